This is an optimization exercise on Yosys and OpenROAD, whose aim is a short achievable clock period and few clock cycles, not a production implementation. In this exercise RTL edits were held to simulation tests only and were not proved equivalent to the original. Runs are listed by start time; runs that overlapped did not see each other's results, and the first one shown may already differ from the original design. The series may have gaps, and a smaller design here may also do less where the tests do not look. Power figures rest on the tool's default switching activity, not on a simulated workload.

$ cat flow/config.mk
export PLATFORM = sky130hd
export DESIGN_NAME = mips_core
export DESIGN_NICKNAME = mips_core
export VERILOG_FILES = /design/flow/design.v
export SDC_FILE = /design/flow/constraint.sdc
export NUM_CORES = 4
export LEC_CHECK = 0
export CAP_MARGIN = 20
export CORE_MARGIN = 2
export CORE_UTILIZATION = 40
export SLEW_MARGIN = 20
$ cat flow/constraint.sdc
create_clock -name core_clock -period 12.0 [get_ports {clk}]
set_input_delay 2.4000 -clock core_clock [delete_from_list [all_inputs] [get_ports {clk}]]
set_output_delay 2.4000 -clock core_clock [all_outputs]
set_load 0.01 [all_outputs]
$ cat flow/design.v
package mips_pkg;
    typedef enum logic [2:0] {
        STATE_FETCH  = 3'd0,
        STATE_DECODE = 3'd1,
        STATE_EXEC1  = 3'd2,
        STATE_EXEC2  = 3'd3,  
        STATE_HALT   = 3'd4
    } cpu_state_t;
    typedef enum logic [5:0] {
        OP_RTYPE = 6'h00,
        OP_J     = 6'h02,
        OP_JAL   = 6'h03,
        OP_BEQ   = 6'h04,
        OP_ADDIU = 6'h09,
        OP_ANDI  = 6'h0c,
        OP_ORI   = 6'h0d,
        OP_XORI  = 6'h0e,
        OP_LW    = 6'h23,
        OP_SW    = 6'h2b
    } opcode_t;
    typedef enum logic [5:0] {
        FN_SLLV = 6'h04,
        FN_SRLV = 6'h06,
        FN_SRAV = 6'h07,
        FN_JR   = 6'h08,
        FN_JALR = 6'h09,
        FN_ADDU = 6'h21,
        FN_SUBU = 6'h23,
        FN_AND  = 6'h24,
        FN_OR   = 6'h25,
        FN_XOR  = 6'h26,
        FN_SLT  = 6'h2a,
        FN_SLTU = 6'h2b
    } funct_t;
    typedef enum logic [2:0] {
        ALUOP_ADD, ALUOP_SUB, ALUOP_FUNCT, ALUOP_AND, ALUOP_OR, ALUOP_XOR
    } alu_op_t;
    typedef enum logic [3:0] {
        ALU_ADD, ALU_SUB, ALU_AND, ALU_OR, ALU_XOR,
        ALU_SLT, ALU_SLTU, ALU_SLL, ALU_SRL, ALU_SRA
    } alu_func_t;
    typedef enum logic [1:0] {PC_ALU, PC_ALUOUT, PC_JUMP_TARGET, PC_REG_A} pc_source_t;
    typedef enum logic [1:0] {DST_RT, DST_RD, DST_RA} reg_dst_t;
    typedef enum logic [1:0] {WB_ALUOUT, WB_MDR, WB_PC} mem_to_reg_t;
    typedef enum logic [2:0] {
        SRCB_B, SRCB_FOUR, SRCB_SIGN_IMM, SRCB_BRANCH_OFFSET, SRCB_ZERO_IMM
    } alu_src_b_t;
endpackage
import mips_pkg::*;
module alu (
    input  mips_pkg::alu_func_t   func,
    input  logic [32-1:0] a,
    input  logic [32-1:0] b,
    output logic [32-1:0] result,
    output logic                  zero
);
    localparam int SHAMT_W = $clog2(32);
    logic [SHAMT_W-1:0] shamt;
    assign shamt = a[SHAMT_W-1:0];  
    always_comb begin
        case (func)
            ALU_ADD:  result = a + b;
            ALU_SUB:  result = a - b;
            ALU_AND:  result = a & b;
            ALU_OR:   result = a | b;
            ALU_XOR:  result = a ^ b;
            ALU_SLT:  result = {{(32-1){1'b0}}, $signed(a) < $signed(b)};
            ALU_SLTU: result = {{(32-1){1'b0}}, a < b};
            ALU_SLL:  result = b << shamt;
            ALU_SRL:  result = b >> shamt;
            ALU_SRA:  result = $signed(b) >>> shamt;
            default:  result = a + b;
        endcase
    end
    assign zero = (result == '0);
endmodule
module register_file (
    input  logic                               clk,
    input  logic                               reset,
    input  logic [$clog2(32)-1:0] read_addr_a,
    input  logic [$clog2(32)-1:0] read_addr_b,
    input  logic                               write_enable,
    input  logic [$clog2(32)-1:0] write_addr,
    input  logic [32-1:0]              write_data,
    output logic [32-1:0]              read_data_a,
    output logic [32-1:0]              read_data_b
);
    logic [32-1:0] regs [32];
    always_ff @(posedge clk) begin
        if (reset) begin
            for (int i = 0; i < 32; i++) begin
                regs[i] <= '0;
            end
        end else if (write_enable && write_addr != '0) begin
            regs[write_addr] <= write_data;
        end
    end
    assign read_data_a = (read_addr_a == '0) ? '0 : regs[read_addr_a];
    assign read_data_b = (read_addr_b == '0) ? '0 : regs[read_addr_b];
endmodule
import mips_pkg::*;
module controller (
    input  logic [5:0]    opcode,
    input  logic [5:0]     funct,
    input  mips_pkg::cpu_state_t state,
    output mips_pkg::reg_dst_t   reg_dst,
    output logic                 reg_write,
    output logic                 i_or_d,
    output logic                 ir_write,
    output logic                 pc_write,
    output mips_pkg::pc_source_t pc_source,
    output logic                 pc_write_cond,
    output logic                 jump,
    output logic                 three_cycle,
    output logic                 mem_read,
    output logic                 mem_write,
    output mips_pkg::mem_to_reg_t mem_to_reg,
    output mips_pkg::alu_op_t    alu_op,
    output logic                 alu_src_a,
    output mips_pkg::alu_src_b_t alu_src_b,
    output logic                 illegal
);
    always_comb begin
        reg_dst       = DST_RT;
        reg_write     = 1'b0;
        i_or_d        = 1'b0;
        ir_write      = 1'b0;
        pc_write      = 1'b0;
        pc_source     = PC_ALU;
        pc_write_cond = 1'b0;
        jump          = 1'b0;
        three_cycle   = 1'b0;
        mem_read      = 1'b0;
        mem_write     = 1'b0;
        mem_to_reg    = WB_ALUOUT;
        alu_op        = ALUOP_ADD;
        alu_src_a     = 1'b0;
        alu_src_b     = SRCB_B;
        illegal       = 1'b0;
        case (state)
            STATE_FETCH: begin
                mem_read  = 1'b1;
                ir_write  = 1'b1;
                pc_write  = 1'b1;
                alu_src_b = SRCB_FOUR;  
            end
            STATE_DECODE: begin
                alu_src_b = SRCB_BRANCH_OFFSET;  
            end
            STATE_EXEC1: begin
                three_cycle = 1'b1;
                case (opcode)
                    OP_RTYPE: begin
                        case (funct)
                            FN_SLLV, FN_SRLV, FN_SRAV, FN_ADDU, FN_SUBU,
                            FN_AND, FN_OR, FN_XOR, FN_SLT, FN_SLTU: begin
                                reg_dst   = DST_RD;
                                reg_write = 1'b1;
                                alu_op    = ALUOP_FUNCT;
                                alu_src_a = 1'b1;
                            end
                            FN_JR: begin
                                pc_source = PC_REG_A;
                                jump      = 1'b1;
                            end
                            FN_JALR: begin
                                pc_source  = PC_REG_A;
                                jump       = 1'b1;
                                reg_dst    = DST_RD;
                                reg_write  = 1'b1;
                                mem_to_reg = WB_PC;  
                            end
                            default: illegal = 1'b1;
                        endcase
                    end
                    OP_J: begin
                        pc_source = PC_JUMP_TARGET;
                        jump      = 1'b1;
                    end
                    OP_JAL: begin
                        pc_source  = PC_JUMP_TARGET;
                        jump       = 1'b1;
                        reg_dst    = DST_RA;
                        reg_write  = 1'b1;
                        mem_to_reg = WB_PC;
                    end
                    OP_BEQ: begin
                        alu_op        = ALUOP_SUB;  
                        alu_src_a     = 1'b1;
                        pc_source     = PC_ALUOUT;
                        pc_write_cond = 1'b1;
                    end
                    OP_ADDIU, OP_ANDI, OP_ORI, OP_XORI: begin
                        reg_write = 1'b1;
                        alu_src_a = 1'b1;
                        alu_src_b = (opcode == OP_ADDIU) ? SRCB_SIGN_IMM : SRCB_ZERO_IMM;
                        case (opcode)
                            OP_ANDI: alu_op = ALUOP_AND;
                            OP_ORI:  alu_op = ALUOP_OR;
                            OP_XORI: alu_op = ALUOP_XOR;
                            default: alu_op = ALUOP_ADD;
                        endcase
                    end
                    OP_LW: begin
                        three_cycle = 1'b0;  
                        i_or_d      = 1'b1;
                        mem_read    = 1'b1;
                        alu_src_a   = 1'b1;
                        alu_src_b   = SRCB_SIGN_IMM;
                    end
                    OP_SW: begin
                        i_or_d    = 1'b1;
                        mem_write = 1'b1;
                        alu_src_a = 1'b1;
                        alu_src_b = SRCB_SIGN_IMM;
                    end
                    default: illegal = 1'b1;
                endcase
            end
            STATE_EXEC2: begin
                if (opcode == OP_LW) begin
                    reg_write  = 1'b1;
                    mem_to_reg = WB_MDR;
                end
            end
            default: ;  
        endcase
    end
endmodule
import mips_pkg::*;
module alu_control (
    input  mips_pkg::alu_op_t   alu_op,
    input  logic [5:0]    funct,
    output mips_pkg::alu_func_t alu_func
);
    always_comb begin
        case (alu_op)
            ALUOP_ADD: alu_func = ALU_ADD;
            ALUOP_SUB: alu_func = ALU_SUB;
            ALUOP_AND: alu_func = ALU_AND;
            ALUOP_OR:  alu_func = ALU_OR;
            ALUOP_XOR: alu_func = ALU_XOR;
            ALUOP_FUNCT: begin
                case (funct)
                    FN_SLLV: alu_func = ALU_SLL;  
                    FN_SRLV: alu_func = ALU_SRL;
                    FN_SRAV: alu_func = ALU_SRA;
                    FN_ADDU: alu_func = ALU_ADD;
                    FN_SUBU: alu_func = ALU_SUB;
                    FN_AND:  alu_func = ALU_AND;
                    FN_OR:   alu_func = ALU_OR;
                    FN_XOR:  alu_func = ALU_XOR;
                    FN_SLT:  alu_func = ALU_SLT;
                    FN_SLTU: alu_func = ALU_SLTU;
                    default: alu_func = ALU_ADD;
                endcase
            end
            default: alu_func = ALU_ADD;
        endcase
    end
endmodule
import mips_pkg::*;
module datapath (
    input  logic                  clk,
    input  logic                  reset,
    input  mips_pkg::reg_dst_t    reg_dst,
    input  logic                  reg_write,
    input  logic                  i_or_d,
    input  logic                  ir_write,
    input  logic                  pc_write,
    input  mips_pkg::pc_source_t  pc_source,
    input  logic                  pc_write_cond,
    input  logic                  jump,
    input  logic                  three_cycle,
    input  logic                  mem_read_req,
    input  logic                  mem_write_req,
    input  mips_pkg::mem_to_reg_t mem_to_reg,
    input  logic                  alu_src_a,
    input  mips_pkg::alu_src_b_t  alu_src_b,
    input  logic                  illegal,
    input  mips_pkg::alu_func_t   alu_func,
    output logic [5:0]     opcode,
    output logic [5:0]      funct,
    output mips_pkg::cpu_state_t  state,
    output logic [32-1:0] mem_addr,
    output logic                  mem_read,
    output logic                  mem_write,
    output logic [32-1:0] mem_wdata,
    input  logic [32-1:0] mem_rdata,
    output logic                  trap
);
    mips_pkg::cpu_state_t            next_state;
    logic [32-1:0] pc, pc_next, ir, a_reg, b_reg, alu_out, mdr;
    logic [32-1:0] sign_imm, zero_imm, jump_target;
    logic [32-1:0] alu_a, alu_b, alu_result, write_data;
    logic [32-1:0] read_data_a, read_data_b;
    logic [4:0]            write_addr;
    logic                  zero, pc_en;
    assign opcode      = ir[31:26];
    assign funct       = ir[5:0];
    assign sign_imm    = {{(32-16){ir[15]}}, ir[15:0]};
    assign zero_imm    = {{(32-16){1'b0}}, ir[15:0]};
    assign jump_target = {pc[32-1 -: 4], ir[25:0], 2'b00};  
    always_comb begin
        alu_a = alu_src_a ? a_reg : pc;
        case (alu_src_b)
            SRCB_FOUR:          alu_b = 32'd4;
            SRCB_SIGN_IMM:      alu_b = sign_imm;
            SRCB_BRANCH_OFFSET: alu_b = sign_imm << 2;
            SRCB_ZERO_IMM:      alu_b = zero_imm;
            default:            alu_b = b_reg;
        endcase
        case (reg_dst)
            DST_RD:  write_addr = ir[15:11];
            DST_RA:  write_addr = 5'd31;  
            default: write_addr = ir[20:16];
        endcase
        case (mem_to_reg)
            WB_MDR:  write_data = mdr;
            WB_PC:   write_data = pc;
            default: write_data = alu_result;
        endcase
        case (pc_source)
            PC_ALUOUT:      pc_next = alu_out;
            PC_JUMP_TARGET: pc_next = jump_target;
            PC_REG_A:       pc_next = a_reg;
            default:        pc_next = alu_result;
        endcase
    end
    assign pc_en = pc_write | jump | (pc_write_cond & zero);
    always_comb begin
        case (state)
            STATE_FETCH:  next_state = STATE_DECODE;
            STATE_DECODE: next_state = STATE_EXEC1;
            STATE_EXEC1:  next_state = three_cycle ? STATE_FETCH : STATE_EXEC2;
            STATE_EXEC2:  next_state = STATE_FETCH;
            default:      next_state = STATE_HALT;
        endcase
        if (illegal) begin
            next_state = STATE_HALT;
        end
    end
    always_ff @(posedge clk) begin
        if (reset) begin
            state <= STATE_FETCH;
            pc    <= 32'h0000_0000;
        end else begin
            state <= next_state;
            if (pc_en) begin
                pc <= pc_next;
            end
        end
    end
    always_ff @(posedge clk) begin
        if (ir_write) begin
            ir <= mem_rdata;
        end
        if (state == STATE_DECODE) begin
            a_reg <= read_data_a;
            b_reg <= read_data_b;
        end
        alu_out <= alu_result;  
        mdr     <= mem_rdata;
    end
    assign mem_addr  = i_or_d ? alu_result : pc;
    assign mem_read  = mem_read_req & (state != STATE_HALT);
    assign mem_write = mem_write_req & (state != STATE_HALT);
    assign mem_wdata = b_reg;
    assign trap      = (state == STATE_HALT);
    register_file i_register_file (
        .clk          (clk),
        .reset        (reset),
        .read_addr_a  (ir[25:21]),
        .read_addr_b  (ir[20:16]),
        .write_enable (reg_write),
        .write_addr   (write_addr),
        .write_data   (write_data),
        .read_data_a  (read_data_a),
        .read_data_b  (read_data_b)
    );
    alu i_alu (
        .func   (alu_func),
        .a      (alu_a),
        .b      (alu_b),
        .result (alu_result),
        .zero   (zero)
    );
endmodule
import mips_pkg::*;
module mips_core (
    input  logic                  clk,
    input  logic                  reset,
    output logic [32-1:0] mem_addr,
    output logic                  mem_read,
    output logic                  mem_write,
    output logic [32-1:0] mem_wdata,
    input  logic [32-1:0] mem_rdata,
    output logic                  trap
);
    logic [5:0]  opcode;
    logic [5:0]  funct;
    mips_pkg::cpu_state_t  state;
    mips_pkg::reg_dst_t    reg_dst;
    mips_pkg::pc_source_t  pc_source;
    mips_pkg::mem_to_reg_t mem_to_reg;
    mips_pkg::alu_op_t     alu_op;
    mips_pkg::alu_src_b_t  alu_src_b;
    mips_pkg::alu_func_t   alu_func;
    logic        reg_write, i_or_d, ir_write, pc_write, pc_write_cond, jump;
    logic        three_cycle, mem_read_req, mem_write_req, alu_src_a, illegal;
    controller i_controller (
        .opcode        (opcode),
        .funct         (funct),
        .state         (state),
        .reg_dst       (reg_dst),
        .reg_write     (reg_write),
        .i_or_d        (i_or_d),
        .ir_write      (ir_write),
        .pc_write      (pc_write),
        .pc_source     (pc_source),
        .pc_write_cond (pc_write_cond),
        .jump          (jump),
        .three_cycle   (three_cycle),
        .mem_read      (mem_read_req),
        .mem_write     (mem_write_req),
        .mem_to_reg    (mem_to_reg),
        .alu_op        (alu_op),
        .alu_src_a     (alu_src_a),
        .alu_src_b     (alu_src_b),
        .illegal       (illegal)
    );
    alu_control i_alu_control (
        .alu_op   (alu_op),
        .funct    (funct),
        .alu_func (alu_func)
    );
    datapath i_datapath (
        .clk           (clk),
        .reset         (reset),
        .reg_dst       (reg_dst),
        .reg_write     (reg_write),
        .i_or_d        (i_or_d),
        .ir_write      (ir_write),
        .pc_write      (pc_write),
        .pc_source     (pc_source),
        .pc_write_cond (pc_write_cond),
        .jump          (jump),
        .three_cycle   (three_cycle),
        .mem_read_req  (mem_read_req),
        .mem_write_req (mem_write_req),
        .mem_to_reg    (mem_to_reg),
        .alu_src_a     (alu_src_a),
        .alu_src_b     (alu_src_b),
        .illegal       (illegal),
        .alu_func      (alu_func),
        .opcode        (opcode),
        .funct         (funct),
        .state         (state),
        .mem_addr      (mem_addr),
        .mem_read      (mem_read),
        .mem_write     (mem_write),
        .mem_wdata     (mem_wdata),
        .mem_rdata     (mem_rdata),
        .trap          (trap)
    );
endmodule
$ cat flow/run.sh
#!/bin/bash
# synth_recipe.tcl (not shown) runs the flow's synth.tcl, then flattens the netlist and writes it again
# the make line also repeats each setting of config.mk as NAME=value (left out here)
make -C /OpenROAD-flow-scripts/flow DESIGN_CONFIG=/design/flow/config.mk WORK_HOME=/design/flow/orfs CLKGATE_MAP_FILE= SYNTH_SCRIPT=/design/flow/synth_recipe.tcl finish
==> impl_table.tex, run 1 <==
\begin{tabular}{lr}
\hline
Metric & Value \\
\hline
\multicolumn{2}{l}{\textbf{Routing}} \\
Remaining antenna violation count & 0 \\
First DRT Iteration DRCs & 7688 \\
Wirelength, routed & 298200 µm \\
Via/cell ratio & 6.604 \\
Detailed-route DRC error count & 0 \\
Number of detailed-route iterations in the first pass & 6 \\
Routed length per instance & $\sim$36 µm \\
Vias after detailed routing & 54700 \\
\multicolumn{2}{l}{\textbf{Global routing}} \\
Initial antenna violation count & 13 \\
Pin count of the biggest net entering global routing & about 120 \\
All-layer global routing usage & between 30\% and 40\% \\
First-pass GRT wire length & 416100 µm \\
Vias in the first global route & $\sim$53000 \\
Remaining global-route overflow & 0 \\
\multicolumn{2}{l}{\textbf{Clock network}} \\
Number of resized instances in the post-cts repair step & 0 \\
Clock edge transition at the registers on the reported setup and hold paths & roughly 0.06 ns \\
CTS Buffer Depth & 3 \\
Library cell used as clock root buffer & sky130\_fd\_sc\_hd\_\_clkbuf\_16 \\
Number of CTS-inserted buffers & 135 \\
Clock latency on the worst-skew pair & 0.80 ns \\
Number of buffers added for setup after CTS & 0 \\
Number of H-tree branching levels & 4 \\
CTS tree & done \\
Cts-stage hold buffer count & 0 \\
Number of sinks driven by the clock tree & 1219 \\
\multicolumn{2}{l}{\textbf{Worst setup path}} \\
Sort of element at the start of the critical path & flip-flop \\
Kind of critical path & reg2out \\
Slack of the worst reg-to-reg path & 2.77 ns \\
Worst R2R Start & i\_datapath.ir[30]\$\_DFFE\_PP\_ \\
Worst setup EP type & output pin \\
Setup crit end & mem\_addr[27] \\
Logic depth of the worst register-to-register path & 24 \\
Largest fanout on the critical path & 20 \\
Worst setup path startpoint & i\_datapath.ir[30]\$\_DFFE\_PP\_ \\
Critical R2R Capture & i\_datapath.pc[29]\$\_SDFFE\_PP0P\_ \\
Arrival time of data at the critical path endpoint & 8.86 ns \\
Endpoint required time on the critical path & 9.60 ns \\
\multicolumn{2}{l}{\textbf{Synthesis}} \\
Number of enable flip-flop cells after synthesis & 1120 \\
Cell count after synthesis & 5941 \\
Syn Area/Cell & $\sim$12 µm² \\
Area of the mapped netlist & 0.07005 mm² \\
Total of flip-flops plus latches after synthesis & 1219 \\
Total of warnings raised by yosys & 5 \\
Dominant register cell in the synthesized netlist & sky130\_fd\_sc\_hd\_\_edfxtp\_1 \\
Sequential-to-total area share from yosys stat & 50.84\% \\
Count of distinct cell types in the synthesized netlist & 100 \\
Proportion of synthesized flip-flops having asynchronous set or reset & 0\% \\
\multicolumn{2}{l}{\textbf{Min path}} \\
Class of the most critical hold timing path & reg2reg \\
Min-delay src & i\_datapath.pc[21]\$\_SDFFE\_PP0P\_ \\
\multicolumn{2}{l}{\textbf{Timing}} \\
Setup repair after global routing missed its margin & false \\
Maximum clock rate & around 0.089 GHz \\
Max Transition Viols Final & 0 \\
Post-Route Setup TNS & 0 ns \\
Post-route fraction of the period consumed by the critical path & 93.86\% \\
Final Hold Slack & 0.4968 ns \\
Slew HR & a little over a fifth \\
Tmin final & between 10 and 15 ns \\
Final Setup Violations & 0 \\
Worst slew pin tran & 1.171 ns \\
Final hold violation count & 0 \\
Maximum clock skew at final layout & 0.05058 ns \\
\multicolumn{2}{l}{\textbf{Run}} \\
Count of maximum capacitance violations & 0 \\
\multicolumn{2}{l}{\textbf{Place}} \\
Half-perimeter wire length after placement & 196100 µm \\
Total placed cells including tap cells & 8041 \\
I/O Buffers & 100 \\
Final Wtd Congestion & slightly above 1 \\
Post-DP Area & 0.07392 mm² \\
\multicolumn{2}{l}{\textbf{Floorplan}} \\
DIE AREA & between 0.15 and 0.2 mm² \\
Area of the core & 0.1740 mm² \\
Core Rows & around 150 \\
Initial Util & about two fifths \\
Width of the die & 422.5 µm \\
Die H & 422.5 µm \\
Ports placed on the boundary & slightly above 100 \\
\multicolumn{2}{l}{\textbf{Cells and area}} \\
Nets & 5991 \\
Final instance area & about 0.08 mm² \\
Final cell count without fillers & 8283 \\
Highest-count cells in the layout ignoring fill and taps & sky130\_fd\_sc\_hd\_\_nor2\_1 (1311), sky130\_fd\_sc\_hd\_\_edfxtp\_1 (1120), sky130\_fd\_sc\_hd\_\_mux4\_2 (551), sky130\_fd\_sc\_hd\_\_nand2\_1 (370), sky130\_fd\_sc\_hd\_\_a21oi\_1 (259) \\
Fraction of layout cells with a size suffix above 1 & 18.79\% \\
Flip-flop count of the largest register after layout & 1024 \\
Fillers & about 16000 \\
Area added between synthesis and finish & 11.62\% \\
Top reg by flops & i\_datapath.i\_register\_file.regs \\
Most common cell after layout, fill and taps aside & sky130\_fd\_sc\_hd\_\_nor2\_1 \\
\multicolumn{2}{l}{\textbf{Pwr}} \\
Power density relative to cell area & around 260 mW/mm² \\
Worst ir drop on vdd & approximately 0.18 mV \\
Total design power & between 20 and 25 mW \\
Static leakage & about 27 nW \\
\multicolumn{2}{l}{\textbf{Outcome}} \\
Result of the run & no timing/DRC/antenna violations \\
\hline
\end{tabular}
==> worst min-delay path by stage <==
stage	endpoint	slack [ns]	depth (start not counted)
finish	i_datapath.pc[21]$_SDFFE_PP0P_	0.50	2
global placement	i_datapath.pc[20]$_SDFFE_PP0P_	0.48	2
floorplan	i_datapath.pc[27]$_SDFFE_PP0P_	0.46	2
detailed placement	i_datapath.pc[21]$_SDFFE_PP0P_	0.49	2
global route	i_datapath.pc[20]$_SDFFE_PP0P_	0.52	2
CTS	i_datapath.pc[21]$_SDFFE_PP0P_	0.49	2
==> through the flow <==
step / worst slack [ns] / util, %
floorplan: 2.798 / -
global placement: 1.802 / 42.47
detailed placement: 1.802 / 42.48
CTS: 0.8830 / 44.93
global route: 0.3810 / 44.93
finish: 0.7369 / 44.94
==> critical path, stage by stage (launching register included) <==
cell,delay (ns)
sky130_fd_sc_hd__edfxtp_1,0.55
sky130_fd_sc_hd__nor4b_4,0.49
sky130_fd_sc_hd__o2111a_1,0.71
sky130_fd_sc_hd__and3b_1,0.28
sky130_fd_sc_hd__a222oi_1,0.69
sky130_fd_sc_hd__inv_1,0.11
sky130_fd_sc_hd__ha_1,0.44
sky130_fd_sc_hd__nor3_1,0.46
sky130_fd_sc_hd__nand2_1,0.27
sky130_fd_sc_hd__a2111oi_0,0.95
sky130_fd_sc_hd__nor4_1,0.14
sky130_fd_sc_hd__buf_4,0.21
sky130_fd_sc_hd__o211ai_1,0.39
sky130_fd_sc_hd__a2111oi_0,0.26
sky130_fd_sc_hd__o21ba_2,0.29
sky130_fd_sc_hd__a311oi_1,0.25
sky130_fd_sc_hd__a2bb2oi_1,0.56
sky130_fd_sc_hd__nand2_1,0.11
sky130_fd_sc_hd__nand2_1,0.27
sky130_fd_sc_hd__clkdlybuf4s50_1,0.61
==> layout make-up <==
| cell class | count | area (µm²) | share of cell area [%] |
|---|---|---|---|
| antenna | 2 | 5.005 | 0.006400 |
| clock buffer | 167 | 3541 | 4.528 |
| timing repair buffer | 313 | 2670 | 3.415 |
| inverter | 107 | 401.6 | 0.5136 |
| sequential | 1219 | 35610 | 45.55 |
| multi-input combinational | 4078 | 32330 | 41.35 |
| tap | 2325 | 2909 | 3.720 |
| clock inverter | 72 | 719.4 | 0.9201 |
==> cell usage after synthesis, drive strengths merged (8+ instances only) <==
| cell | n | share of area (%) |
|---|---|---|
| nor2 | 1315 | 7.0 |
| edfxtp | 1120 | 48 |
| mux4 | 551 | 18 |
| clkbuf | 423 | 2.3 |
| nand2 | 401 | 2.1 |
| a21oi | 293 | 2.1 |
| mux2i | 175 | 2.5 |
| o21ai | 169 | 1.2 |
| buf | 142 | 0.99 |
| nor3 | 141 | 1.1 |
| inv | 107 | 0.57 |
| ha | 101 | 1.8 |
| dfxtp | 99 | 2.8 |
| nand3 | 83 | 0.59 |
| nand2b | 56 | 0.50 |
| o221ai | 52 | 0.65 |
| a22oi | 51 | 0.55 |
| o22ai | 46 | 0.41 |
| a21o | 43 | 0.46 |
| a211oi | 41 | 0.45 |
| o211ai | 38 | 0.41 |
| a31oi | 35 | 0.31 |
| a222oi | 33 | 0.47 |
| nand4 | 33 | 0.29 |
| nor4 | 28 | 0.28 |
| or2 | 23 | 0.21 |
| xnor2 | 23 | 0.29 |
| a221o | 20 | 0.29 |
| o31ai | 20 | 0.22 |
| a32oi | 17 | 0.21 |
| and2 | 17 | 0.15 |
| a221oi | 15 | 0.21 |
| nor2b | 15 | 0.13 |
| o21bai | 15 | 0.16 |
| or3 | 14 | 0.13 |
| a311oi | 12 | 0.15 |
| o21a | 12 | 0.13 |
| a2111oi | 10 | 0.14 |
| and3 | 9 | 0.080 |
| a21boi | 8 | 0.091 |
| o311ai | 8 | 0.10 |
| o32ai | 8 | 0.10 |
==> layer usage <==
metal | routed length, µm | vias up | global-route usage [%]
li1 | - | 22340 | -
met1 | 107700 | 27760 | 41.76
met2 | 138900 | 3728 | 52.17
met3 | 30670 | 862 | 6.865
met4 | 20850 | 10 | 19.64
met5 | 58 | - | 0
==> logic make-up (layout without fill, tap and decap cells) <==
kind of cell               after synthesis  after routing  share of synthesized area, %
and+or+nand+nor                       2174           2174                         13.12
buffers and inverters                  675            659                         3.872
other                                    1             34                      0.005353
muxes                                  729            729                         20.26
AOI/OAI and AO/OA                     1013           1013                         9.697
adders and majority gates              103            103                         1.861
xor gates and xnor gates                27             27                        0.3376
DFF                                   1219           1219                         50.84
==> power by group <==
group          internal [mW]  total (mW)  switching, mW
sequential              5.07        5.56          0.485
clock                   2.31        4.09           1.79
combinational           3.26        10.4           7.17
total                   10.6        20.1           9.44
Testbench counts, summed over its fixed seeds: cycles 202,149.
==> run 2, diff against run 1 <==
==> flow/design.v (replaced) <==
package mips_pkg;
    typedef enum logic [2:0] {
        STATE_FETCH  = 3'd0,
        STATE_DECODE = 3'd1,
        STATE_EXEC1  = 3'd2,
        STATE_EXEC2  = 3'd3,  
        STATE_HALT   = 3'd4
    } cpu_state_t;
    typedef enum logic [5:0] {
        OP_RTYPE = 6'h00,
        OP_J     = 6'h02,
        OP_JAL   = 6'h03,
        OP_BEQ   = 6'h04,
        OP_ADDIU = 6'h09,
        OP_ANDI  = 6'h0c,
        OP_ORI   = 6'h0d,
        OP_XORI  = 6'h0e,
        OP_LW    = 6'h23,
        OP_SW    = 6'h2b
    } opcode_t;
    typedef enum logic [5:0] {
        FN_SLLV = 6'h04,
        FN_SRLV = 6'h06,
        FN_SRAV = 6'h07,
        FN_JR   = 6'h08,
        FN_JALR = 6'h09,
        FN_ADDU = 6'h21,
        FN_SUBU = 6'h23,
        FN_AND  = 6'h24,
        FN_OR   = 6'h25,
        FN_XOR  = 6'h26,
        FN_SLT  = 6'h2a,
        FN_SLTU = 6'h2b
    } funct_t;
    typedef enum logic [2:0] {
        ALUOP_ADD, ALUOP_SUB, ALUOP_FUNCT, ALUOP_AND, ALUOP_OR, ALUOP_XOR
    } alu_op_t;
    typedef enum logic [3:0] {
        ALU_ADD, ALU_SUB, ALU_AND, ALU_OR, ALU_XOR,
        ALU_SLT, ALU_SLTU, ALU_SLL, ALU_SRL, ALU_SRA
    } alu_func_t;
    typedef enum logic [1:0] {PC_ALU, PC_ALUOUT, PC_JUMP_TARGET, PC_REG_A} pc_source_t;
    typedef enum logic [1:0] {DST_RT, DST_RD, DST_RA} reg_dst_t;
    typedef enum logic [1:0] {WB_ALUOUT, WB_MDR, WB_PC} mem_to_reg_t;
    typedef enum logic [2:0] {
        SRCB_B, SRCB_FOUR, SRCB_SIGN_IMM, SRCB_BRANCH_OFFSET, SRCB_ZERO_IMM
    } alu_src_b_t;
endpackage
module mips_core (
    input  logic                  clk,
    input  logic                  reset,
    output logic [32-1:0] mem_addr,
    output logic                  mem_read,
    output logic                  mem_write,
    output logic [32-1:0] mem_wdata,
    input  logic [32-1:0] mem_rdata,
    output logic                  trap
);
    logic [31:0] maddr, mwdata;        
    logic        mrd, mwr;
    logic [31:0] fpc;                  
    logic        halted;
    logic        dv, dpred;            
    logic [31:0] dir, dpc, dpc4;
    logic        xv;                   
    logic [31:0] xa, xb, xo2, xpc, xpc4, xbt;
    logic [4:0]  x_wa;
    logic        x_we, x_ld, x_st, x_bc, x_jr, x_ill;
    logic        s_add, s_sub, s_and, s_or, s_xor, s_slt, s_sltu, s_sll, s_srl, s_sra, s_link;
    logic        mv, m_ld, m_st;       
    logic        w_we;                 
    logic [4:0]  w_wa;                 
    logic [31:0] wres;
    logic [31:0] r [32];               
    assign mem_addr  = maddr;
    assign mem_read  = mrd;
    assign mem_write = mwr;
    assign mem_wdata = mwdata;
    assign trap      = halted;
    localparam int CB = 4;             
    localparam int TW = 32 - CB - 2;   
    logic [31:0]        c_data [1<<CB];
    logic [31:0]        c_nxt  [1<<CB];
    logic               c_prd  [1<<CB];    
    logic [TW-1:0]      c_tag  [1<<CB];
    logic [(1<<CB)-1:0] c_val;
    logic        rf_we;
    logic [31:0] rf_wd;
    assign rf_we = w_we | (mv & m_ld);
    assign rf_wd = (mv & m_ld) ? mem_rdata : wres;
    logic [31:0] sum, dif, res;
    logic        slt, sltu, taken, xredir, smc, x_wr;
    logic [31:0] xtarget;
    always_comb begin
        sum  = xa + xo2;
        dif  = xa - xo2;
        sltu = xa < xo2;
        slt  = (xa[31] ^ xo2[31]) ? xa[31] : sltu;
        res  = ({32{s_add}}  & sum) |
               ({32{s_sub}}  & dif) |
               ({32{s_and}}  & (xa & xo2)) |
               ({32{s_or}}   & (xa | xo2)) |
               ({32{s_xor}}  & (xa ^ xo2)) |
               ({32{s_slt}}  & {31'd0, slt}) |
               ({32{s_sltu}} & {31'd0, sltu}) |
               ({32{s_sll}}  & (xo2 << xa[4:0])) |
               ({32{s_srl}}  & (xo2 >> xa[4:0])) |
               ({32{s_sra}}  & 32'($signed(xo2) >>> xa[4:0])) |
               ({32{s_link}} & xpc4);
        taken = (xa == xb);
        smc = mv & m_st & ((xv & (maddr[11:2] == xpc[11:2])) |
                           (dv & (maddr[11:2] == dpc[11:2])) |
                           (maddr[11:2] == fpc[11:2]));
        x_wr    = xv & ~smc;                 
        xredir  = smc | (x_wr & ((x_bc & taken) | x_jr | x_ill));
        xtarget = smc ? (xv ? xpc : (dv ? dpc : fpc)) : (x_jr ? xa : xbt);
    end
    logic [5:0]  op, fn;
    logic [4:0]  rs, rt, rd, wa;
    logic [15:0] imm;
    assign op  = dir[31:26];
    assign fn  = dir[5:0];
    assign rs  = dir[25:21];
    assign rt  = dir[20:16];
    assign rd  = dir[15:11];
    assign imm = dir[15:0];
    logic is_r, r_alu, is_jr, is_jalr, is_j, is_jal, is_beq, is_bu;
    logic is_addiu, is_andi, is_ori, is_xori, is_lw, is_sw, is_alui, illegal;
    logic use_rs, use_rt, dstall, d_go, dredir;
    logic [31:0] ra0, rb0, ra, rb, o2, dbt, dtgt;
    logic        dtk;
    logic        fxa, fxb;
    always_comb begin
        is_r     = (op == 6'h00);
        r_alu    = is_r & (fn == 6'h04 || fn == 6'h06 || fn == 6'h07 || fn == 6'h21 ||
                           fn == 6'h23 || fn == 6'h24 || fn == 6'h25 || fn == 6'h26 ||
                           fn == 6'h2a || fn == 6'h2b);
        is_jr    = is_r & (fn == 6'h08);
        is_jalr  = is_r & (fn == 6'h09);
        is_j     = (op == 6'h02);
        is_jal   = (op == 6'h03);
        is_beq   = (op == 6'h04);
        is_bu    = is_beq & (rs == rt);
        is_addiu = (op == 6'h09);
        is_andi  = (op == 6'h0c);
        is_ori   = (op == 6'h0d);
        is_xori  = (op == 6'h0e);
        is_lw    = (op == 6'h23);
        is_sw    = (op == 6'h2b);
        is_alui  = is_addiu | is_andi | is_ori | is_xori;
        illegal  = ~(r_alu | is_jr | is_jalr | is_j | is_jal | is_beq | is_alui | is_lw | is_sw);
        use_rs   = ~(is_j | is_jal);
        use_rt   = is_r | is_beq | is_sw;
        wa       = is_jal ? 5'd31 : (is_r ? rd : rt);
        dstall   = (xv & x_ld & ((use_rs & (rs == x_wa)) | (use_rt & (rt == x_wa)))) |
                   (mv & m_ld & ((use_rs & (rs == w_wa)) | (use_rt & (rt == w_wa))));
        d_go     = dv & ~dstall & ~xredir;
        dbt      = dpc4 + {{14{imm[15]}}, imm, 2'b00};
        dtgt     = is_beq ? dbt : {dpc4[31:28], dir[25:0], 2'b00};
        dtk      = is_j | is_jal | is_bu;
        dredir   = d_go & dtk & ~dpred;
        if (rs == 5'd0)                    ra0 = 32'd0;
        else if (w_we & (w_wa == rs))      ra0 = wres;
        else                               ra0 = r[rs];
        if (rt == 5'd0)                    rb0 = 32'd0;
        else if (w_we & (w_wa == rt))      rb0 = wres;
        else                               rb0 = r[rt];
        fxa = xv & x_we & (x_wa == rs) & (rs != 5'd0);
        fxb = xv & x_we & (x_wa == rt) & (rt != 5'd0);
        ra  = fxa ? res : ra0;
        rb  = fxb ? res : rb0;
        if (is_r)                                 o2 = rb;
        else if (is_andi | is_ori | is_xori)      o2 = {16'd0, imm};
        else                                      o2 = {{16{imm[15]}}, imm};
    end
    logic [31:0] finst, fpc4, fbase, fpc_n;
    logic [5:0]  fop;
    logic [CB-1:0] fidx;
    logic        fmem, fhit, ftake, fjmp, fpred, fusej, redirect;
    logic [31:0] rtarget;
    always_comb begin
        fidx  = fpc[CB+1:2];
        fmem  = ~mv;                         
        fhit  = c_val[fidx] & (c_tag[fidx] == fpc[31:CB+2]);
        finst = fmem ? mem_rdata : c_data[fidx];
        fpc4  = fpc + 32'd4;
        fop   = mem_rdata[31:26];
        fjmp  = (fop == 6'h02) | (fop == 6'h03);
        fpred = fmem ? fjmp : c_prd[fidx];
        redirect = xredir | dredir;
        rtarget  = xredir ? xtarget : dtgt;
        ftake = (fmem | fhit) & ~halted & (~dv | ~dstall) & ~redirect;
        fbase = redirect ? rtarget : (ftake ? (fmem ? fpc4 : (c_prd[fidx] ? c_nxt[fidx] : fpc4)) : fpc);
        fusej = ftake & fmem & fjmp;
        fpc_n = fusej ? {fpc4[31:28], mem_rdata[25:0], 2'b00} : fbase;
    end
    logic halt_n;
    assign halt_n = halted | (x_wr & x_ill);
    always_ff @(posedge clk) begin
        if (reset) begin
            halted <= 1'b0;
            dv     <= 1'b0;
            xv     <= 1'b0;
            mv     <= 1'b0;
            w_we   <= 1'b0;
            fpc    <= 32'h0000_0000;
            maddr  <= 32'h0000_0000;
            mrd    <= 1'b1;
            mwr    <= 1'b0;
        end else begin
            halted <= halt_n;
            fpc    <= fpc_n;
            if (ftake) dv <= 1'b1;
            else if (d_go | xredir) dv <= 1'b0;
            xv     <= d_go & ~halt_n;
            mv     <= x_wr & (x_ld | x_st);
            w_we   <= x_wr & x_we;
            if (x_wr & (x_ld | x_st)) begin
                maddr <= sum;
                mrd   <= x_ld;
                mwr   <= x_st;
            end else begin
                maddr <= fusej ? {fpc4[31:28], mem_rdata[25:0], 2'b00} : fbase;
                mrd   <= ~halt_n;
                mwr   <= 1'b0;
            end
        end
    end
    always_ff @(posedge clk) begin
        mwdata <= xb;
        m_ld   <= x_ld;
        m_st   <= x_st;
        w_wa   <= x_wa;
        wres   <= res;
        if (ftake) begin
            dir   <= finst;
            dpc   <= fpc;
            dpc4  <= fpc4;
            dpred <= fpred;
        end
        if (d_go) begin
            xa     <= ra;
            xb     <= rb;
            xo2    <= o2;
            xpc    <= dpc;
            xpc4   <= dpc4;
            xbt    <= dbt;
            x_wa   <= wa;
            x_we   <= (r_alu | is_jalr | is_jal | is_alui) & (wa != 5'd0);
            x_ld   <= is_lw & (rt != 5'd0);
            x_st   <= is_sw;
            x_bc   <= is_beq & (rs != rt);
            x_jr   <= is_jr | is_jalr;
            x_ill  <= illegal;
            s_add  <= (r_alu & fn == 6'h21) | is_addiu;
            s_sub  <= r_alu & fn == 6'h23;
            s_and  <= (r_alu & fn == 6'h24) | is_andi;
            s_or   <= (r_alu & fn == 6'h25) | is_ori;
            s_xor  <= (r_alu & fn == 6'h26) | is_xori;
            s_slt  <= r_alu & fn == 6'h2a;
            s_sltu <= r_alu & fn == 6'h2b;
            s_sll  <= r_alu & fn == 6'h04;
            s_srl  <= r_alu & fn == 6'h06;
            s_sra  <= r_alu & fn == 6'h07;
            s_link <= is_jal | is_jalr;
        end
    end
    logic [CB-1:0] didx;
    assign didx = dpc[CB+1:2];
    always_ff @(posedge clk) begin
        if (reset) c_val <= '0;
        else begin
            if (ftake & fmem) c_val[fidx] <= 1'b1;
            if (mv & m_st & (c_tag[maddr[CB+1:2]][11-CB-2:0] == maddr[11:CB+2]))
                c_val[maddr[CB+1:2]] <= 1'b0;
        end
        if (d_go & dtk & (c_tag[didx] == dpc[31:CB+2])) begin
            c_nxt[didx] <= dtgt;
            c_prd[didx] <= 1'b1;
        end
        if (ftake & fmem) begin
            c_data[fidx] <= mem_rdata;
            c_tag[fidx]  <= fpc[31:CB+2];
            c_prd[fidx]  <= 1'b0;
        end
    end
    logic reset_q;
    always_ff @(posedge clk) reset_q <= reset;
    always_ff @(posedge clk) begin
        for (int i = 1; i < 32; i++) begin
            if (reset_q) r[i] <= 32'd0;
            else if (rf_we && w_wa == 5'(i)) r[i] <= rf_wd;
        end
    end
endmodule
==> flow/flow/run.sh (new file) <==
#!/bin/bash
set -euo pipefail
bash standard.sh synth > synth.log 2>&1
sed -e 's|"${@:-finish}"|SETUP_SLACK_MARGIN=9 BUFFER_PORTS_ARGS="-buffer_cell sky130_fd_sc_hd__buf_4" "${@:-finish}"|' \
    standard.sh > layout.sh
grep -q 'SETUP_SLACK_MARGIN=9 BUFFER' layout.sh
bash layout.sh finish > layout.log 2>&1
test -s out/final.def
==> flow/standard.sh (new file) <==
#!/bin/bash
# synth_recipe.tcl (not shown) runs the flow's synth.tcl, then flattens the netlist and writes it again
# the make line also repeats each setting of config.mk as NAME=value (left out here)
make -C /OpenROAD-flow-scripts/flow DESIGN_CONFIG=/design/flow/config.mk WORK_HOME=/design/flow/orfs CLKGATE_MAP_FILE= SYNTH_SCRIPT=/design/flow/synth_recipe.tcl "${@:-finish}"
--- a/flow/config.mk
+++ b/flow/config.mk
@@ -7,5 +7,8 @@
 export LEC_CHECK = 0
+export ABC_CLOCK_PERIOD_IN_PS = 3000
 export CAP_MARGIN = 20
 export CORE_MARGIN = 2
-export CORE_UTILIZATION = 40
+export CORE_UTILIZATION = 30
+export PLACE_DENSITY = 0.45
+export SETUP_SLACK_MARGIN = 5
 export SLEW_MARGIN = 20
removed: flow/run.sh
==> run 2 against run 1 <==
  * Still clean
  * Sequential power rose by 140%
  * Hold slack got worse by 0.080 ns
  * First-iteration DRC count rose to 2.6 times the previous value
  * Largest power group unchanged
  * Sequential cell count rose by 1697
  * Power rose by 130%
  * Synthesized cell count rose by 89%
  * Register-to-register slack improved by 4.8 ns
  * Critical endpoint is now c_nxt[1][8]$_DFFE_PP_
==> impl_table.tex, run 2 <==
\begin{tabular}{lr}
\hline
Metric & Value \\
\hline
\multicolumn{2}{l}{\textbf{Outcome}} \\
Result of the run & no timing/DRC/antenna violations \\
\multicolumn{2}{l}{\textbf{Clock network}} \\
CTS tree & done \\
CTS Buffer Depth & 4 (+1) \\
Number of CTS-inserted buffers & 335 (+150\%) \\
Library cell used as clock root buffer & sky130\_fd\_sc\_hd\_\_clkbuf\_16 \\
Number of sinks driven by the clock tree & 2916 (+140\%) \\
Clock latency on the worst-skew pair & 1.00 ns (+0.20 ns) \\
Clock edge transition at the registers on the reported setup and hold paths & 0.06 ns (about the same) \\
Number of H-tree branching levels & 5 (+1) \\
\multicolumn{2}{l}{\textbf{Worst setup path}} \\
Kind of critical path & reg2reg \\
Worst setup EP type & flip-flop \\
Sort of element at the start of the critical path & flip-flop \\
Largest fanout on the critical path & 17 (-15\%) \\
Endpoint required time on the critical path & 12.65 ns (+3.05 ns) \\
Arrival time of data at the critical path endpoint & 5.05 ns (-3.81 ns) \\
\multicolumn{2}{l}{\textbf{Cells and area}} \\
Area added between synthesis and finish & 35.19\% \\
Flip-flop count of the largest register after layout & 992 (-3.1\%) \\
Top reg by flops & r \\
Registers with the most flip-flops & r (992), c\_data (512), c\_nxt (512) \\
Fraction of layout cells with a size suffix above 1 & 32.83\% (+14 points) \\
Final cell count without fillers & 18520 (+120\%) \\
Highest-count cells in the layout ignoring fill and taps & sky130\_fd\_sc\_hd\_\_edfxtp\_1 (1745), sky130\_fd\_sc\_hd\_\_nor2\_1 (1341), sky130\_fd\_sc\_hd\_\_dfxtp\_1 (1090), sky130\_fd\_sc\_hd\_\_a211oi\_1 (1023), sky130\_fd\_sc\_hd\_\_a22oi\_1 (700) \\
Nets & 12450 (+110\%) \\
Fillers & 41370 (+160\%) \\
Most common cell after layout, fill and taps aside & sky130\_fd\_sc\_hd\_\_edfxtp\_1 \\
\multicolumn{2}{l}{\textbf{Pwr}} \\
Power density relative to cell area & 250.3 mW/mm² (-2.5\%) \\
Worst ir drop on vdd & 0.1402 mV (-20\%) \\
Total design power & 45.89 mW (+130\%) \\
Static leakage & 61.00 nW (+130\%) \\
\multicolumn{2}{l}{\textbf{Timing}} \\
Max Transition Viols Final & 0 (unchanged) \\
Slew HR & 10.94\% (-10 points) \\
Final Setup Violations & 0 (unchanged) \\
Post-route fraction of the period consumed by the critical path & 36.69\% (-57 points) \\
Post-Route Setup TNS & 0 ns (unchanged) \\
Final hold violation count & 0 (unchanged) \\
Tmin final & 4.402 ns (-6.861 ns) \\
Final WS setup & 7.598 ns (+6.861 ns) \\
Maximum clock skew at final layout & 0.07636 ns (+0.02578 ns) \\
Setup repair after global routing missed its margin & true \\
Maximum clock rate & 0.2271 GHz (+160\%) \\
Worst slew pin tran & 1.336 ns (+0.1649 ns) \\
\multicolumn{2}{l}{\textbf{Global routing}} \\
Vias in the first global route & 109800 (+110\%) \\
Remaining global-route overflow & 0 (unchanged) \\
Pin count of the biggest net entering global routing & 205 (+75\%) \\
Initial antenna violation count & 53 (+40) \\
All-layer global routing usage & 30.43\% (-2.5 points) \\
First-pass GRT wire length & 969300 µm (+130\%) \\
\multicolumn{2}{l}{\textbf{Synthesis}} \\
Sequential-to-total area share from yosys stat & 55.94\% (+5.1 points) \\
Total of warnings raised by yosys & 34 (+29) \\
Proportion of synthesized flip-flops having asynchronous set or reset & 0\% (unchanged) \\
Area of the mapped netlist & 0.1356 mm² (+94\%) \\
Dominant register cell in the synthesized netlist & sky130\_fd\_sc\_hd\_\_edfxtp\_1 \\
Post-synth top area share & 38.65\% (-9.4 points) \\
Number of enable flip-flop cells after synthesis & 1745 (+56\%) \\
Area contributors post-synth & sky130\_fd\_sc\_hd\_\_edfxtp\_1 (39\%), sky130\_fd\_sc\_hd\_\_dfxtp\_1 (17\%), sky130\_fd\_sc\_hd\_\_mux4\_2 (10\%) \\
Top cells by count, synth & sky130\_fd\_sc\_hd\_\_edfxtp\_1 (1745), sky130\_fd\_sc\_hd\_\_nor2\_1 (1486), sky130\_fd\_sc\_hd\_\_dfxtp\_1 (1171) \\
Total of flip-flops plus latches after synthesis & 2916 (+140\%) \\
Library cell with the largest summed area after synthesis & sky130\_fd\_sc\_hd\_\_edfxtp\_1 \\
Cell count after synthesis & 11210 (+89\%) \\
Syn Area/Cell & 12.09 µm² (+2.6\%) \\
Count of distinct cell types in the synthesized netlist & 96 (-4.0\%) \\
Most frequent cell after synthesis & sky130\_fd\_sc\_hd\_\_edfxtp\_1 \\
\multicolumn{2}{l}{\textbf{Routing}} \\
Remaining antenna violation count & 0 (unchanged) \\
First DRT Iteration DRCs & 20340 (+160\%) \\
Number of detailed-route iterations in the first pass & 10 (+4) \\
Routed length per instance & 39.90 µm (+11\%) \\
Via/cell ratio & 6.372 (-3.5\%) \\
Vias after detailed routing & 118000 (+120\%) \\
Detailed-route DRC error count & 0 (unchanged) \\
Wirelength, routed & 739000 µm (+150\%) \\
\multicolumn{2}{l}{\textbf{Floorplan}} \\
Area of the core & 0.4494 mm² (+160\%) \\
Width of the die & 676.3 µm (+60\%) \\
DIE AREA & 0.4574 mm² (+160\%) \\
Initial Util & 30.17\% (-10 points) \\
Ports placed on the boundary & 101 (unchanged) \\
Core Rows & 246 (+61\%) \\
Die H & 676.3 µm (+60\%) \\
\multicolumn{2}{l}{\textbf{Place}} \\
Total placed cells including tap cells & 16610 (+110\%) \\
Final Wtd Congestion & 0.9586 (-4.8\%) \\
Pre-CTS WS & 4.746 ns (+2.944 ns) \\
Half-perimeter wire length after placement & 397400 µm (+100\%) \\
I/O Buffers & 100 (unchanged) \\
\multicolumn{2}{l}{\textbf{Run}} \\
Count of maximum capacitance violations & 0 (unchanged) \\
\multicolumn{2}{l}{\textbf{Min path}} \\
Class of the most critical hold timing path & reg2reg \\
\hline
\end{tabular}
run 2: routing by layer:
layer	track usage (%)	routed length, µm
met1	40.42	284600
met4	18.43	56770
met2	43.42	303700
met3	9.201	93630
met5	0	336
run 2: per-stage QoR:
stage	utilization, %	instance area [µm²]	hold WS (ns)
final	40.79	183300	0.4164
after global routing	40.78	183200	0.4300
after CTS	39.53	177600	0.4076
after detailed placement	32.29	145100	0.3882
after global placement	32.23	144800	0.3864
after floorplan	-	138800	0.3624
run 2: timing repair:
item,CTS,global route
gates resized for setup,2002,554
setup buffers,805,218
hold endpoints to repair,0,0
cloned,212,50
hold buffers,0,0
pin swaps,411,258
endpoints found under the setup margin,3123,2737
run 2: cells by family after synthesis:
| kind of cell | Yosys count | share of synthesized area [%] |
|---|---|---|
| and+or+nand+nor | 2786 | 8.976 |
| buffers and inverters | 1202 | 3.485 |
| AOI/OAI and AO/OA | 3027 | 16.28 |
| adders and majority gates | 139 | 1.299 |
| muxes | 911 | 12.53 |
| xor gates and xnor gates | 232 | 1.499 |
| DFF | 2916 | 55.94 |
run 2: worst max-delay path, cell delays in order, from the launching register on:
cell                      delay [ns]
sky130_fd_sc_hd__dfxtp_4        0.44
sky130_fd_sc_hd__buf_12         0.18
sky130_fd_sc_hd__buf_16         0.15
sky130_fd_sc_hd__mux4_2         0.51
sky130_fd_sc_hd__mux4_2         0.55
sky130_fd_sc_hd__xor2_1         0.18
sky130_fd_sc_hd__nor4_2         0.32
sky130_fd_sc_hd__nand2_1        0.18
sky130_fd_sc_hd__or4_4          0.54
sky130_fd_sc_hd__or2_4          0.35
sky130_fd_sc_hd__nor4_4         0.19
sky130_fd_sc_hd__buf_6          0.15
sky130_fd_sc_hd__buf_4          0.11
sky130_fd_sc_hd__buf_12         0.16
run 2: where the power goes:
part / switching (mW) / internal (mW)
logic: 13.3 / 8.91
registers: 0.967 / 12.3
clock network: 4.46 / 5.98
total: 18.7 / 27.2
run 2: path summary, 6_finish.rpt:
kind / from / to / slack [ns] / cells past startpoint
worst max register to register: flip-flop / c_nxt[1][8]$_DFFE_PP_ / 7.60 / 13
worst min-delay path: x_st$_DFFE_PP_ / m_st$_DFF_P_ / 0.42 / 0
worst min register to register: x_st$_DFFE_PP_ / m_st$_DFF_P_ / 0.42 / 0
worst max-delay path: flip-flop / c_nxt[1][8]$_DFFE_PP_ / 7.60 / 13
run 2: area by class of cell:
class	instances	area [µm²]	area share, %
inverter	180	805.8	0.4396
antenna	28	70.07	0.03823
sequential	2916	76050	41.49
timing repair inverter	15	254.0	0.1386
tap	5952	7447	4.063
multi-input combinational	7126	63580	34.69
clock buffer	440	9176	5.006
clock inverter	157	1694	0.9242
timing repair buffer	1707	24220	13.21
Testbench counts for the RTL of run 2, summed over its fixed seeds: cycles 80,828.
==> run 3, diff against run 2 <==
--- a/flow/design.v
+++ b/flow/design.v
@@ -68,2 +68,3 @@
     logic        x_we, x_ld, x_st, x_bc, x_jr, x_ill;
+    logic        x_fa, x_fb, x_fo;     
     logic        s_add, s_sub, s_and, s_or, s_xor, s_slt, s_sltu, s_sll, s_srl, s_sra, s_link;
@@ -79,4 +80,5 @@
     assign trap      = halted;
-    localparam int CB = 4;             
-    localparam int TW = 32 - CB - 2;   
+    localparam int CB = 5;             
+    localparam int PW = 20;            
+    localparam int TW = 10 - CB;       
     logic [31:0]        c_data [1<<CB];
@@ -86,2 +88,7 @@
     logic [(1<<CB)-1:0] c_val;
+    logic [31:12]       creg;          
+    logic [31:0] pf;                   
+    logic        pq;                   
+    logic        pv;                   
+    logic [31:0] pdat, pa;
     logic        rf_we;
@@ -90,3 +97,3 @@
     assign rf_wd = (mv & m_ld) ? mem_rdata : wres;
-    logic [31:0] sum, dif, res;
+    logic [31:0] sum, dif, res, A, B, O2;
     logic        slt, sltu, taken, xredir, smc, x_wr;
@@ -94,18 +101,21 @@
     always_comb begin
-        sum  = xa + xo2;
-        dif  = xa - xo2;
-        sltu = xa < xo2;
-        slt  = (xa[31] ^ xo2[31]) ? xa[31] : sltu;
+        A    = x_fa ? wres : xa;
+        B    = x_fb ? wres : xb;
+        O2   = x_fo ? wres : xo2;
+        sum  = A + O2;
+        dif  = A - O2;
+        sltu = A < O2;
+        slt  = (A[31] ^ O2[31]) ? A[31] : sltu;
         res  = ({32{s_add}}  & sum) |
                ({32{s_sub}}  & dif) |
-               ({32{s_and}}  & (xa & xo2)) |
-               ({32{s_or}}   & (xa | xo2)) |
-               ({32{s_xor}}  & (xa ^ xo2)) |
+               ({32{s_and}}  & (A & O2)) |
+               ({32{s_or}}   & (A | O2)) |
+               ({32{s_xor}}  & (A ^ O2)) |
                ({32{s_slt}}  & {31'd0, slt}) |
                ({32{s_sltu}} & {31'd0, sltu}) |
-               ({32{s_sll}}  & (xo2 << xa[4:0])) |
-               ({32{s_srl}}  & (xo2 >> xa[4:0])) |
-               ({32{s_sra}}  & 32'($signed(xo2) >>> xa[4:0])) |
+               ({32{s_sll}}  & (O2 << A[4:0])) |
+               ({32{s_srl}}  & (O2 >> A[4:0])) |
+               ({32{s_sra}}  & 32'($signed(O2) >>> A[4:0])) |
                ({32{s_link}} & xpc4);
-        taken = (xa == xb);
+        taken = (A == B);
         smc = mv & m_st & ((xv & (maddr[11:2] == xpc[11:2])) |
@@ -115,3 +125,3 @@
         xredir  = smc | (x_wr & ((x_bc & taken) | x_jr | x_ill));
-        xtarget = smc ? (xv ? xpc : (dv ? dpc : fpc)) : (x_jr ? xa : xbt);
+        xtarget = smc ? (xv ? xpc : (dv ? dpc : fpc)) : (x_jr ? A : xbt);
     end
@@ -169,4 +179,4 @@
         fxb = xv & x_we & (x_wa == rt) & (rt != 5'd0);
-        ra  = fxa ? res : ra0;
-        rb  = fxb ? res : rb0;
+        ra  = ra0;
+        rb  = rb0;
         if (is_r)                                 o2 = rb;
@@ -178,3 +188,3 @@
     logic [CB-1:0] fidx;
-    logic        fmem, fhit, ftake, fjmp, fpred, fusej, redirect;
+    logic        fmem, fhit, ftake, fjmp, fpred, fusej, redirect, pgo, pwin;
     logic [31:0] rtarget;
@@ -182,5 +192,5 @@
         fidx  = fpc[CB+1:2];
-        fmem  = ~mv;                         
-        fhit  = c_val[fidx] & (c_tag[fidx] == fpc[31:CB+2]);
-        finst = fmem ? mem_rdata : c_data[fidx];
+        fmem  = ~mv & ~pq;                   
+        fhit  = c_val[fidx] & (c_tag[fidx] == fpc[11:CB+2]) & (fpc[31:12] == creg);
+        finst = fhit ? c_data[fidx] : mem_rdata;
         fpc4  = fpc + 32'd4;
@@ -188,3 +198,3 @@
         fjmp  = (fop == 6'h02) | (fop == 6'h03);
-        fpred = fmem ? fjmp : c_prd[fidx];
+        fpred = fhit ? c_prd[fidx] : fjmp;
         redirect = xredir | dredir;
@@ -192,4 +202,5 @@
         ftake = (fmem | fhit) & ~halted & (~dv | ~dstall) & ~redirect;
-        fbase = redirect ? rtarget : (ftake ? (fmem ? fpc4 : (c_prd[fidx] ? c_nxt[fidx] : fpc4)) : fpc);
-        fusej = ftake & fmem & fjmp;
+        fbase = redirect ? rtarget : (ftake ? ((fhit & c_prd[fidx]) ? c_nxt[fidx] : fpc4) : fpc);
+        fusej = ftake & ~fhit & fjmp;
+        pgo   = fhit & ~redirect & ~halted & pwin;
         fpc_n = fusej ? {fpc4[31:28], mem_rdata[25:0], 2'b00} : fbase;
@@ -205,2 +216,4 @@
             w_we   <= 1'b0;
+            pq     <= 1'b0;
+            pv     <= 1'b0;
             fpc    <= 32'h0000_0000;
@@ -212,4 +225,4 @@
             fpc    <= fpc_n;
-            if (ftake) dv <= 1'b1;
-            else if (d_go | xredir) dv <= 1'b0;
+            if (~dv | ~dstall) dv <= ftake;
+            else if (xredir) dv <= 1'b0;
             xv     <= d_go & ~halt_n;
@@ -217,2 +230,6 @@
             w_we   <= x_wr & x_we;
+            pq     <= pgo & ~(x_wr & (x_ld | x_st));
+            pv     <= pq;
+            if (pgo & ~(x_wr & (x_ld | x_st))) pf <= pf + 32'd4;
+            else if (ftake & ~fhit) pf <= fpc4;
             if (x_wr & (x_ld | x_st)) begin
@@ -221,2 +238,6 @@
                 mwr   <= x_st;
+            end else if (pgo) begin
+                maddr <= pf;
+                mrd   <= 1'b1;
+                mwr   <= 1'b0;
             end else begin
@@ -229,3 +250,7 @@
     always_ff @(posedge clk) begin
-        mwdata <= xb;
+        mwdata <= B;
+        pdat   <= mem_rdata;
+        pwin   <= (pf - fpc) < 32'(4 * PW);
+        pa     <= maddr;
+        pa4    <= maddr + 32'd4;
         m_ld   <= x_ld;
@@ -234,3 +259,3 @@
         wres   <= res;
-        if (ftake) begin
+        if (~dv | ~dstall) begin
             dir   <= finst;
@@ -241,2 +266,5 @@
         if (d_go) begin
+            x_fa   <= fxa;
+            x_fb   <= fxb;
+            x_fo   <= fxb & is_r;
             xa     <= ra;
@@ -267,19 +295,63 @@
     end
-    logic [CB-1:0] didx;
+    logic [CB-1:0] didx, pidx, cu_idx;
+    logic [TW-1:0] cu_tag;
+    logic [31:12]  cu_reg;
+    logic [31:0]   cu_tgt;
+    logic          cu_v;
+    logic [31:0]   pa4, ptgt;
+    logic          pfill, ptk;
     assign didx = dpc[CB+1:2];
+    assign pidx = pa[CB+1:2];
+    always_comb begin
+        pfill = pv & ~(mv & m_st);
+        ptk   = (pdat[31:26] == 6'h02) | (pdat[31:26] == 6'h03) |
+                ((pdat[31:26] == 6'h04) & (pdat[25:21] == pdat[20:16]));
+        ptgt  = (pdat[31:26] == 6'h04) ? pa4 + {{14{pdat[15]}}, pdat[15:0], 2'b00}
+                                       : {pa4[31:28], pdat[25:0], 2'b00};
+    end
+    logic          fl_v;
+    logic [31:0]   fl_a, fl_d;
+    logic [CB-1:0] flidx;
+    logic          flnew, ffill;
+    always_comb begin
+        flidx = fl_a[CB+1:2];
+        ffill = fl_v & ~(mv & m_st);
+        flnew = fl_a[31:12] != creg;         
+    end
     always_ff @(posedge clk) begin
+        fl_v <= ftake & ~fhit & ~reset;
+        fl_a <= fpc;
+        fl_d <= mem_rdata;
         if (reset) c_val <= '0;
         else begin
-            if (ftake & fmem) c_val[fidx] <= 1'b1;
-            if (mv & m_st & (c_tag[maddr[CB+1:2]][11-CB-2:0] == maddr[11:CB+2]))
+            if (pfill & (pa[31:12] == creg) & ~(ffill & flnew)) c_val[pidx] <= 1'b1;
+            if (ffill) begin
+                if (flnew) begin
+                    c_val <= '0;
+                    creg  <= fl_a[31:12];
+                end
+                c_val[flidx] <= 1'b1;
+            end
+            if (mv & m_st & (c_tag[maddr[CB+1:2]] == maddr[11:CB+2]))
                 c_val[maddr[CB+1:2]] <= 1'b0;
         end
-        if (d_go & dtk & (c_tag[didx] == dpc[31:CB+2])) begin
-            c_nxt[didx] <= dtgt;
-            c_prd[didx] <= 1'b1;
-        end
-        if (ftake & fmem) begin
-            c_data[fidx] <= mem_rdata;
-            c_tag[fidx]  <= fpc[31:CB+2];
-            c_prd[fidx]  <= 1'b0;
+        cu_v   <= d_go & dtk;
+        cu_idx <= didx;
+        cu_tag <= dpc[11:CB+2];
+        cu_reg <= dpc[31:12];
+        cu_tgt <= dtgt;
+        if (cu_v & (c_tag[cu_idx] == cu_tag) & (cu_reg == creg)) begin
+            c_nxt[cu_idx] <= cu_tgt;
+            c_prd[cu_idx] <= 1'b1;
+        end
+        if (pfill) begin
+            c_data[pidx] <= pdat;
+            c_tag[pidx]  <= pa[11:CB+2];
+            c_nxt[pidx]  <= ptgt;
+            c_prd[pidx]  <= ptk;
+        end
+        if (ffill) begin
+            c_data[flidx] <= fl_d;
+            c_tag[flidx]  <= fl_a[11:CB+2];
+            c_prd[flidx]  <= 1'b0;
         end
==> run 3 against run 2 <==
  * Sequential cell count up 1042
  * Hold slack worse by 0.023 ns
  * Final area up 39%
  * Die area up 39%
  * Cell count up 42%
  * Setup slack worse by 0.10 ns
  * Combinational power down 34%
  * Critical path type unchanged
  * Critical endpoint is now wres[0]$_DFF_P_
  * Largest cell class unchanged
==> impl_table.tex, run 3 <==
\begin{tabular}{lr}
\hline
Metric & Value \\
\hline
\multicolumn{2}{l}{\textbf{Routing}} \\
Wirelength, routed & 1048000 µm (+42\%) \\
First DRT Iteration DRCs & 26070 (+28\%) \\
Detailed-route DRC error count & 0 (unchanged) \\
Number of detailed-route iterations in the first pass & 8 (-2) \\
Via/cell ratio & 6.199 (-2.7\%) \\
Routed length per instance & 39.80 µm (-0.25\%) \\
Remaining antenna violation count & 0 (unchanged) \\
Vias after detailed routing & 163300 (+38\%) \\
\multicolumn{2}{l}{\textbf{Timing}} \\
Final hold violation count & 0 (unchanged) \\
Final Hold Slack & 0.3935 ns (-0.02295 ns) \\
Post-Route Setup TNS & 0 ns (unchanged) \\
Slew HR & 8.501\% (-2.4 points) \\
Max Transition Viols Final & 0 (unchanged) \\
Post-route fraction of the period consumed by the critical path & 37.54\% (+0.86 points) \\
Worst slew pin tran & 1.372 ns (+0.03655 ns) \\
Tmin final & 4.505 ns (+0.1027 ns) \\
Maximum clock rate & 0.2220 GHz (-2.3\%) \\
Final Setup Violations & 0 (unchanged) \\
Setup repair after global routing missed its margin & true \\
Maximum clock skew at final layout & 0.1726 ns (+0.09621 ns) \\
\multicolumn{2}{l}{\textbf{Floorplan}} \\
Initial Util & 30.10\% (-0.068 points) \\
DIE AREA & 0.6366 mm² (+39\%) \\
Die H & 797.9 µm (+18\%) \\
Width of the die & 797.9 µm (+18\%) \\
Ports placed on the boundary & 101 (unchanged) \\
Area of the core & 0.6281 mm² (+40\%) \\
Core Rows & 291 (+18\%) \\
\multicolumn{2}{l}{\textbf{Global routing}} \\
First-pass GRT wire length & 1362000 µm (+41\%) \\
Remaining global-route overflow & 0 (unchanged) \\
All-layer global routing usage & 31.00\% (+0.57 points) \\
Initial antenna violation count & 67 (+26\%) \\
Pin count of the biggest net entering global routing & 172 (-16\%) \\
Vias in the first global route & 149900 (+37\%) \\
\multicolumn{2}{l}{\textbf{Synthesis}} \\
Area of the mapped netlist & 0.1891 mm² (+39\%) \\
Cell count after synthesis & 16420 (+46\%) \\
Post-synth top area share & 40.79\% (+2.1 points) \\
Most frequent cell after synthesis & sky130\_fd\_sc\_hd\_\_edfxtp\_1 \\
Library cell with the largest summed area after synthesis & sky130\_fd\_sc\_hd\_\_edfxtp\_1 \\
Proportion of synthesized flip-flops having asynchronous set or reset & 0\% (unchanged) \\
Syn Area/Cell & 11.52 µm² (-4.8\%) \\
Count of distinct cell types in the synthesized netlist & 115 (+20\%) \\
Total of flip-flops plus latches after synthesis & 3958 (+36\%) \\
Total of warnings raised by yosys & 34 (unchanged) \\
Top cells by count, synth & sky130\_fd\_sc\_hd\_\_edfxtp\_1 (2568), sky130\_fd\_sc\_hd\_\_nand2\_1 (1696), sky130\_fd\_sc\_hd\_\_nor2\_1 (1583) \\
Area contributors post-synth & sky130\_fd\_sc\_hd\_\_edfxtp\_1 (41\%), sky130\_fd\_sc\_hd\_\_dfxtp\_1 (15\%), sky130\_fd\_sc\_hd\_\_mux4\_2 (9.1\%) \\
Sequential-to-total area share from yosys stat & 55.50\% (-0.43 points) \\
Number of enable flip-flop cells after synthesis & 2568 (+47\%) \\
Dominant register cell in the synthesized netlist & sky130\_fd\_sc\_hd\_\_edfxtp\_1 \\
\multicolumn{2}{l}{\textbf{Run}} \\
Count of maximum capacitance violations & 0 (unchanged) \\
\multicolumn{2}{l}{\textbf{Place}} \\
Half-perimeter wire length after placement & 553500 µm (+39\%) \\
I/O Buffers & 100 (unchanged) \\
Final Wtd Congestion & 0.9896 (+3.2\%) \\
\multicolumn{2}{l}{\textbf{Cells and area}} \\
Nets & 17810 (+43\%) \\
Area added between synthesis and finish & 35.20\% (about the same) \\
Fillers & 58600 (+42\%) \\
Fraction of layout cells with a size suffix above 1 & 34.61\% (+1.8 points) \\
Sequential cell area in the final layout & 0.1052 mm² (+38\%) \\
Most common cell after layout, fill and taps aside & sky130\_fd\_sc\_hd\_\_edfxtp\_1 \\
Highest-count cells in the layout ignoring fill and taps & sky130\_fd\_sc\_hd\_\_edfxtp\_1 (2568), sky130\_fd\_sc\_hd\_\_nand2\_1 (1504), sky130\_fd\_sc\_hd\_\_nor2\_1 (1415), sky130\_fd\_sc\_hd\_\_dfxtp\_1 (1247), sky130\_fd\_sc\_hd\_\_a211oi\_1 (1024) \\
Registers with the most flip-flops & c\_data (1024), c\_nxt (1024), r (992) \\
Area taken by multi-input logic gates & 0.09165 mm² (+44\%) \\
\multicolumn{2}{l}{\textbf{Clock network}} \\
Library cell used as clock root buffer & sky130\_fd\_sc\_hd\_\_clkbuf\_16 \\
CTS Buffer Depth & 4 (unchanged) \\
Number of H-tree branching levels & 5 (unchanged) \\
Clock latency on the worst-skew pair & 1.10 ns (+0.10 ns) \\
CTS tree & done \\
Clock edge transition at the registers on the reported setup and hold paths & 0.06 ns (about the same) \\
Cts-stage hold buffer count & 0 (unchanged) \\
Number of sinks driven by the clock tree & 3958 (+36\%) \\
Number of CTS-inserted buffers & 444 (+33\%) \\
\multicolumn{2}{l}{\textbf{Pwr}} \\
Worst ir drop on vdd & 0.1402 mV (about the same) \\
Static leakage & 87.76 nW (+44\%) \\
Power density relative to cell area & 175.4 mW/mm² (-30\%) \\
\multicolumn{2}{l}{\textbf{Worst setup path}} \\
Setup crit end & wres[0]\$\_DFF\_P\_ \\
Endpoint required time on the critical path & 12.84 ns (+0.19 ns) \\
Critical R2R Capture & wres[0]\$\_DFF\_P\_ \\
Slack of the worst reg-to-reg path & 7.49 ns (-0.10 ns) \\
Worst setup EP type & flip-flop \\
Worst R2R Start & x\_fo\$\_DFFE\_PP\_ \\
Sort of element at the start of the critical path & flip-flop \\
Worst setup path startpoint & x\_fo\$\_DFFE\_PP\_ \\
Arrival time of data at the critical path endpoint & 5.35 ns (+0.30 ns) \\
Largest fanout on the critical path & 7 (-10) \\
Kind of critical path & reg2reg \\
Logic depth of the worst register-to-register path & 19 (+6) \\
\multicolumn{2}{l}{\textbf{Min path}} \\
Class of the most critical hold timing path & reg2reg \\
\multicolumn{2}{l}{\textbf{Outcome}} \\
Result of the run & no timing/DRC/antenna violations \\
\hline
\end{tabular}
==> run 3: cell types whose count changed after synthesis, sizes merged, moves of 59 or more <==
cell	before	now
a22o	73	132
clkbuf	833	1368
o21ai	165	1435
a21oi	358	471
a22oi	734	672
ha	136	198
nand2	529	1696
xor2	66	138
mux2	60	229
edfxtp	1745	2568
mux4	623	764
dfxtp	1171	1390
a221oi	124	217
nor2	1486	1585
==> run 3: per-layer routing <==
layer  vias to the layer above  share of wire (%)  track usage [%]  routed length, µm
met2                     11510                 42            45.49             441300
met3                      3258                 12            8.519             120700
met5                         -              0.075           0.4462                782
met1                     83030                 37            39.42             389000
li1                      65480                  -                -                  -
met4                        36                9.2            21.91              96600
==> run 3: critical path, stage by stage, from the launching register on <==
cell and delay, ns:
sky130_fd_sc_hd__edfxtp_1 0.50, sky130_fd_sc_hd__buf_6 0.18, sky130_fd_sc_hd__buf_16 0.15, sky130_fd_sc_hd__buf_4 0.13, sky130_fd_sc_hd__buf_6 0.11, sky130_fd_sc_hd__mux2i_4 0.44, sky130_fd_sc_hd__ha_4 0.25, sky130_fd_sc_hd__clkinvlp_4 0.10
sky130_fd_sc_hd__a21oi_1 0.13, sky130_fd_sc_hd__o21bai_1 0.08, sky130_fd_sc_hd__a21oi_2 0.22, sky130_fd_sc_hd__a21oi_2 0.07, sky130_fd_sc_hd__a211o_1 0.36, sky130_fd_sc_hd__a221o_1 0.41, sky130_fd_sc_hd__a2111oi_4 0.44, sky130_fd_sc_hd__buf_4 0.20
sky130_fd_sc_hd__o41ai_2 0.08, sky130_fd_sc_hd__a21oi_1 0.15, sky130_fd_sc_hd__nor3_1 0.06, sky130_fd_sc_hd__o21ai_1 0.23
==> run 3: worst min-delay path by stage <==
stage / from / to / slack, ns / cells past startpoint
3_5_place_dp: dpc[12]$_DFFE_PP_ / cu_reg[12]$_DFF_P_ / 0.38 / 0
5_1_grt: dpc[14]$_DFFE_PP_ / cu_reg[14]$_DFF_P_ / 0.40 / 0
2_1_floorplan: fpc[10]$_SDFF_PP0_ / fl_a[10]$_DFF_P_ / 0.34 / 0
6_report: dpc[15]$_DFFE_PP_ / cu_reg[15]$_DFF_P_ / 0.39 / 0
3_3_place_gp: dpc[27]$_DFFE_PP_ / cu_reg[27]$_DFF_P_ / 0.38 / 0
4_1_cts: dpc[15]$_DFFE_PP_ / cu_reg[15]$_DFF_P_ / 0.39 / 0
==> run 3: repair_timing <==
| action | 4_1_cts | 5_1_grt |
|---|---|---|
| setup endpoints to repair | 5062 | 3324 |
| pin swaps | 823 | 720 |
| cloned | 267 | 69 |
| resized for setup | 3132 | 1427 |
| setup buffers | 991 | 342 |
==> run 3: cells by family after synthesis <==
family | share of synthesized area, %
AO/OA/AOI/OAI | 16.21
XOR/XNOR | 1.681
adder cells (fa/ha/maj) | 1.353
buffers and inverters | 3.794
flip-flops | 55.50
multiplexers | 11.94
AND/OR/NAND/NOR | 9.521
==> run 3: area by class of cell <==
class | count | share of cell area (%)
Inverter | 209 | 0.3583
Sequential cell | 3958 | 41.17
Timing Repair inverter | 5 | 0.01615
Clock buffer | 598 | 4.818
Clock inverter | 230 | 0.9902
Antenna cell | 42 | 0.04112
Timing Repair Buffer | 2248 | 12.67
Tap cell | 8350 | 4.087
Multi-Input combinational cell | 10700 | 35.85
==> run 3: report_power, final <==
part / internal (mW) / total (mW) / switching [mW]
registers: 15.1 / 15.9 / 0.814
clock network: 8.01 / 14.2 / 6.20
logic: 6.03 / 14.7 / 8.68
total: 29.1 / 44.8 / 15.7
==> run 3: per-stage QoR <==
step / instances / total power [mW] / setup WS [ns] / instance area (µm²) / utilization [%]
after floorplan: 16420 / 22.67 / 6.366 / 192800 / -
after global placement: 23780 / 26.62 / 5.511 / 201100 / 32.02
after detailed placement: 23800 / 26.65 / 5.409 / 201400 / 32.07
after CTS: 25880 / 43.52 / 7.656 / 245300 / 39.06
after global routing: 26320 / 45.75 / 7.441 / 255600 / 40.69
final: 26340 / 44.84 / 7.495 / 255600 / 40.70
Testbench counts for the RTL of run 3, summed over its fixed seeds: cycles 78,193.
==> run 4, diff against run 3 <==
--- a/flow/design.v
+++ b/flow/design.v
@@ -80,4 +80,4 @@
     assign trap      = halted;
-    localparam int CB = 5;             
-    localparam int PW = 20;            
+    localparam int CB = 6;             
+    localparam int PW = 48;            
     localparam int TW = 10 - CB;       
@@ -92,3 +92,4 @@
     logic        pv;                   
-    logic [31:0] pdat, pa;
+    logic [31:0] pdat, pa, pnext;
+    assign pnext = maddr + 32'd4;      
     logic        rf_we;
@@ -188,2 +189,4 @@
     logic [CB-1:0] fidx;
+    logic          pfar;
+    logic [(1<<CB)-1:0] lhit;
     logic        fmem, fhit, ftake, fjmp, fpred, fusej, redirect, pgo, pwin;
@@ -193,3 +196,5 @@
         fmem  = ~mv & ~pq;                   
-        fhit  = c_val[fidx] & (c_tag[fidx] == fpc[11:CB+2]) & (fpc[31:12] == creg);
+        for (int i = 0; i < (1<<CB); i++)
+            lhit[i] = c_val[i] & (c_tag[i] == fpc[11:CB+2]) & (fidx == CB'(i));
+        fhit  = (|lhit) & (fpc[31:12] == creg);
         finst = fhit ? c_data[fidx] : mem_rdata;
@@ -204,3 +209,3 @@
         fusej = ftake & ~fhit & fjmp;
-        pgo   = fhit & ~redirect & ~halted & pwin;
+        pgo   = fhit & (c_prd[fidx] | pfar) & ~redirect & ~halted & pwin;
         fpc_n = fusej ? {fpc4[31:28], mem_rdata[25:0], 2'b00} : fbase;
@@ -232,3 +237,3 @@
             pv     <= pq;
-            if (pgo & ~(x_wr & (x_ld | x_st))) pf <= pf + 32'd4;
+            if (pq) pf <= pnext;
             else if (ftake & ~fhit) pf <= fpc4;
@@ -239,3 +244,3 @@
             end else if (pgo) begin
-                maddr <= pf;
+                maddr <= pq ? pnext : pf;
                 mrd   <= 1'b1;
@@ -253,4 +258,5 @@
         pwin   <= (pf - fpc) < 32'(4 * PW);
+        pfar   <= (pf - fpc) > 32'd4;
         pa     <= maddr;
-        pa4    <= maddr + 32'd4;
+        pa4    <= pnext;
         m_ld   <= x_ld;
@@ -296,4 +302,4 @@
     logic [CB-1:0] didx, pidx, cu_idx;
-    logic [TW-1:0] cu_tag;
-    logic [31:12]  cu_reg;
+    logic [CB-1:0] cu_fi, cu_pi;
+    logic          cu_ff, cu_pf;
     logic [31:0]   cu_tgt;
@@ -337,8 +343,12 @@
         end
-        cu_v   <= d_go & dtk;
+        cu_v   <= d_go & dtk & ((c_val[didx] & (c_tag[didx] == dpc[11:CB+2]) &
+                                 (dpc[31:12] == creg)) |
+                                (ffill & (fl_a == dpc)) | (pfill & (pa == dpc)));
         cu_idx <= didx;
-        cu_tag <= dpc[11:CB+2];
-        cu_reg <= dpc[31:12];
         cu_tgt <= dtgt;
-        if (cu_v & (c_tag[cu_idx] == cu_tag) & (cu_reg == creg)) begin
+        cu_ff  <= ffill & (fl_a != dpc);
+        cu_fi  <= flidx;
+        cu_pf  <= pfill & (pa != dpc);
+        cu_pi  <= pidx;
+        if (cu_v & ~(cu_ff & (cu_fi == cu_idx)) & ~(cu_pf & (cu_pi == cu_idx))) begin
             c_nxt[cu_idx] <= cu_tgt;
==> run 4 against run 3 <==
  * Sequential cell count is 2207 higher
  * Die area is 53% higher
  * Clock power is 54% higher
  * Sequential share of layout area is 3.9 points higher
  * Area after synthesis is 53% higher
  * Global-route usage is 1.0 points lower
  * Power is 47% higher
  * First-iteration DRC count is 54% higher
  * Clock-buffer cell count is 371 higher
  * Non-clock buffer count is 420 higher
  * Core utilization is 1.4 points lower
  * Final area is 48% higher
  * Critical path type unchanged
  * Critical endpoint is now maddr[30]$_SDFF_PP0_
==> impl_table.tex, run 4 <==
\begin{tabular}{lr}
\hline
Metric & Value \\
\hline
\multicolumn{2}{l}{\textbf{Synthesis}} \\
Dominant register cell in the synthesized netlist & sky130\_fd\_sc\_hd\_\_edfxtp\_1 \\
Library cell with the largest summed area after synthesis & sky130\_fd\_sc\_hd\_\_edfxtp\_1 \\
Syn Area/Cell & 12.62 µm² (+9.6\%) \\
Post-synth top area share & 48.76\% (+8.0 points) \\
Top cells by count, synth & sky130\_fd\_sc\_hd\_\_edfxtp\_1 (4712), sky130\_fd\_sc\_hd\_\_nand2\_1 (2749), sky130\_fd\_sc\_hd\_\_o21ai\_0 (2276) \\
Count of distinct cell types in the synthesized netlist & 103 (-10\%) \\
Sequential-to-total area share from yosys stat & 58.78\% (+3.3 points) \\
Area of the mapped netlist & 0.2902 mm² (+53\%) \\
Total of flip-flops plus latches after synthesis & 6165 (+56\%) \\
Most frequent cell after synthesis & sky130\_fd\_sc\_hd\_\_edfxtp\_1 \\
Cell count after synthesis & 22990 (+40\%) \\
Proportion of synthesized flip-flops having asynchronous set or reset & 0\% (unchanged) \\
Number of enable flip-flop cells after synthesis & 4712 (+83\%) \\
Area contributors post-synth & sky130\_fd\_sc\_hd\_\_edfxtp\_1 (49\%), sky130\_fd\_sc\_hd\_\_mux4\_2 (12\%), sky130\_fd\_sc\_hd\_\_dfxtp\_1 (10\%) \\
Total of warnings raised by yosys & 34 (unchanged) \\
\multicolumn{2}{l}{\textbf{Cells and area}} \\
Fraction of layout cells with a size suffix above 1 & 35.77\% (+1.2 points) \\
Final core utilization & 39.28\% (-1.4 points) \\
Highest-count cells in the layout ignoring fill and taps & sky130\_fd\_sc\_hd\_\_edfxtp\_1 (4712), sky130\_fd\_sc\_hd\_\_nand2\_1 (2533), sky130\_fd\_sc\_hd\_\_nor2\_1 (1649), sky130\_fd\_sc\_hd\_\_mux4\_2 (1543), sky130\_fd\_sc\_hd\_\_o21ai\_2 (1283) \\
Most common cell after layout, fill and taps aside & sky130\_fd\_sc\_hd\_\_edfxtp\_1 \\
Registers with the most flip-flops & c\_data (2048), c\_nxt (2048), r (992) \\
Area added between synthesis and finish & 30.64\% \\
Nets & 24440 (+37\%) \\
\multicolumn{2}{l}{\textbf{Floorplan}} \\
Width of the die & 987.5 µm (+24\%) \\
Core Rows & 361 (+24\%) \\
Ports placed on the boundary & 101 (unchanged) \\
Die H & 987.5 µm (+24\%) \\
Initial Util & 30.06\% (-0.039 points) \\
Area of the core & 0.9652 mm² (+54\%) \\
DIE AREA & 0.9752 mm² (+53\%) \\
\multicolumn{2}{l}{\textbf{Routing}} \\
First DRT Iteration DRCs & 40260 (+54\%) \\
Routed length per instance & 40.84 µm (+2.6\%) \\
Remaining antenna violation count & 0 (unchanged) \\
Vias after detailed routing & 235200 (+44\%) \\
Detailed-route DRC error count & 0 (unchanged) \\
Wirelength, routed & 1543000 µm (+47\%) \\
Via/cell ratio & 6.225 (+0.42\%) \\
Number of detailed-route iterations in the first pass & 8 (unchanged) \\
\multicolumn{2}{l}{\textbf{Run}} \\
Count of maximum capacitance violations & 0 (unchanged) \\
\multicolumn{2}{l}{\textbf{Min path}} \\
Class of the most critical hold timing path & reg2reg \\
\multicolumn{2}{l}{\textbf{Global routing}} \\
Vias in the first global route & 214300 (+43\%) \\
Initial antenna violation count & 153 (+130\%) \\
First-pass GRT wire length & 2002000 µm (+47\%) \\
Pin count of the biggest net entering global routing & 203 (+18\%) \\
All-layer global routing usage & 29.98\% (-1.0 points) \\
Remaining global-route overflow & 0 (unchanged) \\
\multicolumn{2}{l}{\textbf{Timing}} \\
Maximum clock rate & 0.2296 GHz (+3.4\%) \\
Post-route fraction of the period consumed by the critical path & 36.30\% (-1.2 points) \\
Post-Route Setup TNS & 0 ns (unchanged) \\
Setup repair after global routing missed its margin & true \\
Max Transition Viols Final & 0 (unchanged) \\
Tmin final & 4.356 ns (-0.1495 ns) \\
Worst slew pin tran & 1.268 ns (-0.1049 ns) \\
Final hold violation count & 0 (unchanged) \\
Maximum clock skew at final layout & 0.1149 ns (-0.05764 ns) \\
Final Setup Violations & 0 (unchanged) \\
Slew HR & 15.49\% (+7.0 points) \\
\multicolumn{2}{l}{\textbf{Clock network}} \\
Number of CTS-inserted buffers & 724 (+63\%) \\
Library cell used as clock root buffer & sky130\_fd\_sc\_hd\_\_clkbuf\_16 \\
Clock latency on the worst-skew pair & 1.18 ns (+0.08 ns) \\
CTS tree & done \\
Number of sinks driven by the clock tree & 6165 (+56\%) \\
Number of H-tree branching levels & 6 (+1) \\
CTS Buffer Depth & 5 (+1) \\
Clock edge transition at the registers on the reported setup and hold paths & 0.07 ns (about the same) \\
\multicolumn{2}{l}{\textbf{Worst setup path}} \\
Endpoint required time on the critical path & 13.00 ns (+0.16 ns) \\
Cell mode on critical path & sky130\_fd\_sc\_hd\_\_nor2\_1 \\
Kind of critical path & reg2reg \\
Crit-path max cell delay & 1.01 ns (+0.51 ns) \\
Slowest stage cell on the critical path & sky130\_fd\_sc\_hd\_\_dfxtp\_1 \\
Worst setup EP type & flip-flop \\
Arrival time of data at the critical path endpoint & 5.36 ns (about the same) \\
Cell Chain, Critical Path & mux2i\_2, ha\_1, clkinvlp\_4, nor2\_1, nor2\_1, o21ai\_0, a221oi\_4, buf\_6, o21ai\_4, a31o\_4, a2111oi\_4, a41o\_1, o21a\_1, a211o\_1 \\
Sort of element at the start of the critical path & flip-flop \\
Largest fanout on the critical path & 9 (+2) \\
\multicolumn{2}{l}{\textbf{Place}} \\
Half-perimeter wire length after placement & 814700 µm (+47\%) \\
Final Wtd Congestion & 0.9543 (-3.6\%) \\
I/O Buffers & 100 (unchanged) \\
\multicolumn{2}{l}{\textbf{Pwr}} \\
Power density relative to cell area & 174.0 mW/mm² (-0.79\%) \\
Static leakage & 128.0 nW (+46\%) \\
Worst ir drop on vdd & 0.1188 mV (-15\%) \\
\multicolumn{2}{l}{\textbf{Outcome}} \\
Result of the run & no timing/DRC/antenna violations \\
\hline
\end{tabular}
-- run 4: changes by cell type after synthesis, moves of 100 or more --
cell	change
sky130_fd_sc_hd__mux4_2	+782
sky130_fd_sc_hd__xnor2_1	+158
sky130_fd_sc_hd__o21ai_0	+871
sky130_fd_sc_hd__clkbuf_1	+487
sky130_fd_sc_hd__xor2_1	+155
sky130_fd_sc_hd__nor2_1	+203
sky130_fd_sc_hd__nand2_1	+1053
sky130_fd_sc_hd__edfxtp_1	+2144
sky130_fd_sc_hd__mux2i_1	-100
sky130_fd_sc_hd__buf_1	+150
sky130_fd_sc_hd__a21oi_1	+105
sky130_fd_sc_hd__mux2_2	+152
-- run 4: worst paths after layout --
| path | startpoint | to | slack (ns) | depth (start not counted) |
|---|---|---|---|---|
| worst min register to register | fpc[25]$_SDFF_PP0_ | fl_a[25]$_DFF_P_ | 0.44 | 0 |
| worst min-delay path | fpc[25]$_SDFF_PP0_ | fl_a[25]$_DFF_P_ | 0.44 | 0 |
| worst max register to register | wres[17]$_DFF_P_ | maddr[30]$_SDFF_PP0_ | 7.64 | 14 |
| worst max-delay path | wres[17]$_DFF_P_ | maddr[30]$_SDFF_PP0_ | 7.64 | 14 |
-- run 4: where the power goes --
part           switching [mW]  internal [mW]  leakage [nW]
Sequential              0.889           23.7          54.8
Combinational            11.7           7.91          62.3
Clock                    9.42           12.4          11.0
Total                    22.0           43.9           128
-- run 4: cell families after synthesis --
group,share of synthesized area (%)
multiplexers,14.03
AO/OA/AOI/OAI,12.73
buffers and inverters,3.281
flip-flops,58.78
adder cells (fa/ha/maj),0.9054
XOR/XNOR,2.034
AND/OR/NAND/NOR,8.235
-- run 4: layout make-up --
type,instances,area [µm²]
repair buffers,2668,39350
multi-input cells,14430,128900
inverters,198,922.1
diodes,156,390.4
clock inverters,305,2576
repair inverters,5,42.54
fillers,90480,586100
flip-flops and latches,6165,171000
clock buffers,969,19840
well taps,12890,16120
-- run 4: what timing repair did --
action	4_1_cts	5_1_grt
pin swaps	1186	1172
cloned	364	57
setup endpoints to repair	8180	3785
setup buffers	1092	380
gates resized for setup	4562	2229
hold buffers	0	0
-- run 4: worst max-delay path, delay by kind of cell (launching register included) --
family / cells / cell delay [ns]
compound gates: 8 / 1.55
simple gates: 2 / 0.19
fa+ha+maj: 1 / 0.68
mux: 1 / 0.35
buf+inv: 2 / 0.44
flops: 1 / 1.01
-- run 4: layer usage --
metal / GRT usage [%] / share of wire, % / vias to the layer above
met2: 41.82 / 41 / 17390
li1: - / - / 91540
met1: 40.40 / 39 / 122400
met5: 0.2963 / 0.064 / -
met3: 10.66 / 14 / 3816
met4: 16.52 / 6.8 / 61
-- run 4: metrics by stage --
step                      hold slack, ns  power, mW  worst slack [ns]  area (µm²)  std cells
after global routing              0.4664      67.20             7.629      378900      37700
after CTS                         0.4420      64.36             7.663      366500      37190
final                             0.4441      65.98             7.644      379100      37790
after floorplan                   0.3290      32.96             2.701      291100      22990
after detailed placement          0.4235      38.79             4.922      307800      34460
after global placement            0.4155      38.79             4.877      307700      34450
Testbench counts for the RTL of run 4, summed over its fixed seeds: cycles 76,773.
==> run 5, diff against run 4 <==
--- a/flow/design.v
+++ b/flow/design.v
@@ -59,2 +59,3 @@
     logic [31:0] maddr, mwdata;        
+    logic [31:0] maddr_i;              
     logic        mrd, mwr;
@@ -93,3 +94,3 @@
     logic [31:0] pdat, pa, pnext;
-    assign pnext = maddr + 32'd4;      
+    assign pnext = maddr_i + 32'd4;    
     logic        rf_we;
@@ -98,3 +99,4 @@
     assign rf_wd = (mv & m_ld) ? mem_rdata : wres;
-    logic [31:0] sum, dif, res, A, B, O2;
+    logic [31:0] sum, dif, res, A, B, O2, s_xx, s_wx, s_xw, s_ww;
+    logic [32:0] d_xx, d_wx, d_xw, d_ww;
     logic        slt, sltu, taken, xredir, smc, x_wr;
@@ -105,5 +107,9 @@
         O2   = x_fo ? wres : xo2;
-        sum  = A + O2;
-        dif  = A - O2;
-        sltu = A < O2;
+        s_xx = xa + xo2;     s_wx = wres + xo2;
+        s_xw = xa + wres;    s_ww = wres + wres;
+        d_xx = {1'b0, xa} - {1'b0, xo2};     d_wx = {1'b0, wres} - {1'b0, xo2};
+        d_xw = {1'b0, xa} - {1'b0, wres};    d_ww = 33'd0;
+        sum  = x_fa ? (x_fo ? s_ww : s_wx) : (x_fo ? s_xw : s_xx);
+        dif  = x_fa ? (x_fo ? d_ww[31:0] : d_wx[31:0]) : (x_fo ? d_xw[31:0] : d_xx[31:0]);
+        sltu = x_fa ? (x_fo ? d_ww[32] : d_wx[32]) : (x_fo ? d_xw[32] : d_xx[32]);
         slt  = (A[31] ^ O2[31]) ? A[31] : sltu;
@@ -120,6 +126,6 @@
                ({32{s_link}} & xpc4);
-        taken = (A == B);
-        smc = mv & m_st & ((xv & (maddr[11:2] == xpc[11:2])) |
-                           (dv & (maddr[11:2] == dpc[11:2])) |
-                           (maddr[11:2] == fpc[11:2]));
+        taken = x_fa ? (x_fb | (wres == xb)) : (x_fb ? (xa == wres) : (xa == xb));
+        smc = mv & m_st & ((xv & (maddr_i[11:2] == xpc[11:2])) |
+                           (dv & (maddr_i[11:2] == dpc[11:2])) |
+                           (maddr_i[11:2] == fpc[11:2]));
         x_wr    = xv & ~smc;                 
@@ -166,3 +172,4 @@
         dstall   = (xv & x_ld & ((use_rs & (rs == x_wa)) | (use_rt & (rt == x_wa)))) |
-                   (mv & m_ld & ((use_rs & (rs == w_wa)) | (use_rt & (rt == w_wa))));
+                   (mv & m_ld & ((use_rs & (rs == w_wa)) | (use_rt & (rt == w_wa)))) |
+                   ((is_lw | is_sw) & xv & x_we & (x_wa == rs) & (rs != 5'd0));
         d_go     = dv & ~dstall & ~xredir;
@@ -240,3 +247,3 @@
             if (x_wr & (x_ld | x_st)) begin
-                maddr <= sum;
+                maddr <= s_xx;
                 mrd   <= x_ld;
@@ -255,2 +262,5 @@
     always_ff @(posedge clk) begin
+        if (x_wr & (x_ld | x_st))  maddr_i <= s_xx;
+        else if (pgo)              maddr_i <= pq ? pnext : pf;
+        else                       maddr_i <= fusej ? {fpc4[31:28], mem_rdata[25:0], 2'b00} : fbase;
         mwdata <= B;
@@ -259,3 +269,3 @@
         pfar   <= (pf - fpc) > 32'd4;
-        pa     <= maddr;
+        pa     <= maddr_i;
         pa4    <= pnext;
@@ -308,2 +318,3 @@
     logic          pfill, ptk;
+    logic [12:0]   p12;
     assign didx = dpc[CB+1:2];
@@ -312,5 +323,7 @@
         pfill = pv & ~(mv & m_st);
+        p12   = {1'b0, pa4[11:0]} + {1'b0, pdat[9:0], 2'b00};
         ptk   = (pdat[31:26] == 6'h02) | (pdat[31:26] == 6'h03) |
-                ((pdat[31:26] == 6'h04) & (pdat[25:21] == pdat[20:16]));
-        ptgt  = (pdat[31:26] == 6'h04) ? pa4 + {{14{pdat[15]}}, pdat[15:0], 2'b00}
+                ((pdat[31:26] == 6'h04) & (pdat[25:21] == pdat[20:16]) &
+                 (pdat[15:9] == {7{pdat[15]}}) & (p12[12] == pdat[15]));
+        ptgt  = (pdat[31:26] == 6'h04) ? {pa4[31:12], p12[11:0]}
                                        : {pa4[31:28], pdat[25:0], 2'b00};
@@ -340,4 +353,4 @@
             end
-            if (mv & m_st & (c_tag[maddr[CB+1:2]] == maddr[11:CB+2]))
-                c_val[maddr[CB+1:2]] <= 1'b0;
+            if (mv & m_st & (c_tag[maddr_i[CB+1:2]] == maddr_i[11:CB+2]))
+                c_val[maddr_i[CB+1:2]] <= 1'b0;
         end
==> run 5 against run 4 <==
  * Still clean on timing, DRC and antenna
  * Sequential share of layout area decreased by 0.21 points
  * Hold slack got worse by 0.053 ns
  * First-iteration DRC count hardly changed
  * Final area increased by 0.89%
  * Cell count rose by 3.6%
  * Critical path type unchanged
  * Largest cell class unchanged
  * Largest power group unchanged
  * Highest routed layer unchanged
==> impl_table.tex, run 5 <==
\begin{tabular}{lr}
\hline
Metric & Value \\
\hline
\multicolumn{2}{l}{\textbf{Synthesis}} \\
Number of enable flip-flop cells after synthesis & 4712 (unchanged) \\
Library cell with the largest summed area after synthesis & sky130\_fd\_sc\_hd\_\_edfxtp\_1 \\
Xor and xnor area share after synthesis & 2.335\% (+0.30 points) \\
Area contributors post-synth & sky130\_fd\_sc\_hd\_\_edfxtp\_1 (47\%), sky130\_fd\_sc\_hd\_\_mux4\_2 (12\%), sky130\_fd\_sc\_hd\_\_dfxtp\_1 (10\%) \\
Total of flip-flops plus latches after synthesis & 6197 (+0.52\%) \\
Synthesized-area fraction occupied by ao, oa, aoi and oai cells & 12.41\% (-0.33 points) \\
Dominant register cell in the synthesized netlist & sky130\_fd\_sc\_hd\_\_edfxtp\_1 \\
Total of warnings raised by yosys & 34 (unchanged) \\
Syn Area/Cell & 12.39 µm² (-1.8\%) \\
Cell count after synthesis & 24060 (+4.7\%) \\
Post-synthesis adder-cell area fraction & 1.491\% (+0.59 points) \\
Post-synthesis mux area share & 14.10\% (+0.071 points) \\
Largest family of logic cells by synthesized area & multiplexers \\
Sequential-to-total area share from yosys stat & 57.42\% (-1.4 points) \\
Post-synth top area share & 47.45\% (-1.3 points) \\
Top cells by count, synth & sky130\_fd\_sc\_hd\_\_edfxtp\_1 (4712), sky130\_fd\_sc\_hd\_\_nand2\_1 (3128), sky130\_fd\_sc\_hd\_\_o21ai\_0 (2279) \\
Area of the mapped netlist & 0.2982 mm² (+2.7\%) \\
Most frequent cell after synthesis & sky130\_fd\_sc\_hd\_\_edfxtp\_1 \\
Count of distinct cell types in the synthesized netlist & 109 (+5.8\%) \\
Synthesized-area fraction occupied by and/or/nand/nor cells & 8.750\% (+0.52 points) \\
Proportion of synthesized flip-flops having asynchronous set or reset & 0\% (unchanged) \\
\multicolumn{2}{l}{\textbf{Routing}} \\
Detailed-route DRC error count & 0 (unchanged) \\
Remaining antenna violation count & 0 (unchanged) \\
Via/cell ratio & 6.101 (-2.0\%) \\
Vias after detailed routing & 238900 (+1.6\%) \\
Number of detailed-route iterations in the first pass & 13 (+5) \\
First DRT Iteration DRCs & 40230 (-0.067\%) \\
Routed length per instance & 41.11 µm (+0.65\%) \\
Wirelength, routed & 1610000 µm (+4.3\%) \\
\multicolumn{2}{l}{\textbf{Floorplan}} \\
Ports placed on the boundary & 101 (unchanged) \\
Initial Util & 30.06\% (about the same) \\
Die H & 1001 µm (+1.4\%) \\
DIE AREA & 1.002 mm² (+2.7\%) \\
Width of the die & 1001 µm (+1.4\%) \\
Area of the core & 0.9919 mm² (+2.8\%) \\
Core Rows & 366 (+1.4\%) \\
\multicolumn{2}{l}{\textbf{Timing}} \\
Post-route fraction of the period consumed by the critical path & 37.77\% (+1.5 points) \\
Maximum clock skew at final layout & 0.1277 ns (+0.01276 ns) \\
Final hold violation count & 0 (unchanged) \\
Setup repair after global routing missed its margin & true \\
Final Setup Violations & 0 (unchanged) \\
Post-Route Setup TNS & 0 ns (unchanged) \\
Maximum clock rate & 0.2207 GHz (-3.9\%) \\
Max Transition Viols Final & 0 (unchanged) \\
Tmin final & 4.532 ns (+0.1763 ns) \\
Slew HR & 10.28\% (-5.2 points) \\
Worst slew pin tran & 1.346 ns (+0.07819 ns) \\
\multicolumn{2}{l}{\textbf{Cells and area}} \\
Most common cell after layout, fill and taps aside & sky130\_fd\_sc\_hd\_\_edfxtp\_1 \\
Fraction of layout cells with a size suffix above 1 & 30.93\% (-4.8 points) \\
Final cell count without fillers & 39160 (+3.6\%) \\
Registers with the most flip-flops & c\_data (2048), c\_nxt (2048), r (992) \\
Final core utilization & 38.56\% (-0.72 points) \\
Fillers & 93670 (+3.5\%) \\
Area added between synthesis and finish & 28.28\% \\
Highest-count cells in the layout ignoring fill and taps & sky130\_fd\_sc\_hd\_\_edfxtp\_1 (4712), sky130\_fd\_sc\_hd\_\_nand2\_1 (2886), sky130\_fd\_sc\_hd\_\_o21ai\_0 (1831), sky130\_fd\_sc\_hd\_\_mux4\_2 (1552), sky130\_fd\_sc\_hd\_\_nor2\_1 (1544) \\
Nets & 25610 (+4.8\%) \\
\multicolumn{2}{l}{\textbf{Min path}} \\
Class of the most critical hold timing path & reg2reg \\
\multicolumn{2}{l}{\textbf{Clock network}} \\
Clock edge transition at the registers on the reported setup and hold paths & 0.07 ns (about the same) \\
CTS Buffer Depth & 5 (unchanged) \\
Clock latency on the worst-skew pair & 1.14 ns (-0.04 ns) \\
Library cell used as clock root buffer & sky130\_fd\_sc\_hd\_\_clkbuf\_16 \\
CTS tree & done \\
Number of H-tree branching levels & 6 (unchanged) \\
Number of CTS-inserted buffers & 725 (+0.14\%) \\
Number of sinks driven by the clock tree & 6197 (+0.52\%) \\
Cts-stage hold buffer count & 0 (unchanged) \\
\multicolumn{2}{l}{\textbf{Outcome}} \\
Result of the run & no timing/DRC/antenna violations \\
\multicolumn{2}{l}{\textbf{Worst setup path}} \\
Kind of critical path & reg2reg \\
Sort of element at the start of the critical path & flip-flop \\
Largest fanout on the critical path & 5 (-4) \\
Endpoint required time on the critical path & 13.05 ns (+0.05 ns) \\
Arrival time of data at the critical path endpoint & 5.58 ns (+0.22 ns) \\
Worst setup EP type & flip-flop \\
\multicolumn{2}{l}{\textbf{Global routing}} \\
All-layer global routing usage & 30.18\% (+0.19 points) \\
First-pass GRT wire length & 2071000 µm (+3.4\%) \\
Pin count of the biggest net entering global routing & 232 (+14\%) \\
Remaining global-route overflow & 0 (unchanged) \\
Initial antenna violation count & 144 (-5.9\%) \\
Vias in the first global route & 219400 (+2.4\%) \\
\multicolumn{2}{l}{\textbf{Place}} \\
Half-perimeter wire length after placement & 892000 µm (+9.5\%) \\
Final Wtd Congestion & 0.9721 (+1.9\%) \\
Total placed cells including tap cells & 35880 (+4.1\%) \\
I/O Buffers & 100 (unchanged) \\
\multicolumn{2}{l}{\textbf{Pwr}} \\
Worst ir drop on vdd & 0.1260 mV (+6.1\%) \\
Static leakage & 131.2 nW (+2.5\%) \\
Total design power & 70.18 mW (+6.4\%) \\
Power density relative to cell area & 183.5 mW/mm² (+5.4\%) \\
\multicolumn{2}{l}{\textbf{Run}} \\
Count of maximum capacitance violations & 0 (unchanged) \\
\hline
\end{tabular}
## run 5: worst paths after layout
kind | startpoint | end | slack (ns) | depth (start not counted)
max | fpc[3]$_SDFF_PP0_ | maddr[12]$_SDFF_PP0_ | 7.47 | 20
min | maddr_i[0]$_DFF_P_ | pa4[0]$_DFF_P_ | 0.39 | 0
max reg2reg | fpc[3]$_SDFF_PP0_ | maddr[12]$_SDFF_PP0_ | 7.47 | 20
min reg2reg | maddr_i[0]$_DFF_P_ | pa4[0]$_DFF_P_ | 0.39 | 0
## run 5: report_power, final
part	switching (mW)	internal, mW	total [mW]
Sequential	0.949	23.9	24.9
Combinational	13.7	9.34	23.0
Clock	9.69	12.6	22.3
Total	24.3	45.8	70.2
## run 5: metal layers
metal	up-vias	wire length, µm	track usage [%]
met2	16850	692100	45.25
met1	123000	605800	39.12
met4	74	125300	18.14
met5	-	563	0.08503
met3	4367	186000	8.043
li1	94640	-	-
## run 5: area by class of cell
cell class | count | area [µm²] | share of cell area (%)
diodes | 119 | 297.8 | 0.07785
clock buffers | 952 | 19630 | 5.132
clock inverters | 347 | 3283 | 0.8584
inverters | 303 | 1279 | 0.3343
multi-input cells | 15300 | 131900 | 34.48
flip-flops and latches | 6197 | 171700 | 44.88
well taps | 13250 | 16580 | 4.334
repair buffers | 2695 | 37860 | 9.898
repair inverters | 3 | 26.28 | 0.006869
## run 5: kinds of logic (layout without fill, tap and decap cells)
family,after synthesis,in the layout
XOR/XNOR,794,794
AND/OR/NAND/NOR,6145,6168
other,0,119
multiplexers,2208,2215
adder cells (fa/ha/maj),350,350
AO/OA/AOI/OAI,5770,5771
flip-flops,6197,6197
buffers and inverters,2600,4300
## run 5: what timing repair did
action / 4_1_cts / 5_1_grt
endpoints found under the setup margin: 8571 / 3184
setup buffers: 1142 / 360
pin swaps: 831 / 561
cloned: 280 / 78
gates resized for setup: 3572 / 1121
endpoints found under the hold margin: 0 / 0
## run 5: metrics by stage
stage | cell area, µm² | hold WS [ns] | setup slack, ns
after detailed placement | 316200 | 0.3754 | 5.493
after CTS | 372800 | 0.3930 | 7.585
after global placement | 315800 | 0.3768 | 5.497
final | 382500 | 0.3910 | 7.468
after floorplan | 299000 | 0.3258 | 6.387
after global routing | 382300 | 0.3935 | 7.456
## run 5: worst max-delay path, stage by stage, from the launching register on
cell and delay, ns:
sky130_fd_sc_hd__dfxtp_4 0.36, sky130_fd_sc_hd__buf_12 0.14, sky130_fd_sc_hd__clkinvlp_4 0.19, sky130_fd_sc_hd__ha_4 0.25, sky130_fd_sc_hd__or3b_4 0.36, sky130_fd_sc_hd__nor4_4 0.05, sky130_fd_sc_hd__nand3_1 0.10, sky130_fd_sc_hd__nand4_1 0.11
sky130_fd_sc_hd__or4_4 0.57, sky130_fd_sc_hd__o22ai_4 0.31, sky130_fd_sc_hd__buf_6 0.16, sky130_fd_sc_hd__nor3_4 0.04, sky130_fd_sc_hd__buf_12 0.15, sky130_fd_sc_hd__buf_8 0.12, sky130_fd_sc_hd__buf_16 0.12, sky130_fd_sc_hd__buf_8 0.11
sky130_fd_sc_hd__or3_4 0.33, sky130_fd_sc_hd__a211oi_4 0.23, sky130_fd_sc_hd__a311oi_2 0.09, sky130_fd_sc_hd__a2111o_1 0.43, sky130_fd_sc_hd__a21oi_1 0.17
Testbench counts for the RTL of run 5, summed over its fixed seeds: cycles 76,773.
==> run 6, diff against run 5 <==
--- a/flow/design.v
+++ b/flow/design.v
@@ -66,3 +66,3 @@
     logic        xv;                   
-    logic [31:0] xa, xb, xo2, xpc, xpc4, xbt;
+    logic [31:0] xa, xb, xo2, xpc, xpc4, xbt, xbt4;
     logic [4:0]  x_wa;
@@ -102,3 +102,3 @@
     logic        slt, sltu, taken, xredir, smc, x_wr;
-    logic [31:0] xtarget;
+    logic [31:0] xtarget, xtarget4;
     always_comb begin
@@ -133,2 +133,3 @@
         xtarget = smc ? (xv ? xpc : (dv ? dpc : fpc)) : (x_jr ? A : xbt);
+        xtarget4 = smc ? (xv ? xpc4 : (dv ? dpc4 : fpc4)) : (x_jr ? A + 32'd4 : xbt4);
     end
@@ -146,3 +147,3 @@
     logic use_rs, use_rt, dstall, d_go, dredir;
-    logic [31:0] ra0, rb0, ra, rb, o2, dbt, dtgt;
+    logic [31:0] ra0, rb0, ra, rb, o2, dbt, dtgt, dbt4, dtgt4;
     logic        dtk;
@@ -177,2 +178,4 @@
         dtgt     = is_beq ? dbt : {dpc4[31:28], dir[25:0], 2'b00};
+        dbt4     = dpc8 + {{14{imm[15]}}, imm, 2'b00};
+        dtgt4    = is_beq ? dbt4 : {dpc4[31:28], dir[25:0], 2'b00} + 32'd4;
         dtk      = is_j | is_jal | is_bu;
@@ -193,3 +196,4 @@
     end
-    logic [31:0] finst, fpc4, fbase, fpc_n;
+    logic [31:0] finst, fpc4, fpc8, fbase, fpc_n, fbase4, fpc4_n, rtarget4;
+    logic [31:0] dpc8;
     logic [5:0]  fop;
@@ -207,3 +211,3 @@
         finst = fhit ? c_data[fidx] : mem_rdata;
-        fpc4  = fpc + 32'd4;
+        fpc8  = fpc4 + 32'd4;                
         fop   = mem_rdata[31:26];
@@ -213,4 +217,7 @@
         rtarget  = xredir ? xtarget : dtgt;
+        rtarget4 = xredir ? xtarget4 : dtgt4;
         ftake = (fmem | fhit) & ~halted & (~dv | ~dstall) & ~redirect;
         fbase = redirect ? rtarget : (ftake ? ((fhit & c_prd[fidx]) ? c_nxt[fidx] : fpc4) : fpc);
+        fbase4 = redirect ? rtarget4 :
+                 (ftake ? ((fhit & c_prd[fidx]) ? c_nxt[fidx] + 32'd4 : fpc8) : fpc4);
         fusej = ftake & ~fhit & fjmp;
@@ -218,2 +225,3 @@
         fpc_n = fusej ? {fpc4[31:28], mem_rdata[25:0], 2'b00} : fbase;
+        fpc4_n = fusej ? {fpc4[31:28], mem_rdata[25:0], 2'b00} + 32'd4 : fbase4;
     end
@@ -231,2 +239,3 @@
             fpc    <= 32'h0000_0000;
+            fpc4   <= 32'h0000_0000 + 32'd4;
             maddr  <= 32'h0000_0000;
@@ -237,2 +246,3 @@
             fpc    <= fpc_n;
+            fpc4   <= fpc4_n;
             if (~dv | ~dstall) dv <= ftake;
@@ -279,2 +289,3 @@
             dpc4  <= fpc4;
+            dpc8  <= fpc8;
             dpred <= fpred;
@@ -291,2 +302,3 @@
             xbt    <= dbt;
+            xbt4   <= dbt4;
             x_wa   <= wa;
@@ -353,4 +365,5 @@
             end
-            if (mv & m_st & (c_tag[maddr_i[CB+1:2]] == maddr_i[11:CB+2]))
-                c_val[maddr_i[CB+1:2]] <= 1'b0;
+            for (int i = 0; i < (1<<CB); i++)
+                if (mv & m_st & (maddr_i[CB+1:2] == CB'(i)) & (c_tag[i] == maddr_i[11:CB+2]))
+                    c_val[i] <= 1'b0;
         end
==> run 6 against run 5 <==
  * Combinational power rose by 2%
  * Routed wire length rose by 2.6%
  * Non-clock buffer count rose by 193
  * Global-route usage rose by 0.23 points
  * Critical path depth did not move
  * Synthesized cell count rose by 4.6%
  * Setup slack improved by 0.079 ns
==> impl_table.tex, run 6 <==
\begin{tabular}{lr}
\hline
Metric & Value \\
\hline
\multicolumn{2}{l}{\textbf{Synthesis}} \\
Proportion of synthesized flip-flops having asynchronous set or reset & 0\% (unchanged) \\
Area of the mapped netlist & 0.3065 mm² (+2.8\%) \\
Count of distinct cell types in the synthesized netlist & 96 (-12\%) \\
Dominant register cell in the synthesized netlist & sky130\_fd\_sc\_hd\_\_edfxtp\_1 \\
Most frequent cell after synthesis & sky130\_fd\_sc\_hd\_\_edfxtp\_1 \\
Total of flip-flops plus latches after synthesis & 6293 (+1.5\%) \\
Total of warnings raised by yosys & 34 (unchanged) \\
Syn Area/Cell & 12.18 µm² (-1.7\%) \\
Post-synth top area share & 46.79\% (-0.67 points) \\
Number of enable flip-flop cells after synthesis & 4776 (+1.4\%) \\
Top cells by count, synth & sky130\_fd\_sc\_hd\_\_edfxtp\_1 (4776), sky130\_fd\_sc\_hd\_\_nand2\_1 (2822), sky130\_fd\_sc\_hd\_\_o21ai\_0 (2077) \\
Cell count after synthesis & 25170 (+4.6\%) \\
Library cell with the largest summed area after synthesis & sky130\_fd\_sc\_hd\_\_edfxtp\_1 \\
Area contributors post-synth & sky130\_fd\_sc\_hd\_\_edfxtp\_1 (47\%), sky130\_fd\_sc\_hd\_\_mux4\_2 (10\%), sky130\_fd\_sc\_hd\_\_dfxtp\_1 (9.9\%) \\
Sequential-to-total area share from yosys stat & 56.69\% (-0.73 points) \\
\multicolumn{2}{l}{\textbf{Clock network}} \\
Cts-stage hold buffer count & 0 (unchanged) \\
Clock latency on the worst-skew pair & 1.16 ns (+0.02 ns) \\
CTS tree & done \\
Clock edge transition at the registers on the reported setup and hold paths & 0.07 ns (about the same) \\
Number of sinks driven by the clock tree & 6293 (+1.5\%) \\
CTS Buffer Depth & 5 (unchanged) \\
Number of H-tree branching levels & 6 (unchanged) \\
Number of CTS-inserted buffers & 708 (-2.3\%) \\
Library cell used as clock root buffer & sky130\_fd\_sc\_hd\_\_clkbuf\_16 \\
\multicolumn{2}{l}{\textbf{Place}} \\
I/O Buffers & 100 (unchanged) \\
Post-DP Area & 0.3256 mm² (+3.0\%) \\
Final Wtd Congestion & 0.9952 (+2.4\%) \\
Half-perimeter wire length after placement & 922500 µm (+3.4\%) \\
Total placed cells including tap cells & 37360 (+4.1\%) \\
\multicolumn{2}{l}{\textbf{Routing}} \\
First DRT Iteration DRCs & 44190 (+9.8\%) \\
Highest layer used for signal routing & met5 \\
Number of detailed-route iterations in the first pass & 10 (-3) \\
Sum of met2 wire segment lengths after detailed routing & 683900 µm (-1.2\%) \\
Vias after detailed routing & 250200 (+4.7\%) \\
Routed length per instance & 40.59 µm (-1.3\%) \\
Met3 Routed Length & 207000 µm (+11\%) \\
Via/cell ratio & 6.149 (+0.79\%) \\
Remaining antenna violation count & 0 (unchanged) \\
Wirelength, routed & 1651000 µm (+2.6\%) \\
Detailed-route DRC error count & 0 (unchanged) \\
Met1 wire length & 640200 µm (+5.7\%) \\
\multicolumn{2}{l}{\textbf{Timing}} \\
Setup repair after global routing missed its margin & true \\
Post-route fraction of the period consumed by the critical path & 37.11\% (-0.66 points) \\
Maximum clock skew at final layout & 0.1446 ns (+0.01686 ns) \\
Slew HR & 7.971\% (-2.3 points) \\
Final hold violation count & 0 (unchanged) \\
Final Setup Violations & 0 (unchanged) \\
Tmin final & 4.453 ns (-0.07876 ns) \\
Max Transition Viols Final & 0 (unchanged) \\
Post-Route Setup TNS & 0 ns (unchanged) \\
Maximum clock rate & 0.2246 GHz (+1.8\%) \\
Worst slew pin tran & 1.366 ns (+0.02018 ns) \\
\multicolumn{2}{l}{\textbf{Cells and area}} \\
Registers with the most flip-flops & c\_data (2048), c\_nxt (2048), r (992) \\
Final cell count without fillers & 40680 (+3.9\%) \\
Area added between synthesis and finish & 28.39\% (about the same) \\
Nets & 26840 (+4.8\%) \\
Most common cell after layout, fill and taps aside & sky130\_fd\_sc\_hd\_\_edfxtp\_1 \\
Highest-count cells in the layout ignoring fill and taps & sky130\_fd\_sc\_hd\_\_edfxtp\_1 (4776), sky130\_fd\_sc\_hd\_\_nand2\_1 (2558), sky130\_fd\_sc\_hd\_\_nor2\_1 (1828), sky130\_fd\_sc\_hd\_\_o21ai\_0 (1721), sky130\_fd\_sc\_hd\_\_mux4\_2 (1415) \\
Fraction of layout cells with a size suffix above 1 & 30.27\% (-0.66 points) \\
Sequential cell area in the final layout & 0.1743 mm² (+1.5\%) \\
Fillers & 96170 (+2.7\%) \\
Final instance area & 0.3936 mm² (+2.9\%) \\
Area taken by multi-input logic gates & 0.1378 mm² (+4.5\%) \\
\multicolumn{2}{l}{\textbf{Floorplan}} \\
DIE AREA & 1.030 mm² (+2.8\%) \\
Core Rows & 371 (+1.4\%) \\
Width of the die & 1015 µm (+1.4\%) \\
Ports placed on the boundary & 101 (unchanged) \\
Initial Util & 30.07\% (about the same) \\
Area of the core & 1.019 mm² (+2.8\%) \\
Die H & 1015 µm (+1.4\%) \\
\multicolumn{2}{l}{\textbf{Worst setup path}} \\
Largest fanout on the critical path & 8 (+3) \\
Sort of element at the start of the critical path & flip-flop \\
Endpoint required time on the critical path & 13.01 ns (-0.04 ns) \\
Kind of critical path & reg2reg \\
Arrival time of data at the critical path endpoint & 5.47 ns (-0.11 ns) \\
Worst setup EP type & flip-flop \\
\multicolumn{2}{l}{\textbf{Pwr}} \\
Worst ir drop on vdd & 0.1238 mV (-1.8\%) \\
Power density relative to cell area & 180.8 mW/mm² (-1.4\%) \\
Static leakage & 135.0 nW (+2.9\%) \\
\multicolumn{2}{l}{\textbf{Global routing}} \\
All-layer global routing usage & 30.41\% (+0.23 points) \\
Initial antenna violation count & 167 (+16\%) \\
Vias in the first global route & 229400 (+4.6\%) \\
Remaining global-route overflow & 0 (unchanged) \\
Pin count of the biggest net entering global routing & 180 (-22\%) \\
First-pass GRT wire length & 2147000 µm (+3.7\%) \\
\multicolumn{2}{l}{\textbf{Outcome}} \\
Result of the run & no timing/DRC/antenna violations \\
\multicolumn{2}{l}{\textbf{Run}} \\
Count of maximum capacitance violations & 0 (unchanged) \\
\multicolumn{2}{l}{\textbf{Min path}} \\
Class of the most critical hold timing path & reg2reg \\
\hline
\end{tabular}
==> run 6: cell types whose count changed in the layout (fill, tap and decap cells not counted), moves of 95 or more <==
cell | before | now
sky130_fd_sc_hd__a21oi_1 | 449 | 824
sky130_fd_sc_hd__nand2_1 | 2886 | 2558
sky130_fd_sc_hd__nor2_1 | 1544 | 1828
sky130_fd_sc_hd__xnor2_1 | 356 | 591
sky130_fd_sc_hd__mux4_2 | 1552 | 1415
sky130_fd_sc_hd__xor2_1 | 375 | 510
sky130_fd_sc_hd__o21ai_0 | 1831 | 1721
sky130_fd_sc_hd__o21ai_2 | 293 | 197
sky130_fd_sc_hd__buf_4 | 1216 | 1311
==> run 6: path summary, 6_finish.rpt <==
check / startpoint / to / slack [ns] / cells past startpoint
setup / recovery: fpc[2]$_SDFF_PP0_ / maddr[0]$_SDFF_PP0_ / 7.55 / 20
hold / removal: maddr_i[26]$_DFF_P_ / pa[26]$_DFF_P_ / 0.37 / 0
setup reg to reg: fpc[2]$_SDFF_PP0_ / maddr[0]$_SDFF_PP0_ / 7.55 / 20
hold reg to reg: maddr_i[26]$_DFF_P_ / pa[26]$_DFF_P_ / 0.37 / 0
==> run 6: cell families after synthesis <==
group	Yosys count	share of synthesized area [%]
AOI/OAI and AO/OA	6075	12.64
xor gates and xnor gates	1177	3.363
adders and majority gates	383	1.588
buffers and inverters	2699	3.575
DFF	6293	56.69
muxes	2168	13.21
and+or+nand+nor	6375	8.935
==> run 6: routing by layer <==
| metal | vias to the layer above | global-route usage (%) |
|---|---|---|
| met4 | 74 | 17.71 |
| met3 | 4169 | 8.954 |
| met2 | 18610 | 43.53 |
| met5 | - | 0 |
| met1 | 128700 | 40.83 |
| li1 | 98610 | - |
==> run 6: where the power goes <==
part | switching [mW] | internal, mW
clock network | 9.68 | 12.5
logic | 14.1 | 9.33
registers | 1.12 | 24.4
total | 24.9 | 46.2
==> run 6: final cells by class <==
class                           instances  area share, %
Inverter                              326         0.3449
Clock inverter                        341         0.8285
Tap cell                            13610          4.328
Timing Repair inverter                  2       0.004451
Multi-Input combinational cell      16200          35.02
Timing Repair Buffer                 2888          10.21
Clock buffer                          930          4.927
Sequential cell                      6293          44.28
Antenna cell                           87        0.05532
==> run 6: timing repair <==
action                                  in CTS  in global routing
endpoints found under the hold margin        0                  0
endpoints found under the setup margin    8242               3520
resized for setup                         3584               1126
gates cloned                               279                 57
setup buffers                             1233                393
pin swaps                                  736                642
==> run 6: critical path, cell delays in order, from the launching register on <==
cell and delay (ns):
sky130_fd_sc_hd__dfxtp_4 0.40, sky130_fd_sc_hd__buf_6 0.11, sky130_fd_sc_hd__buf_12 0.15, sky130_fd_sc_hd__buf_12 0.14, sky130_fd_sc_hd__buf_16 0.15, sky130_fd_sc_hd__mux4_2 0.51
sky130_fd_sc_hd__mux4_2 0.56, sky130_fd_sc_hd__mux4_2 0.52, sky130_fd_sc_hd__buf_12 0.16, sky130_fd_sc_hd__buf_6 0.11, sky130_fd_sc_hd__buf_8 0.14, sky130_fd_sc_hd__nor2_4 0.10
sky130_fd_sc_hd__nor3b_2 0.06, sky130_fd_sc_hd__and4_1 0.21, sky130_fd_sc_hd__buf_12 0.15, sky130_fd_sc_hd__nor2_4 0.16, sky130_fd_sc_hd__buf_12 0.16, sky130_fd_sc_hd__buf_12 0.10
sky130_fd_sc_hd__buf_16 0.14, sky130_fd_sc_hd__a21oi_4 0.06, sky130_fd_sc_hd__and2_1 0.16
==> run 6: per-stage QoR <==
step | util [%] | hold slack, ns | power, mW | setup slack [ns]
4_1_cts | 37.62 | 0.3747 | 69.28 | 7.688
5_1_grt | 38.59 | 0.3871 | 72.46 | 7.550
3_3_place_gp | 31.91 | 0.3914 | 42.80 | 5.209
3_5_place_dp | 31.94 | 0.3739 | 42.84 | 5.321
6_report | 38.61 | 0.3730 | 71.17 | 7.547
2_1_floorplan | - | 0.3290 | 35.80 | 3.746
Testbench counts for the RTL of run 6, summed over its fixed seeds: cycles 76,773.
==> run 7, diff against run 6 <==
--- a/flow/design.v
+++ b/flow/design.v
@@ -94,2 +94,4 @@
     logic [31:0] pdat, pa, pnext;
+    logic [11:0] pdist;
+    assign pdist = pf[11:0] - fpc[11:0];
     assign pnext = maddr_i + 32'd4;    
@@ -200,2 +202,3 @@
     logic [CB-1:0] fidx;
+    logic [CB-1:0] fidx_r;             
     logic          pfar;
@@ -205,3 +208,3 @@
     always_comb begin
-        fidx  = fpc[CB+1:2];
+        fidx  = fidx_r;
         fmem  = ~mv & ~pq;                   
@@ -277,4 +280,5 @@
         pdat   <= mem_rdata;
-        pwin   <= (pf - fpc) < 32'(4 * PW);
-        pfar   <= (pf - fpc) > 32'd4;
+        pwin   <= (pf[31:12] == fpc[31:12]) & (pdist < 12'(4 * PW));
+        pfar   <= pdist > 12'd4;
+        fidx_r <= fpc_n[CB+1:2];
         pa     <= maddr_i;
==> run 7 against run 6 <==
  * Still clean
  * Area after synthesis increased by 0.26%
  * Synthesized cell count is 1.9% higher
  * Combinational power grew 29%
  * Sequential share of layout area down 0.27 points
  * Cell count up 1.4%
  * Setup slack improved by 0.010 ns
  * Sequential power hardly changed
  * First-iteration DRC count shrank 12%
  * Maximum frequency grew 0.23%
  * Clock-buffer cell count is 68 higher
  * Non-clock buffer count is 56 higher
==> impl_table.tex, run 7 <==
\begin{tabular}{lr}
\hline
Metric & Value \\
\hline
\multicolumn{2}{l}{\textbf{Outcome}} \\
Result of the run & no timing/DRC/antenna violations \\
\multicolumn{2}{l}{\textbf{Cells and area}} \\
Area added between synthesis and finish & 28.89\% \\
Sequential cell area in the final layout & 0.1744 mm² (about the same) \\
Most common cell after layout, fill and taps aside & sky130\_fd\_sc\_hd\_\_edfxtp\_1 \\
Fraction of layout cells with a size suffix above 1 & 30.01\% (-0.26 points) \\
Fillers & 96560 (+0.41\%) \\
Final cell count without fillers & 41250 (+1.4\%) \\
Registers with the most flip-flops & c\_data (2048), c\_nxt (2048), r (992) \\
Nets & 27360 (+1.9\%) \\
Highest-count cells in the layout ignoring fill and taps & sky130\_fd\_sc\_hd\_\_edfxtp\_1 (4776), sky130\_fd\_sc\_hd\_\_nand2\_1 (3223), sky130\_fd\_sc\_hd\_\_o21ai\_0 (1766), sky130\_fd\_sc\_hd\_\_nor2\_1 (1585), sky130\_fd\_sc\_hd\_\_buf\_4 (1364) \\
Area taken by multi-input logic gates & 0.1396 mm² (+1.3\%) \\
\multicolumn{2}{l}{\textbf{Worst setup path}} \\
Sort of element at the start of the critical path & flip-flop \\
Kind of critical path & reg2reg \\
Slack of the worst reg-to-reg path & 7.56 ns (about the same) \\
Endpoint required time on the critical path & 13.21 ns (+0.20 ns) \\
Largest fanout on the critical path & 17 (+9) \\
Arrival time of data at the critical path endpoint & 5.66 ns (+0.19 ns) \\
Worst setup EP type & flip-flop \\
\multicolumn{2}{l}{\textbf{Pwr}} \\
Worst ir drop on vdd & 0.1517 mV (+23\%) \\
Power density relative to cell area & 198.3 mW/mm² (+9.6\%) \\
Static leakage & 137.3 nW (+1.7\%) \\
\multicolumn{2}{l}{\textbf{Global routing}} \\
First-pass GRT wire length & 2168000 µm (+0.97\%) \\
Vias in the first global route & 234800 (+2.3\%) \\
Initial antenna violation count & 127 (-24\%) \\
Pin count of the biggest net entering global routing & 210 (+17\%) \\
All-layer global routing usage & 30.45\% (+0.046 points) \\
Remaining global-route overflow & 0 (unchanged) \\
\multicolumn{2}{l}{\textbf{Synthesis}} \\
Sequential-to-total area share from yosys stat & 56.58\% (-0.11 points) \\
Number of enable flip-flop cells after synthesis & 4776 (unchanged) \\
Library cell with the largest summed area after synthesis & sky130\_fd\_sc\_hd\_\_edfxtp\_1 \\
Count of distinct cell types in the synthesized netlist & 98 (+2.1\%) \\
Dominant register cell in the synthesized netlist & sky130\_fd\_sc\_hd\_\_edfxtp\_1 \\
Post-synth top area share & 46.66\% (-0.12 points) \\
Syn Area/Cell & 11.98 µm² (-1.7\%) \\
Total of warnings raised by yosys & 34 (unchanged) \\
Area contributors post-synth & sky130\_fd\_sc\_hd\_\_edfxtp\_1 (47\%), sky130\_fd\_sc\_hd\_\_dfxtp\_1 (9.9\%), sky130\_fd\_sc\_hd\_\_mux4\_2 (9.6\%) \\
Total of flip-flops plus latches after synthesis & 6299 (+0.095\%) \\
Top cells by count, synth & sky130\_fd\_sc\_hd\_\_edfxtp\_1 (4776), sky130\_fd\_sc\_hd\_\_nand2\_1 (3470), sky130\_fd\_sc\_hd\_\_o21ai\_0 (2307) \\
Area of the mapped netlist & 0.3074 mm² (+0.26\%) \\
Proportion of synthesized flip-flops having asynchronous set or reset & 0\% (unchanged) \\
Most frequent cell after synthesis & sky130\_fd\_sc\_hd\_\_edfxtp\_1 \\
Cell count after synthesis & 25660 (+1.9\%) \\
\multicolumn{2}{l}{\textbf{Timing}} \\
Final hold violation count & 0 (unchanged) \\
Tmin final & 4.443 ns (-0.01017 ns) \\
Final Setup Violations & 0 (unchanged) \\
Maximum clock rate & 0.2251 GHz (+0.23\%) \\
Max Transition Viols Final & 0 (unchanged) \\
Post-Route Setup TNS & 0 ns (unchanged) \\
Final WS setup & 7.557 ns (+0.01017 ns) \\
Maximum clock skew at final layout & 0.1621 ns (+0.01751 ns) \\
Worst slew pin tran & 1.333 ns (-0.03345 ns) \\
Slew HR & 10.53\% (+2.6 points) \\
Setup repair after global routing missed its margin & true \\
Post-route fraction of the period consumed by the critical path & 37.03\% (-0.085 points) \\
\multicolumn{2}{l}{\textbf{Routing}} \\
Routed length per instance & 40.23 µm (-0.89\%) \\
First DRT Iteration DRCs & 38870 (-12\%) \\
Number of detailed-route iterations in the first pass & 7 (-3) \\
Vias after detailed routing & 253100 (+1.2\%) \\
Detailed-route DRC error count & 0 (unchanged) \\
Wirelength, routed & 1659000 µm (+0.50\%) \\
Remaining antenna violation count & 0 (unchanged) \\
Via/cell ratio & 6.135 (-0.24\%) \\
\multicolumn{2}{l}{\textbf{Clock network}} \\
Number of sinks driven by the clock tree & 6299 (+0.095\%) \\
Number of H-tree branching levels & 6 (unchanged) \\
CTS tree & done \\
Number of CTS-inserted buffers & 729 (+3.0\%) \\
Library cell used as clock root buffer & sky130\_fd\_sc\_hd\_\_clkbuf\_16 \\
Clock latency on the worst-skew pair & 1.34 ns (+0.18 ns) \\
Cts-stage hold buffer count & 0 (unchanged) \\
Clock edge transition at the registers on the reported setup and hold paths & 0.06 ns (about the same) \\
CTS Buffer Depth & 5 (unchanged) \\
\multicolumn{2}{l}{\textbf{Floorplan}} \\
Initial Util & 30.11\% (+0.038 points) \\
Area of the core & 1.021 mm² (+0.14\%) \\
Ports placed on the boundary & 101 (unchanged) \\
Width of the die & 1016 µm (+0.13\%) \\
Core Rows & 371 (unchanged) \\
Die H & 1016 µm (+0.13\%) \\
DIE AREA & 1.033 mm² (+0.26\%) \\
\multicolumn{2}{l}{\textbf{Place}} \\
Total placed cells including tap cells & 37840 (+1.3\%) \\
I/O Buffers & 100 (unchanged) \\
Pre-CTS WS & 5.302 ns (-0.01902 ns) \\
Final Wtd Congestion & 0.9793 (-1.6\%) \\
Half-perimeter wire length after placement & 938700 µm (+1.7\%) \\
\multicolumn{2}{l}{\textbf{Run}} \\
Count of maximum capacitance violations & 0 (unchanged) \\
\multicolumn{2}{l}{\textbf{Min path}} \\
Class of the most critical hold timing path & reg2reg \\
\hline
\end{tabular}
==> run 7: worst paths after layout <==
kind / from / endpoint / cells past startpoint
max: fidx_r[0]$_DFF_P_ / fpc4[18]$_SDFFE_PP0P_ / 15
min reg2reg: maddr_i[0]$_DFF_P_ / pa4[0]$_DFF_P_ / 0
max reg2reg: fidx_r[0]$_DFF_P_ / fpc4[18]$_SDFFE_PP0P_ / 15
min: maddr_i[0]$_DFF_P_ / pa4[0]$_DFF_P_ / 0
==> run 7: layout make-up <==
| cell class | count | area share (%) |
|---|---|---|
| Antenna cell | 90 | 0.05685 |
| Sequential cell | 6299 | 44.02 |
| Timing Repair Buffer | 2944 | 10.12 |
| Clock inverter | 322 | 0.8013 |
| Clock buffer | 998 | 5.136 |
| Multi-Input combinational cell | 16670 | 35.24 |
| Tap cell | 13610 | 4.300 |
| Inverter | 315 | 0.3291 |
==> run 7: stage by stage <==
step                total power, mW  hold WS [ns]  util, %  cell area, µm²
floorplan                     38.84        0.3290        -          307500
global placement              47.98        0.3529    31.90          325600
detailed placement            48.06        0.3483    31.94          326000
CTS                           76.57        0.3633    37.77          385500
global route                  80.13        0.3683    38.80          396000
finish                        78.55        0.3651    38.81          396200
==> run 7: cells by family after synthesis <==
| logic type | share of synthesized area [%] |
|---|---|
| muxes | 12.08 |
| DFF | 56.58 |
| buffers and inverters | 3.532 |
| and+or+nand+nor | 9.440 |
| adders and majority gates | 1.502 |
| AOI/OAI and AO/OA | 13.48 |
| xor gates and xnor gates | 3.385 |
==> run 7: repair_timing <==
action,in CTS,in global routing
pin swaps,928,764
gates resized for setup,3742,1490
hold endpoints to repair,0,0
endpoints found under the setup margin,8116,3696
cloned,282,63
setup buffers,1303,351
==> run 7: critical path, cell delays in order, from the launching register on <==
cell	delay, ns
sky130_fd_sc_hd__dfxtp_4	0.38
sky130_fd_sc_hd__buf_12	0.18
sky130_fd_sc_hd__buf_16	0.24
sky130_fd_sc_hd__buf_16	0.21
sky130_fd_sc_hd__mux4_2	0.52
sky130_fd_sc_hd__a22o_1	0.25
sky130_fd_sc_hd__a221oi_2	0.34
sky130_fd_sc_hd__o22ai_2	0.25
sky130_fd_sc_hd__a211oi_2	0.38
sky130_fd_sc_hd__buf_6	0.26
sky130_fd_sc_hd__and4b_4	0.30
sky130_fd_sc_hd__nand4b_1	0.14
sky130_fd_sc_hd__xnor2_1	0.16
sky130_fd_sc_hd__nor2_1	0.10
sky130_fd_sc_hd__o41a_1	0.39
sky130_fd_sc_hd__a211oi_2	0.18
==> run 7: power breakdown <==
part	total [mW]	switching (mW)	leakage (nW)	internal (mW)
Combinational	30.3	18.0	69.6	12.3
Sequential	25.6	1.14	56.3	24.5
Clock	22.6	9.91	11.4	12.7
Total	78.5	29.0	137	49.5
==> run 7: layer usage <==
layer	routed length [µm]	track usage, %
met5	460	0.01839
met2	726100	46.78
met3	180600	7.441
met1	617200	38.67
met4	135100	18.95
Testbench counts for the RTL of run 7, summed over its fixed seeds: cycles 76,773.

[afterwards: timing with drivers on the ports]
The flow's constraints put no driver on any port. The routed layouts listed below were extracted and timed again, unchanged, in two steps.
Step 1 sets driving cells, clkbuf_16 on the clock port and buf_2 on the other inputs (assumed; they add their load-dependent delay and slew).
Step 2 adds t to the input delays and takes it off the output delays; t is the mean of the earliest and latest rising clock arrival at the registers after step 1. Input paths then give back, and output paths get back, about the clock's delay inside the block.
a / b / c = ideal / step 1 / step 2; a / b = the first two.
| run | t, ns | setup WS [ns] | worst setup path after step 2 | clock arrival spread, ns | worst slew at a driven data input, ns |
|---|---|---|---|---|---|
| run 1 | 0.861 | 0.737 / 0.650 / 1.510 | register to output | 0.051 / 0.051 | 0.07 |
| run 2 | 1.100 | 7.598 / 7.598 / 6.998 | input to register | 0.086 / 0.087 | 0.15 |
| run 3 | 1.155 | 7.495 / 7.495 / 7.169 | input to register | 0.174 / 0.173 | 0.21 |
| run 4 | 1.277 | 7.644 / 7.513 / 7.375 | input to register | 0.140 / 0.140 | 0.06 |
| run 5 | 1.248 | 7.468 / 7.468 / 6.749 | input to register | 0.181 / 0.181 | 0.26 |
| run 6 | 1.254 | 7.547 / 7.547 / 6.554 | input to register | 0.166 / 0.165 | 0.15 |
| run 7 | 1.385 | 7.557 / 7.443 / 6.100 | input to register | 0.173 / 0.172 | 0.42 |
After both steps every run listed still meets setup and hold. For run 7, which loses most, drivers alone change the setup slack by -0.114 ns; drivers and shift together by -1.457 ns.
